This design comes from an exercise in tuning for small area, a short achievable clock period and few clock cycles on the open sky130 flow, not from production work.
Function was checked by simulation only, so behaviour that the tests miss may differ from the original.
Order is by start time. A run may have started before the one above it ended, and the first run may already hold edits.
Some runs may be left out. An edit can pass the tests and still lose a function that they never use.

==> flow/design.v <==
module clause_bitmap_builder #(
    parameter int INT_SIZE      = 32,
    parameter int CLAUSE_CHUNKS = 63
) (
    input  logic                clk,
    input  logic                rst_flag,
    input  logic                stop_flag,
    input  logic                start,
    input  logic                in_valid,
    output logic                in_ready,
    input  logic [31:0]         clause_chunk,
    input  logic [31:0]         clause_pos,
    input  logic                frame_done,
    output logic                rd_valid,
    input  logic                rd_ready,
    output logic [5:0]          rd_addr,
    output logic [INT_SIZE-1:0] rd_data,
    output logic                done,
    output logic                busy,
    output logic                err_range,
    output logic [15:0]         hit_count
);
    localparam int IDX_W = (CLAUSE_CHUNKS > 1) ? $clog2(CLAUSE_CHUNKS) : 1;
    localparam logic [IDX_W-1:0] LAST_IDX = IDX_W'(CLAUSE_CHUNKS - 1);
    typedef enum logic [1:0] {IDLE, CLEAR, ACCUM, DRAIN} state_t;
    state_t             state_reg, state_next;
    logic [IDX_W-1:0]   index_reg, index_next;
    logic               done_reg, done_next;
    logic               err_range_reg;
    logic [INT_SIZE-1:0] words [CLAUSE_CHUNKS];
    logic               run;
    logic               hit_fire;
    logic               hit_in_range;
    logic               hit_wr;
    logic [IDX_W-1:0]   hit_idx;
    logic [INT_SIZE-1:0] hit_mask;
    logic               unused_pos;
    assign run          = !stop_flag && !start;
    assign in_ready     = (state_reg == ACCUM) && !stop_flag;
    assign hit_fire     = in_valid && in_ready && !start;
    assign hit_in_range = clause_chunk < 32'(CLAUSE_CHUNKS);
    assign hit_idx      = clause_chunk[IDX_W-1:0];
    assign hit_mask     = INT_SIZE'(1) << clause_pos[4:0];
    assign hit_wr       = hit_fire && hit_in_range;
    assign unused_pos   = ^clause_pos[31:5];
    genvar gi;
    generate
        for (gi = 0; gi < CLAUSE_CHUNKS; gi++) begin : g_word
            logic [INT_SIZE-1:0] word_reg;
            always_ff @(posedge clk) begin
                if (rst_flag) begin
                    word_reg <= '0;
                end else if (run) begin
                    if (state_reg == CLEAR && index_reg == IDX_W'(gi))
                        word_reg <= '0;
                    else if (hit_wr && hit_idx == IDX_W'(gi))
                        word_reg <= word_reg | hit_mask;
                end
            end
            assign words[gi] = word_reg;
        end
    endgenerate
    always_ff @(posedge clk) begin
        if (rst_flag) begin
            state_reg <= IDLE;
            index_reg <= '0;
            done_reg  <= 1'b0;
        end else begin
            state_reg <= state_next;
            index_reg <= index_next;
            done_reg  <= done_next;
        end
    end
    always_comb begin
        state_next = state_reg;
        index_next = index_reg;
        done_next  = 1'b0;
        if (stop_flag) begin
        end else if (start) begin
            state_next = CLEAR;
            index_next = '0;
        end else begin
            case (state_reg)
                CLEAR: begin
                    if (index_reg == LAST_IDX) begin
                        state_next = ACCUM;
                        index_next = '0;
                    end else begin
                        index_next = index_reg + 1'b1;
                    end
                end
                ACCUM: begin
                    if (frame_done) begin
                        state_next = DRAIN;
                        index_next = '0;
                    end
                end
                DRAIN: begin
                    if (rd_ready) begin
                        if (index_reg == LAST_IDX) begin
                            state_next = IDLE;
                            index_next = '0;
                            done_next  = 1'b1;
                        end else begin
                            index_next = index_reg + 1'b1;
                        end
                    end
                end
                default: ;
            endcase
        end
    end
    always_ff @(posedge clk) begin
        if (rst_flag)
            err_range_reg <= 1'b0;
        else if (!stop_flag) begin
            if (start)
                err_range_reg <= 1'b0;
            else if (hit_fire && !hit_in_range)
                err_range_reg <= 1'b1;
        end
    end
    assign hit_count = 16'h0000;
    assign rd_valid  = (state_reg == DRAIN) && !stop_flag;
    assign rd_addr   = (state_reg == DRAIN) ? 6'(index_reg) : 6'd0;
    assign rd_data   = (state_reg == DRAIN) ? words[index_reg] : '0;
    assign done      = done_reg && !stop_flag;
    assign busy      = (state_reg != IDLE);
    assign err_range = err_range_reg;
endmodule
==> flow/constraint.sdc <==
create_clock -name core_clock -period 8.0 [get_ports {clk}]
set_input_delay 1.6000 -clock core_clock [delete_from_list [all_inputs] [get_ports {clk}]]
set_output_delay 1.6000 -clock core_clock [all_outputs]
set_load 0.01 [all_outputs]
==> flow/config.mk <==
export PLATFORM = sky130hd
export DESIGN_NAME = clause_bitmap_builder
export DESIGN_NICKNAME = clause_bitmap_builder
export VERILOG_FILES = /design/flow/design.v
export SDC_FILE = /design/flow/constraint.sdc
export NUM_CORES = 4
export LEC_CHECK = 0
export CAP_MARGIN = 20
export CORE_MARGIN = 2
export CORE_UTILIZATION = 20
export PLACE_DENSITY = 0.25
export SLEW_MARGIN = 20
==> flow/run.sh <==
#!/bin/bash
# synth_recipe.tcl (not shown) runs the flow's synth.tcl, then flattens the netlist and writes it again
# the make line also repeats each setting of config.mk as NAME=value (left out here)
make -C /OpenROAD-flow-scripts/flow DESIGN_CONFIG=/design/flow/config.mk WORK_HOME=/design/flow/orfs CLKGATE_MAP_FILE= SYNTH_SCRIPT=/design/flow/synth_recipe.tcl finish
==> impl_metrics.py, run 1 <==
metrics = {
    "run_status": {
        "status": "timing/DRC/antenna clean",
    },
    "placement": {
        "gp_congestion": 0.8705,
        "dp_hpwl_mm": 446.7,
        "port_buffers": 86,
    },
    "critical_path": {
        "worstPathRequired_ns": 6.40,
        "end_kind": "primary output",
        "crit_chain": "inv_1 -> ha_4 -> or3b_2 -> a21boi_0 -> o32ai_1 -> nand4_1 -> buf_4 -> o31ai_1 -> a31oi_1 -> buf_4 -> clkdlybuf4s50_1",
        "crit_fanout": 18,
        "start_kind": "flop",
        "cp_common_cell": "buf_4",
        "worstSetupPathType": "reg2out",
        "critPathSlowestCell": "a21boi_0",
        "slowest_delay_ns": 0.73,
        "worstPathArrival_ns": 6.33,
    },
    "global_routing": {
        "grt_max_degree": 85,
        "antenna_found_initial": 195,
        "met3_usage_pct": 7.244,
        "grt_pass1_vias": 75990,
        "grt_util_met2_pct": 55.84,
        "use_met1_pct": 47.88,
        "track_usage_pct": 36.52,
        "grt_overflow_total": 0,
        "grt_pass1_wl_mm": 930.8,
        "busiest_layer": "met2",
    },
    "timing": {
        "worstMarginPinSlew_ns": 1.283,
        "slew_headroom_pct": 14.49,
        "slew_violations": 0,
        "setup_viol": 0,
        "setup_tns_ns": 0,
        "finalClockSkew_ns": 0.04246,
        "min_period_over_period_pct": 99.08,
        "final_hold_viol_count": 0,
        "rsz0062_at_grt": "no",
        "fin_crit_ns": 7.926,
        "fmax_mhz": 126.2,
    },
    "clock_tree": {
        "clkTransAtPathRegs_ns": 0.06,
        "cts_buffer_depth": 4,
        "postCtsSetupBuffers": 0,
        "ctsHoldBuffers": 0,
        "root_buffer": "clkbuf_16",
        "clock_sinks": 2026,
        "cts_tree": "done",
        "cts_made_buffers": 271,
        "h-tree-depth": 5,
        "insertion_delay_ns": 0.94,
    },
    "synthesis": {
        "yosysUniqueCellTypes": 86,
        "synth-main-ff-cell": "dfxtp_1",
        "netlist_area_mm2": 0.07826,
        "yosysSeqAreaShare_pct": 51.82,
        "synth_top_area_share_pct": 51.82,
        "ys_top_cells_by_area": "dfxtp_1 (52%), a21oi_1 (6.4%), a22o_1 (5.7%), nor2_1 (5.4%), a22oi_1 (4.8%)",
        "ys_warn_count": 2,
        "synth-edff-count": 0,
        "synth_cells": 8909,
        "synth-seq-cells": 2026,
        "synth_commonest_cells": "dfxtp_1 (2026), nor2_1 (1117), a21oi_1 (1006), nand2_1 (636), clkbuf_1 (585)",
        "synthArstFlopShare_pct": 0,
        "synth_most_common_cell": "dfxtp_1",
        "yosys.area.top_type": "dfxtp_1",
        "synth_area_per_cell_um2": 8.785,
    },
    "drt": {
        "wire_per_inst_um": 52.36,
        "drc": 0,
        "first_iter_violations": 13650,
        "via_count": 85000,
        "drtPass1Iterations": 9,
        "ant_nets": 0,
        "drt-total-wl_mm": 750.9,
        "via_per_inst": 5.928,
    },
    "layout": {
        "areaGrowthSynthToFinish_pct": 23.94,
        "fillCellCount": 41830,
        "multiInputGateArea_mm2": 0.03531,
        "final-seq-area_mm2": 0.04057,
        "drive_above_1_share_pct": 13.24,
        "largest_register_ffs": 2016,
        "fin_nets": 8912,
    },
    "floorplan": {
        "start_util_pct": 20.10,
        "fp.coreArea_mm2": 0.3894,
        "die_y_um": 629.6,
        "row_count": 229,
        "io_pins": 130,
        "die_x_um": 629.6,
        "die_area_mm2": 0.3963,
    },
    "worst_hold_path": {
        "hold_class": "reg2reg",
    },
    "job": {
        "drv_cap": 0,
    },
}
cell families (layout without fill, tap and decap cells):
logic type      after synthesis  after routing  synth area share (%)
mux                          40             40                0.5324
buf+inv                     979           1076                 5.487
simple gates               2969           2969                 17.75
flops                      2026           2026                 51.82
fa+ha+maj                     4              4               0.06395
other cells                   1            138              0.004792
xor+xnor                      4              4               0.04477
compound gates             2886           2886                 24.30
stage by stage:
| step | setup WS [ns] | hold WS, ns | instances | util (%) | cell area (µm²) |
|---|---|---|---|---|---|
| floorplan | 3.926 | 0.4168 | 8924 | - | 78320 |
| detailed placement | 0.9134 | 0.4342 | 13760 | 22.62 | 88090 |
| CTS | 0.1106 | 0.4472 | 14220 | 24.83 | 96680 |
| global route | 0.04864 | 0.4670 | 14230 | 24.84 | 96730 |
| finish | 0.07384 | 0.4460 | 14340 | 24.91 | 97000 |
| global placement | 0.3500 | 0.4263 | 13750 | 22.56 | 87830 |
cell usage in the layout, fill, tap and decap left out, types with 14 or more instances in the layout:
master	count
dfxtp_1	2022
nor2_1	1023
a21oi_1	974
nand2_1	602
a22o_1	510
a22oi_1	505
o21ai_0	496
nand3_1	480
buf_4	454
clkbuf_16	283
and3_1	234
nand4_1	210
diode_2	122
nor2_4	97
clkdlybuf4s50_1	85
a32oi_1	81
clkbuf_1	77
a2111oi_0	70
a32o_1	64
nor4_1	63
buf_12	61
clkbuf_8	53
nor3_1	33
a21oi_4	32
nor3_2	29
mux2i_1	27
clkinv_2	22
o31ai_1	20
nand2_4	17
a221oi_1	16
a31oi_1	16
or4_1	16
conb_1	16
nor3b_4	14
final cells by class:
cell class	instances	area share, %
Sequential cell	2026	41.83
Multi-Input combinational cell	5919	36.40
Timing Repair Buffer	609	5.859
Clock buffer	413	8.351
Clock inverter	44	0.4940
Antenna cell	122	0.3147
Inverter	10	0.04644
Tap cell	5197	6.704
worst paths after layout:
kind / startpoint / endpoint / slack (ns) / depth (start not counted)
worst max-delay path: index_reg[0]$_SDFFE_PP0P_ / rd_data[13] / 0.07 / 11
worst min-delay path: g_word[43].word_reg[21]$_SDFFE_PP0P_ / g_word[43].word_reg[21]$_SDFFE_PP0P_ / 0.45 / 2
worst max register to register: index_reg[4]$_SDFFE_PP0P_ / g_word[3].word_reg[23]$_SDFFE_PP0P_ / 2.05 / 9
worst min register to register: g_word[43].word_reg[21]$_SDFFE_PP0P_ / g_word[43].word_reg[21]$_SDFFE_PP0P_ / 0.45 / 2
per-layer routing:
layer  wire length (µm)  vias up
li1                   -    32410
met1             316300    45030
met2             327900     6083
met3              62570     1459
met4              43830       30
met5                218        -
critical path, delay by kind of cell (launching register included):
kind / cells / cell delay (ns)
AO/OA/AOI/OAI: 4 / 1.67
adder cells (fa/ha/maj): 1 / 0.54
buffers and inverters: 4 / 1.54
flip-flops: 1 / 0.39
AND/OR/NAND/NOR: 2 / 1.09
repair_timing:
action	in CTS	in global routing
hold endpoints to repair	0	0
setup endpoints to repair	1	0
resized for setup	1	0
Testbench counts, summed over its fixed seeds: cycles 26,095.
Power of run 1 is not shown: the default activity estimate is doubtful for this run.
==> inputs of run 2 (changes only) <==
==> flow/design.v (replaced) <==
module clause_bitmap_builder #(
    parameter int INT_SIZE      = 32,
    parameter int CLAUSE_CHUNKS = 63
) (
    input  logic                clk,
    input  logic                rst_flag,
    input  logic                stop_flag,
    input  logic                start,
    input  logic                in_valid,
    output logic                in_ready,
    input  logic [31:0]         clause_chunk,
    input  logic [31:0]         clause_pos,
    input  logic                frame_done,
    output logic                rd_valid,
    input  logic                rd_ready,
    output logic [5:0]          rd_addr,
    output logic [INT_SIZE-1:0] rd_data,
    output logic                done,
    output logic                busy,
    output logic                err_range,
    output logic [15:0]         hit_count
);
    localparam int IDX_W = (CLAUSE_CHUNKS > 1) ? $clog2(CLAUSE_CHUNKS) : 1;
    localparam logic [IDX_W-1:0] LAST_IDX = IDX_W'(CLAUSE_CHUNKS - 1);
    logic               acc_reg;       
    logic               drain_reg;     
    logic               clr_reg;       
    logic               done_reg;
    logic               err_range_reg;
    logic [IDX_W-1:0]   index_reg;
    logic [INT_SIZE-1:0] words [CLAUSE_CHUNKS+1];
    logic               act;           
    logic               hit_fire;
    logic               hit_in_range;
    logic               hit_wr;
    logic               shift;
    logic               hold;
    logic [INT_SIZE-1:0] hit_mask;
    logic               unused_pos;
    assign act          = !rst_flag && !stop_flag;
    assign in_ready     = acc_reg && !stop_flag;
    assign hit_fire     = in_valid && in_ready && !start;
    assign hit_in_range = clause_chunk < 32'(CLAUSE_CHUNKS);
    assign hit_wr       = in_valid && in_ready;
    assign hit_mask     = INT_SIZE'(1) << clause_pos[4:0];
    assign unused_pos   = ^clause_pos[31:5];
    assign shift        = drain_reg && rd_ready && !stop_flag;
    assign hold         = !shift && !clr_reg;
    assign words[CLAUSE_CHUNKS] = '0;
    genvar gi;
    generate
        for (gi = 0; gi < CLAUSE_CHUNKS; gi++) begin : g_word
            logic [INT_SIZE-1:0] word_reg;
            logic                sel;
            assign sel = hit_wr && clause_chunk == 32'(gi);
            always_ff @(posedge clk) begin
                word_reg <= (word_reg & {INT_SIZE{hold}})
                          | (words[gi+1] & {INT_SIZE{shift}})
                          | (hit_mask & {INT_SIZE{sel}});
            end
            assign words[gi] = word_reg;
        end
    endgenerate
    always_ff @(posedge clk) begin
        clr_reg <= start && act;
        if (rst_flag) begin
            acc_reg   <= 1'b0;
            drain_reg <= 1'b0;
            index_reg <= '0;
            done_reg  <= 1'b0;
        end else begin
            done_reg <= 1'b0;
            if (!stop_flag) begin
                if (start) begin
                    acc_reg   <= 1'b1;
                    drain_reg <= 1'b0;
                    index_reg <= '0;
                end else if (acc_reg) begin
                    if (frame_done) begin
                        acc_reg   <= 1'b0;
                        drain_reg <= 1'b1;
                        index_reg <= '0;
                    end
                end else if (drain_reg && rd_ready) begin
                    if (index_reg == LAST_IDX) begin
                        drain_reg <= 1'b0;
                        index_reg <= '0;
                        done_reg  <= 1'b1;
                    end else begin
                        index_reg <= index_reg + 1'b1;
                    end
                end
            end
        end
    end
    always_ff @(posedge clk) begin
        if (rst_flag)
            err_range_reg <= 1'b0;
        else if (!stop_flag) begin
            if (start)
                err_range_reg <= 1'b0;
            else if (hit_fire && !hit_in_range)
                err_range_reg <= 1'b1;
        end
    end
    assign hit_count = 16'h0000;
    assign rd_valid  = drain_reg && !stop_flag;
    assign rd_addr   = 6'(index_reg);
    assign rd_data   = words[0];
    assign done      = done_reg && !stop_flag;
    assign busy      = acc_reg || drain_reg;
    assign err_range = err_range_reg;
endmodule
==> run 2 against run 1 <==
Compared with the run above:
- still clean
- via count is 21% lower
- critical endpoint is now in_ready
- synthesized area is 4.7% higher
- maximum frequency is 74% higher
- clock skew is 0.0067 ns lower
- sequential cell count is 1 higher
- register-to-register slack better by 3.0 ns
==> impl_metrics.py, run 2 <==
metrics = {
    "run_status": {
        "status": "timing/DRC/antenna clean",
    },
    "layout": {
        "finish.utilization_pct": 23.36,
        "layout_common_cells": "dfxtp_1 (2026), a21oi_1 (1989), nor3b_1 (1987)",
        "layout_commonest_cell": "dfxtp_1",
        "largest_register_ffs": 2016,
        "fin_nets": 8957,
        "fillCellCount": 44140,
        "drive_above_1_share_pct": 6.206,
        "areaGrowthSynthToFinish_pct": 16.54,
    },
    "critical_path": {
        "end_kind": "primary output",
        "critPathSlowestCell": "clkdlybuf4s50_1",
        "crit_fanout": 11,
        "start_kind": "primary input",
        "cp.depth": 3,
        "worstPathRequired_ns": 6.40,
        "path_delay_family": "buffers and inverters",
        "worstPathArrival_ns": 2.94,
        "slowest_delay_ns": 0.61,
        "cp_common_cell": "clkdlybuf4s50_1",
        "crit_buf_inv": 2,
        "crit_chain": "clkdlybuf4s50_1 -> nor2b_1 -> clkdlybuf4s50_1",
        "worstSetupPathType": "in2out",
        "rr_worst_depth": 5,
    },
    "timing": {
        "setup_viol": 0,
        "final_hold_viol_count": 0,
        "slew_violations": 0,
        "rsz0062_at_grt": "no",
        "fmax_mhz": 220.1,
        "hold_slack_ns": 0.4472,
        "min_period_over_period_pct": 56.80,
        "slew_headroom_pct": 26.77,
        "setup_tns_ns": 0,
        "fin_crit_ns": 4.544,
        "finalClockSkew_ns": 0.03580,
        "worstMarginPinSlew_ns": 1.098,
    },
    "placement": {
        "dp_hpwl_mm": 156.6,
        "gp_congestion": 0.6663,
        "port_buffers": 86,
    },
    "clock_tree": {
        "ctsHoldBuffers": 0,
        "cts_buffer_depth": 4,
        "postCtsSetupBuffers": 0,
        "insertion_delay_ns": 0.90,
        "clkTransAtPathRegs_ns": 0.06,
        "cts_made_buffers": 277,
        "cts_tree": "done",
        "h-tree-depth": 5,
        "root_buffer": "clkbuf_16",
        "post_cts_resized": 0,
        "clock_sinks": 2027,
    },
    "synthesis": {
        "synth_commonest_cells": "dfxtp_1 (2027), a21oi_1 (1989), nor3b_1 (1988), o21ai_0 (1785), clkbuf_1 (691)",
        "ys_top_cells_by_area": "dfxtp_1 (49%), nor3b_1 (18%), a21oi_1 (12%), o21ai_0 (11%), clkbuf_1 (3.2%)",
        "yosys.area.top_type": "dfxtp_1",
        "yosysUniqueCellTypes": 55,
        "synth-seq-cells": 2027,
        "synth_area_per_cell_um2": 8.694,
        "synth-edff-count": 0,
        "synth_top_area_share_pct": 49.50,
        "yosysSeqAreaShare_pct": 49.50,
        "synth_most_common_cell": "dfxtp_1",
        "synth_cells": 9429,
        "netlist_area_mm2": 0.08198,
        "synth-main-ff-cell": "dfxtp_1",
        "ys_warn_count": 2,
        "synthArstFlopShare_pct": 0,
    },
    "floorplan": {
        "die_x_um": 644.2,
        "row_count": 235,
        "die_area_mm2": 0.4150,
        "die_y_um": 644.2,
        "start_util_pct": 20.04,
        "io_pins": 130,
        "fp.coreArea_mm2": 0.4090,
    },
    "worst_hold_path": {
        "hold_class": "reg2reg",
        "min_path_cells": 2,
    },
    "drt": {
        "via_count": 66950,
        "drc": 0,
        "ant_nets": 0,
        "drtPass1Iterations": 7,
        "drt-total-wl_mm": 291.4,
        "first_iter_violations": 4231,
        "via_per_inst": 4.604,
        "wire_per_inst_um": 20.04,
    },
    "global_routing": {
        "antenna_found_initial": 39,
        "grt_pass1_vias": 63140,
        "use_met1_pct": 19.24,
        "track_usage_pct": 13.62,
        "grt_overflow_total": 0,
        "busiest_layer": "met2",
        "grt_pass1_wl_mm": 433.1,
        "met3_usage_pct": 2.512,
        "grt_max_degree": 203,
        "grt_util_met2_pct": 21.27,
    },
    "job": {
        "drv_cap": 0,
    },
}
[run 2: cell count changes in the layout (fill, tap and decap cells not counted), moves of 232 or more]
cell | previous run | this run
buf_4 | 454 | 87
nand2_1 | 602 | 199
a22o_1 | 510 | 0
and3_1 | 234 | 1
a21oi_1 | 974 | 1989
o21ai_1 | 0 | 232
a22oi_1 | 505 | 0
nor2_1 | 1023 | 52
nor3b_1 | 7 | 1987
nand3_1 | 480 | 6
o21ai_0 | 496 | 1785
[run 2: final timing paths]
check / to / slack (ns) / from
worst max-delay path: in_ready / 3.46 / stop_flag
worst min-delay path: g_word[28].word_reg[27]$_DFF_P_ / 0.45 / g_word[29].word_reg[27]$_DFF_P_
worst max register to register: g_word[56].word_reg[11]$_DFF_P_ / 5.00 / acc_reg$_SDFFE_PP0N_
worst min register to register: g_word[28].word_reg[27]$_DFF_P_ / 0.45 / g_word[29].word_reg[27]$_DFF_P_
[run 2: worst reg2reg max path: stages, from the launching register on]
cell and delay [ns]:
dfxtp_1 0.48, nand3b_4 0.24, nor3_4 0.54, buf_12 0.35
nand4_4 0.82, o21ai_1 0.46
[run 2: final cells by class]
class | count | area (µm²) | share of cell area, %
sequential | 2027 | 40580 | 42.48
clock inverter | 41 | 411.6 | 0.4309
antenna | 19 | 47.55 | 0.04976
inverter | 3 | 11.26 | 0.01179
clock buffer | 426 | 8333 | 8.722
tap | 5451 | 6820 | 7.139
multi-input combinational | 6364 | 37070 | 38.80
timing repair buffer | 211 | 2270 | 2.376
[run 2: stage by stage]
stage,instances,worst slack (ns),area [µm²]
after CTS,14520,3.422,95490
after detailed placement,14060,2.440,86750
after global placement,14050,2.420,86710
after floorplan,9444,4.465,82040
final,14540,3.456,95540
after global routing,14530,3.238,95500
[run 2: cell families (layout without fill, tap and decap cells)]
group / count (synthesis) / count (layout) / share of synthesized area [%]
simple gates: 2325 / 2325 / 20.30
flops: 2027 / 2027 / 49.50
other cells: 1 / 35 / 0.004574
fa+ha+maj: 2 / 2 / 0.03052
xor+xnor: 4 / 4 / 0.04273
compound gates: 4017 / 4017 / 24.58
buf+inv: 1053 / 681 / 5.545
[run 2: layer usage]
layer  share of wire, %  vias to the layer above
met5              0.012                        -
met4                2.3                        6
met3                4.7                      369
met2                 43                     1130
met1                 50                    32630
li1                   -                    32820
Testbench counts for the RTL of run 2, summed over its fixed seeds: cycles 18,031.
Power of run 2 is not shown: the default activity estimate is doubtful for this run.
==> inputs of run 3 (changes only) <==
--- a/flow/design.v
+++ b/flow/design.v
@@ -35,4 +35,2 @@
     logic               hit_wr;
-    logic               shift;
-    logic               hold;
     logic [INT_SIZE-1:0] hit_mask;
@@ -44,7 +42,20 @@
     assign hit_wr       = in_valid && in_ready;
-    assign hit_mask     = INT_SIZE'(1) << clause_pos[4:0];
     assign unused_pos   = ^clause_pos[31:5];
-    assign shift        = drain_reg && rd_ready && !stop_flag;
-    assign hold         = !shift && !clr_reg;
     assign words[CLAUSE_CHUNKS] = '0;
+    logic       hi_zero;
+    logic [7:0] sel_row, sel_col;
+    logic [7:0] pos_hi;
+    logic [3:0] pos_lo;
+    assign hi_zero = (clause_chunk[31:6] == '0);
+    always_comb begin
+        for (int i = 0; i < 8; i++) begin
+            sel_row[i] = hit_wr && hi_zero && clause_chunk[5:3] == 3'(i);
+            sel_col[i] = clause_chunk[2:0] == 3'(i);
+            pos_hi[i]  = clause_pos[4:2] == 3'(i);
+        end
+        for (int i = 0; i < 4; i++)
+            pos_lo[i] = clause_pos[1:0] == 2'(i);
+        for (int i = 0; i < INT_SIZE; i++)
+            hit_mask[i] = pos_hi[i/4] && pos_lo[i%4];
+    end
     genvar gi;
@@ -52,11 +63,8 @@
         for (gi = 0; gi < CLAUSE_CHUNKS; gi++) begin : g_word
-            logic [INT_SIZE-1:0] word_reg;
-            logic                sel;
-            assign sel = hit_wr && clause_chunk == 32'(gi);
-            always_ff @(posedge clk) begin
-                word_reg <= (word_reg & {INT_SIZE{hold}})
-                          | (words[gi+1] & {INT_SIZE{shift}})
-                          | (hit_mask & {INT_SIZE{sel}});
-            end
-            assign words[gi] = word_reg;
+            clause_bitmap_word #(.W(INT_SIZE)) u_word (
+                .clk(clk), .drain(drain_reg), .rd_ready(rd_ready),
+                .stop_flag(stop_flag), .clr(clr_reg),
+                .row(sel_row[gi/8]), .col(sel_col[gi%8]),
+                .mask(hit_mask), .nxt(words[gi+1]), .q(words[gi])
+            );
         end
@@ -113 +121,38 @@
 endmodule
+module clause_bitmap_word #(
+    parameter int W = 32
+) (
+    input  logic         clk,
+    input  logic         drain,
+    input  logic         rd_ready,
+    input  logic         stop_flag,
+    input  logic         clr,
+    input  logic         row,
+    input  logic         col,
+    input  logic [W-1:0] mask,
+    input  logic [W-1:0] nxt,
+    output logic [W-1:0] q
+);
+    logic shift, hold, sel;
+    clause_bitmap_word_ctl u_ctl (
+        .drain(drain), .rd_ready(rd_ready), .stop_flag(stop_flag), .clr(clr),
+        .row(row), .col(col), .shift(shift), .hold(hold), .sel(sel)
+    );
+    always_ff @(posedge clk)
+        q <= (q & {W{hold}}) | (nxt & {W{shift}}) | (mask & {W{sel}});
+endmodule
+module clause_bitmap_word_ctl (
+    input  logic drain,
+    input  logic rd_ready,
+    input  logic stop_flag,
+    input  logic clr,
+    input  logic row,
+    input  logic col,
+    output logic shift,
+    output logic hold,
+    output logic sel
+);
+    assign shift = drain && rd_ready && !stop_flag;
+    assign hold  = !shift && !clr;
+    assign sel   = row && col;
+endmodule
==> flow/flow/run.sh (new file) <==
#!/bin/bash
set -euo pipefail
bash standard.sh MATCH_CELL_FOOTPRINT=0 \
    "BUFFER_PORTS_ARGS=-buffer_cell sky130_fd_sc_hd__buf_4" \
    finish > standard.log 2>&1
==> flow/standard.sh (new file) <==
#!/bin/bash
# synth_recipe.tcl (not shown) runs the flow's synth.tcl, then flattens the netlist and writes it again
# the make line also repeats each setting of config.mk as NAME=value (left out here)
make -C /OpenROAD-flow-scripts/flow DESIGN_CONFIG=/design/flow/config.mk WORK_HOME=/design/flow/orfs CLKGATE_MAP_FILE= SYNTH_SCRIPT=/design/flow/synth_recipe.tcl "${@:-finish}"
--- a/flow/config.mk
+++ b/flow/config.mk
@@ -8,5 +8,12 @@
 export CAP_MARGIN = 20
+export CELL_PAD_IN_SITES_DETAIL_PLACEMENT = 1
 export CORE_MARGIN = 2
-export CORE_UTILIZATION = 20
-export PLACE_DENSITY = 0.25
+export CORE_UTILIZATION = 35
+export CTS_BUF_LIST = sky130_fd_sc_hd__clkbuf_4 sky130_fd_sc_hd__clkbuf_8
+export CTS_CLUSTER_DIAMETER = 50
+export CTS_CLUSTER_SIZE = 16
+export PLACE_DENSITY = 0.45
+export SETUP_SLACK_MARGIN = 4.4
 export SLEW_MARGIN = 20
+export SYNTH_HIERARCHICAL = 1
+export SYNTH_MINIMUM_KEEP_SIZE = 0
removed: flow/run.sh
==> run 3 against run 2 <==
Compared with the run above:
- register-to-register slack got worse by 0.25 ns
- non-clock buffer count up 61
- critical path type unchanged
- critical endpoint unchanged
- design area down 15%
- highest routed layer unchanged
- core utilization up 14 points
- sequential cell count stayed put
- worst setup slack better by 0.87 ns
- final cell count is 32% lower
- hold slack improved by 0.0096 ns
- global-route usage rose by 9.1 points
- sequential share of layout area increased by 7.6 points
- first-iteration DRC count rose to 2.8 times the previous value
- via count decreased by 11%
==> impl_metrics.py, run 3 <==
metrics = {
    "run_status": {
        "status": "timing/DRC/antenna clean",
    },
    "critical_path": {
        "worstPathArrival_ns": 2.07,
        "worstPathRequired_ns": 6.40,
        "start_kind": "primary input",
        "crit_fanout": 3,
        "r2r_setup_slack_ns": 4.75,
        "slowest_delay_ns": 0.25,
        "critPathSlowestCell": "and2b_4",
        "end_kind": "primary output",
        "worstSetupPathType": "in2out",
        "crit_chain": "buf_16 -> and2b_4 -> buf_6",
    },
    "clock_tree": {
        "root_buffer": "clkbuf_8",
        "cts_tree": "done",
        "insertion_delay_ns": 0.95,
        "clkTransAtPathRegs_ns": 0.09,
        "cts_buffer_depth": 3,
        "cts_made_buffers": 183,
        "h-tree-depth": 4,
        "clock_sinks": 2027,
    },
    "layout": {
        "areaGrowthSynthToFinish_pct": 7.646,
        "drive_above_1_share_pct": 10.77,
        "largest_register_ffs": 2016,
        "fin_nets": 6952,
        "multiInputGateArea_mm2": 0.02291,
        "layout_commonest_cell": "dfxtp_1",
        "fillCellCount": 23480,
        "final-seq-area_mm2": 0.04059,
        "layout_common_cells": "dfxtp_1 (2025), inv_1 (2020), a222oi_1 (2016)",
    },
    "floorplan": {
        "start_util_pct": 35.14,
        "row_count": 170,
        "die_x_um": 467.7,
        "io_pins": 130,
        "die_area_mm2": 0.2188,
        "fp.coreArea_mm2": 0.2142,
        "die_y_um": 467.7,
    },
    "placement": {
        "gp_congestion": 0.7675,
        "port_buffers": 86,
        "preCtsSetupSlack_ns": 2.389,
        "dp_hpwl_mm": 154.5,
    },
    "global_routing": {
        "grt_pass1_vias": 59630,
        "antenna_found_initial": 12,
        "grt_overflow_total": 0,
        "grt_max_degree": 64,
        "grt_pass1_wl_mm": 381.2,
        "track_usage_pct": 22.69,
    },
    "drt": {
        "drc": 0,
        "drtPass1Iterations": 14,
        "via_count": 59860,
        "ant_nets": 0,
        "via_per_inst": 6.064,
        "drt-total-wl_mm": 259.7,
        "wire_per_inst_um": 26.31,
        "first_iter_violations": 11980,
    },
    "synthesis": {
        "synthArstFlopShare_pct": 0,
        "netlist_area_mm2": 0.07526,
        "synth_top_area_share_pct": 53.92,
        "synth-edff-count": 0,
        "synth_most_common_cell": "dfxtp_1",
        "synth_area_per_cell_um2": 10.81,
        "yosys.area.top_type": "dfxtp_1",
        "synth_cells": 6962,
        "ys_warn_count": 10,
        "synth-seq-cells": 2027,
        "synth-main-ff-cell": "dfxtp_1",
        "ys_top_cells_by_area": "dfxtp_1 (54%), a222oi_1 (27%), inv_1 (10%), buf_6 (3.8%), buf_4 (1.4%)",
        "synth_commonest_cells": "dfxtp_1 (2027), inv_1 (2020), a222oi_1 (2016), buf_6 (252), buf_2 (190)",
        "yosysUniqueCellTypes": 37,
        "yosysSeqAreaShare_pct": 53.92,
    },
    "job": {
        "drv_cap": 0,
    },
    "timing": {
        "setup_tns_ns": 0,
        "rsz0062_at_grt": "yes",
        "slew_violations": 0,
        "fmax_mhz": 272.5,
        "setup_viol": 0,
        "fin_crit_ns": 3.670,
        "slew_headroom_pct": 26.91,
        "worstMarginPinSlew_ns": 1.096,
        "finalClockSkew_ns": 0.03874,
        "final_hold_viol_count": 0,
        "min_period_over_period_pct": 45.87,
        "fin_ws_ns": 4.330,
        "hold_slack_ns": 0.4568,
    },
    "worst_hold_path": {
        "hold_class": "reg2reg",
    },
}
==> run 3: critical path: cells and delay by family <==
kind	cells	cell delay (ns)
buffers and inverters	2	0.22
AND/OR/NAND/NOR	1	0.25
==> run 3: final timing paths <==
path	from	to	depth (start not counted)
min	g_word[20].u_word.q[30]$_DFF_P_	g_word[19].u_word.q[30]$_DFF_P_	2
min reg2reg	g_word[20].u_word.q[30]$_DFF_P_	g_word[19].u_word.q[30]$_DFF_P_	2
max	stop_flag	in_ready	3
max reg2reg	acc_reg$_SDFFE_PP0N_	g_word[37].u_word.q[30]$_DFF_P_	10
==> run 3: routing by layer <==
| layer | part of all wire [%] | track usage, % |
|---|---|---|
| met5 | 0.0085 | 0 |
| met1 | 40 | 27.09 |
| met3 | 5.4 | 2.720 |
| met2 | 52 | 41.77 |
| met4 | 3.3 | 7.537 |
==> run 3: cell type report <==
type / instances / area share, %
Antenna cell: 7 / 0.02162
Multi-Input combinational cell: 2375 / 28.28
Inverter: 2020 / 9.359
Timing Repair Buffer: 272 / 2.724
Clock buffer: 217 / 3.548
Sequential cell: 2027 / 50.10
Clock inverter: 115 / 1.585
Tap cell: 2838 / 4.383
==> run 3: metrics by stage <==
stage / util, % / instance area, µm² / cells
finish: 37.82 / 81010 / 9871
global route: 37.82 / 81010 / 9868
CTS: 37.79 / 80950 / 9863
detailed placement: 35.75 / 76580 / 9522
global placement: 35.65 / 76360 / 9511
floorplan: - / 75510 / 7009
==> run 3: kinds of logic (layout without fill, tap and decap cells) <==
kind of cell / Yosys count / after routing / synth area share, %
buffers and inverters: 2607 / 2624 / 16.54
AO/OA/AOI/OAI: 2032 / 2032 / 26.96
flip-flops: 2027 / 2027 / 53.92
AND/OR/NAND/NOR: 289 / 289 / 2.500
XOR/XNOR: 4 / 4 / 0.04655
adder cells (fa/ha/maj): 2 / 2 / 0.03324
other: 1 / 55 / 0.004983
==> run 3: Yosys stat by module (local to each module, per instance), excerpt <==
module	copies in the design	area [µm²]	flops+latches
clause_bitmap_word_ctl	63	21.27	0
clause_bitmap_builder	1	1085	11
==> run 3: what timing repair did <==
action | 4_1_cts | 5_1_grt
setup buffers | 7 | 1
gates cloned | 2 | 0
hold buffers | 0 | 0
gates resized for setup | 25 | 5
endpoints found under the setup margin | 685 | 113
Testbench counts for the RTL of run 3, summed over its fixed seeds: cycles 18,031.
Power of run 3 is not shown: the default activity estimate is doubtful for this run.
==> inputs of run 4 (changes only) <==
--- a/flow/design.v
+++ b/flow/design.v
@@ -27,3 +27,2 @@
     logic               clr_reg;       
-    logic               done_reg;
     logic               err_range_reg;
@@ -38,6 +37,6 @@
     assign act          = !rst_flag && !stop_flag;
-    assign in_ready     = acc_reg && !stop_flag;
-    assign hit_fire     = in_valid && in_ready && !start;
+    assign in_ready     = !(acc_o_n || stop_flag);
+    assign hit_fire     = in_valid && acc_reg && !stop_flag && !start;
     assign hit_in_range = clause_chunk < 32'(CLAUSE_CHUNKS);
-    assign hit_wr       = in_valid && in_ready;
+    assign hit_wr       = in_valid && acc_reg && !stop_flag;
     assign unused_pos   = ^clause_pos[31:5];
@@ -71,30 +70,31 @@
     endgenerate
-    always_ff @(posedge clk) begin
-        clr_reg <= start && act;
+    logic             acc_next, drain_next, done_next;
+    logic [IDX_W-1:0] index_next;
+    always_comb begin
+        acc_next   = acc_reg;
+        drain_next = drain_reg;
+        index_next = index_reg;
+        done_next  = 1'b0;
         if (rst_flag) begin
-            acc_reg   <= 1'b0;
-            drain_reg <= 1'b0;
-            index_reg <= '0;
-            done_reg  <= 1'b0;
-        end else begin
-            done_reg <= 1'b0;
-            if (!stop_flag) begin
-                if (start) begin
-                    acc_reg   <= 1'b1;
-                    drain_reg <= 1'b0;
-                    index_reg <= '0;
-                end else if (acc_reg) begin
-                    if (frame_done) begin
-                        acc_reg   <= 1'b0;
-                        drain_reg <= 1'b1;
-                        index_reg <= '0;
-                    end
-                end else if (drain_reg && rd_ready) begin
-                    if (index_reg == LAST_IDX) begin
-                        drain_reg <= 1'b0;
-                        index_reg <= '0;
-                        done_reg  <= 1'b1;
-                    end else begin
-                        index_reg <= index_reg + 1'b1;
-                    end
+            acc_next   = 1'b0;
+            drain_next = 1'b0;
+            index_next = '0;
+        end else if (!stop_flag) begin
+            if (start) begin
+                acc_next   = 1'b1;
+                drain_next = 1'b0;
+                index_next = '0;
+            end else if (acc_reg) begin
+                if (frame_done) begin
+                    acc_next   = 1'b0;
+                    drain_next = 1'b1;
+                    index_next = '0;
+                end
+            end else if (drain_reg && rd_ready) begin
+                if (index_reg == LAST_IDX) begin
+                    drain_next = 1'b0;
+                    index_next = '0;
+                    done_next  = 1'b1;
+                end else begin
+                    index_next = index_reg + 1'b1;
                 end
@@ -102,2 +102,8 @@
         end
+    end
+    always_ff @(posedge clk) begin
+        clr_reg   <= start && act;
+        acc_reg   <= acc_next;
+        drain_reg <= drain_next;
+        index_reg <= index_next;
     end
@@ -114,6 +120,12 @@
     assign hit_count = 16'h0000;
-    assign rd_valid  = drain_reg && !stop_flag;
+    logic acc_o_n, drain_o_n, done_o_n;
+    always_ff @(posedge clk) begin
+        acc_o_n   <= !acc_next;
+        drain_o_n <= !drain_next;
+        done_o_n  <= !done_next;
+    end
+    assign rd_valid  = !(drain_o_n || stop_flag);
     assign rd_addr   = 6'(index_reg);
     assign rd_data   = words[0];
-    assign done      = done_reg && !stop_flag;
+    assign done      = !(done_o_n || stop_flag);
     assign busy      = acc_reg || drain_reg;
--- a/flow/config.mk
+++ b/flow/config.mk
@@ -10,8 +10,8 @@
 export CORE_MARGIN = 2
-export CORE_UTILIZATION = 35
+export CORE_UTILIZATION = 30
 export CTS_BUF_LIST = sky130_fd_sc_hd__clkbuf_4 sky130_fd_sc_hd__clkbuf_8
-export CTS_CLUSTER_DIAMETER = 50
-export CTS_CLUSTER_SIZE = 16
-export PLACE_DENSITY = 0.45
-export SETUP_SLACK_MARGIN = 4.4
+export CTS_CLUSTER_DIAMETER = 55
+export CTS_CLUSTER_SIZE = 18
+export PLACE_DENSITY = 0.4
+export SETUP_SLACK_MARGIN = 4.5
 export SLEW_MARGIN = 20
==> run 4 against run 3 <==
Compared with the run above:
- clock skew down 0.0036 ns
- via count up 0.43%
- register-to-register slack better by 0.05 ns
- design area up 1.3%
- still clean on timing, DRC and antenna
- critical endpoint is now done
- core utilization down 4.9 points
- worst setup slack better by 0.028 ns
==> impl_metrics.py, run 4 <==
metrics = {
    "run_status": {
        "status": "timing/DRC/antenna clean",
    },
    "global_routing": {
        "grt_pass1_wl_mm": 393.4,
        "antenna_found_initial": 17,
        "grt_max_degree": 54,
        "grt_overflow_total": 0,
        "track_usage_pct": 20.05,
        "grt_pass1_vias": 59610,
    },
    "synthesis": {
        "yosysSeqAreaShare_pct": 53.94,
        "ys_warn_count": 10,
        "synth-seq-cells": 2029,
        "synth-main-ff-cell": "dfxtp_1",
        "ys_top_cells_by_area": "dfxtp_1 (54%), a222oi_1 (27%), inv_1 (10%), buf_6 (3.8%), buf_4 (1.4%)",
        "yosysUniqueCellTypes": 38,
        "synth_most_common_cell": "dfxtp_1",
        "yosys.area.top_type": "dfxtp_1",
        "synth_cells": 6966,
        "synth_area_per_cell_um2": 10.81,
        "synth_top_area_share_pct": 53.94,
        "synth_commonest_cells": "dfxtp_1 (2029), inv_1 (2022), a222oi_1 (2016), buf_6 (252), buf_2 (189)",
        "synthArstFlopShare_pct": 0,
        "netlist_area_mm2": 0.07531,
        "synth-edff-count": 0,
    },
    "timing": {
        "rsz0062_at_grt": "yes",
        "worstMarginPinSlew_ns": 1.293,
        "final_hold_viol_count": 0,
        "slew_violations": 0,
        "slew_headroom_pct": 13.70,
        "fin_crit_ns": 3.642,
        "fmax_mhz": 274.6,
        "setup_viol": 0,
        "setup_tns_ns": 0,
        "finalClockSkew_ns": 0.03515,
        "min_period_over_period_pct": 45.52,
    },
    "clock_tree": {
        "cts_made_buffers": 177,
        "clock_sinks": 2029,
        "cts_tree": "done",
        "insertion_delay_ns": 0.97,
        "ctsHoldBuffers": 0,
        "h-tree-depth": 4,
        "clkTransAtPathRegs_ns": 0.11,
        "root_buffer": "clkbuf_8",
        "cts_buffer_depth": 3,
    },
    "drt": {
        "ant_nets": 0,
        "via_count": 60120,
        "drtPass1Iterations": 13,
        "drt-total-wl_mm": 270.8,
        "drc": 0,
        "wire_per_inst_um": 26.07,
        "via_per_inst": 5.788,
        "first_iter_violations": 11380,
    },
    "floorplan": {
        "die_area_mm2": 0.2550,
        "die_y_um": 505.0,
        "die_x_um": 505.0,
        "fp.coreArea_mm2": 0.2491,
        "start_util_pct": 30.23,
        "row_count": 183,
        "io_pins": 130,
    },
    "placement": {
        "numPlacedInstances": 10040,
        "dp_hpwl_mm": 164.3,
        "port_buffers": 86,
        "dpl-instance-area_mm2": 0.07742,
        "gp_congestion": 0.7637,
    },
    "layout": {
        "drive_above_1_share_pct": 10.84,
        "fin_nets": 6976,
        "fillCellCount": 27690,
        "areaGrowthSynthToFinish_pct": 8.957,
        "final_cells": 10390,
        "final-seq-area_mm2": 0.04063,
        "multiInputGateArea_mm2": 0.02293,
        "largest_register_ffs": 2016,
        "design_area_mm2": 0.08205,
        "layout_commonest_cell": "dfxtp_1",
        "layout_common_cells": "dfxtp_1 (2026), inv_1 (2022), a222oi_1 (2016)",
    },
    "critical_path": {
        "crit_fanout": 5,
        "r2r-end": "g_word[17].u_word.q[28]$_DFF_P_",
        "end_kind": "primary output",
        "worstSetupPathType": "in2out",
        "worstPathArrival_ns": 2.04,
        "r2r_setup_slack_ns": 4.80,
        "worstPathRequired_ns": 6.40,
        "start_kind": "primary input",
        "rr_worst_depth": 6,
        "reg2reg_from": "drain_reg$_DFF_P_",
    },
    "job": {
        "drv_cap": 0,
    },
    "worst_hold_path": {
        "min_path_cells": 2,
        "hp-start": "g_word[36].u_word.q[2]$_DFF_P_",
        "hold_class": "reg2reg",
        "min_to": "g_word[35].u_word.q[2]$_DFF_P_",
    },
}
run 4: cell count changes in the layout (fill, tap and decap cells not counted), moves of 4 or more:
cell        delta
buf_4         +29
clkinvlp_4    -21
inv_8         +14
and2_1        +11
clkbuf_4      -10
and2_2         -9
clkinv_2       -7
clkinv_8       +7
inv_6          +6
buf_6          -5
bufinv_16      +4
nor3_1         -4
run 4: metrics by stage:
| step | util (%) | setup slack, ns | hold WS (ns) |
|---|---|---|---|
| after floorplan | - | 3.801 | 0.4337 |
| after global placement | 31.01 | 2.857 | 0.4445 |
| after detailed placement | 31.08 | 2.915 | 0.4525 |
| after CTS | 32.89 | 4.312 | 0.4712 |
| after global routing | 32.93 | 4.343 | 0.4845 |
| final | 32.94 | 4.358 | 0.4651 |
run 4: final cells by class:
| cell class | count | share of cell area, % |
|---|---|---|
| inverters | 2022 | 9.250 |
| clock buffers | 207 | 3.411 |
| diodes | 8 | 0.02440 |
| clock inverters | 117 | 1.860 |
| repair buffers | 296 | 2.911 |
| multi-input cells | 2377 | 27.95 |
| well taps | 3330 | 5.078 |
| flip-flops and latches | 2029 | 49.52 |
run 4: worst max-delay path, stage by stage:
cell and delay, ns:
buf_16 0.11, buf_16 0.13, nor2_4 0.08, buf_6 0.10
run 4: per-module statistics from Yosys, one instance, submodules excluded, excerpt:
| module | flops+latches | copies in the design | cells inside | area, µm² |
|---|---|---|---|---|
| clause_bitmap_word_ctl | 0 | 63 | 3 | 21.27 |
| clause_bitmap_builder | 13 | 1 | 162 | 1131 |
run 4: cells by family (layout without fill, tap and decap cells):
logic type | count (synthesis) | in the layout | synth area share (%)
other | 1 | 56 | 0.004980
AOI/OAI and AO/OA | 2032 | 2032 | 26.94
and+or+nand+nor | 289 | 291 | 2.497
buffers and inverters | 2609 | 2642 | 16.54
DFF | 2029 | 2029 | 53.94
adders and majority gates | 2 | 2 | 0.03322
xor gates and xnor gates | 4 | 4 | 0.04652
run 4: layer usage:
metal,up-vias,GRT usage (%),part of all wire [%]
li1,26840,-,-
met1,31140,24.08,40
met2,1763,36.92,52
met3,381,2.509,5.1
met4,0,5.996,2.7
met5,-,0,0
run 4: what timing repair did:
item / CTS / global route
endpoints found under the setup margin: 526 / 84
pin swaps: 2 / 4
gates cloned: 3 / 2
setup buffers: 7 / 1
gates resized for setup: 21 / 7
run 4: how the worst max path moves through the flow:
stage                          start                              end  depth (start not counted)
global route               stop_flag                             done                          4
global placement    clause_chunk[31]  g_word[55].u_word.q[30]$_DFF_P_                          8
finish                     stop_flag                             done                          4
floorplan              clause_pos[0]   g_word[0].u_word.q[10]$_DFF_P_                          5
detailed placement  clause_chunk[31]  g_word[35].u_word.q[30]$_DFF_P_                          9
CTS                        stop_flag                             done                          4
Testbench counts for the RTL of run 4, summed over its fixed seeds: cycles 18,031.
Power of run 4 is not shown: the default activity estimate is doubtful for this run.
==> inputs of run 5 (changes only) <==
--- a/flow/design.v
+++ b/flow/design.v
@@ -29,3 +29,3 @@
     logic [IDX_W-1:0]   index_reg;
-    logic [INT_SIZE-1:0] words [CLAUSE_CHUNKS+1];
+    logic [INT_SIZE-1:0] words [CLAUSE_CHUNKS];
     logic               act;           
@@ -42,3 +42,2 @@
     assign unused_pos   = ^clause_pos[31:5];
-    assign words[CLAUSE_CHUNKS] = '0;
     logic       hi_zero;
@@ -59,10 +58,18 @@
     end
+    logic pop;
+    assign pop = rd_ready && !stop_flag;
     genvar gi;
     generate
-        for (gi = 0; gi < CLAUSE_CHUNKS; gi++) begin : g_word
+        for (gi = 0; gi < CLAUSE_CHUNKS - 1; gi++) begin : g_word
             clause_bitmap_word #(.W(INT_SIZE)) u_word (
-                .clk(clk), .drain(drain_reg), .rd_ready(rd_ready),
-                .stop_flag(stop_flag), .clr(clr_reg),
+                .clk(clk), .drain(drain_reg), .pop(pop), .clr(clr_reg),
                 .row(sel_row[gi/8]), .col(sel_col[gi%8]),
                 .mask(hit_mask), .nxt(words[gi+1]), .q(words[gi])
+            );
+        end
+        begin : g_word_last
+            clause_bitmap_word_last #(.W(INT_SIZE)) u_word (
+                .clk(clk), .drain(drain_reg), .pop(pop), .clr(clr_reg),
+                .row(sel_row[(CLAUSE_CHUNKS-1)/8]), .col(sel_col[(CLAUSE_CHUNKS-1)%8]),
+                .mask(hit_mask), .q(words[CLAUSE_CHUNKS-1])
             );
@@ -138,4 +145,3 @@
     input  logic         drain,
-    input  logic         rd_ready,
-    input  logic         stop_flag,
+    input  logic         pop,
     input  logic         clr,
@@ -149,4 +155,4 @@
     clause_bitmap_word_ctl u_ctl (
-        .drain(drain), .rd_ready(rd_ready), .stop_flag(stop_flag), .clr(clr),
-        .row(row), .col(col), .shift(shift), .hold(hold), .sel(sel)
+        .drain(drain), .pop(pop), .clr(clr), .row(row), .col(col),
+        .shift(shift), .hold(hold), .sel(sel)
     );
@@ -155,6 +161,25 @@
 endmodule
+module clause_bitmap_word_last #(
+    parameter int W = 32
+) (
+    input  logic         clk,
+    input  logic         drain,
+    input  logic         pop,
+    input  logic         clr,
+    input  logic         row,
+    input  logic         col,
+    input  logic [W-1:0] mask,
+    output logic [W-1:0] q
+);
+    logic shift, hold, sel;
+    clause_bitmap_word_ctl u_ctl (
+        .drain(drain), .pop(pop), .clr(clr), .row(row), .col(col),
+        .shift(shift), .hold(hold), .sel(sel)
+    );
+    always_ff @(posedge clk)
+        q <= (q & {W{hold}}) | (mask & {W{sel}});
+endmodule
 module clause_bitmap_word_ctl (
     input  logic drain,
-    input  logic rd_ready,
-    input  logic stop_flag,
+    input  logic pop,
     input  logic clr,
@@ -166,3 +191,3 @@
 );
-    assign shift = drain && rd_ready && !stop_flag;
+    assign shift = drain && pop;
     assign hold  = !shift && !clr;
==> run 5 against run 4 <==
Compared with the run above:
- critical path type is now in2reg
- via count decreased by 1.1%
- sequential cell count stayed put
- die area down 0.49%
- synthesized area decreased by 0.50%
- largest cell class unchanged
==> impl_metrics.py, run 5 <==
metrics = {
    "run_status": {
        "status": "timing/DRC/antenna clean",
    },
    "layout": {
        "fin_nets": 6910,
        "layout_commonest_cell": "dfxtp_1",
        "areaGrowthSynthToFinish_pct": 9.518,
        "finish.utilization_pct": 33.03,
        "layout_common_cells": "dfxtp_1 (2026), inv_1 (1989), a222oi_1 (1984)",
        "largest_register_ffs": 1984,
        "drive_above_1_share_pct": 11.67,
        "fillCellCount": 27450,
    },
    "floorplan": {
        "die_y_um": 503.8,
        "io_pins": 130,
        "fp.coreArea_mm2": 0.2484,
        "die_x_um": 503.8,
        "row_count": 183,
        "die_area_mm2": 0.2538,
        "start_util_pct": 30.16,
    },
    "drt": {
        "drt-total-wl_mm": 252.2,
        "drc": 0,
        "via_per_inst": 5.752,
        "wire_per_inst_um": 24.40,
        "via_count": 59450,
        "drtPass1Iterations": 14,
        "first_iter_violations": 11380,
        "ant_nets": 0,
    },
    "timing": {
        "fin_crit_ns": 3.525,
        "fin_ws_ns": 4.475,
        "worstMarginPinSlew_ns": 1.144,
        "slew_headroom_pct": 23.72,
        "fmax_mhz": 283.7,
        "slew_violations": 0,
        "finalClockSkew_ns": 0.05603,
        "min_period_over_period_pct": 44.06,
        "setup_tns_ns": 0,
        "setup_viol": 0,
        "final_hold_viol_count": 0,
        "rsz0062_at_grt": "yes",
        "hold_slack_ns": 0.4688,
    },
    "synthesis": {
        "synth_cells": 6930,
        "netlist_area_mm2": 0.07493,
        "synth_area_per_cell_um2": 10.81,
        "ys_warn_count": 10,
    },
    "critical_path": {
        "end_kind": "flop",
        "crit_fanout": 113,
        "start_kind": "primary input",
        "rr_worst_depth": 6,
        "worstPathRequired_ns": 8.97,
        "worstPathArrival_ns": 4.49,
        "r2r_setup_slack_ns": 5.05,
        "worstSetupPathType": "in2reg",
    },
    "global_routing": {
        "grt_overflow_total": 0,
        "antenna_found_initial": 8,
        "grt_pass1_vias": 59390,
        "grt_pass1_wl_mm": 379.3,
        "track_usage_pct": 18.93,
        "grt_max_degree": 114,
    },
    "worst_hold_path": {
        "hold_class": "reg2reg",
        "min_path_cells": 2,
    },
    "job": {
        "drv_cap": 0,
    },
    "clock_tree": {
        "insertion_delay_ns": 1.02,
        "h-tree-depth": 4,
        "clock_sinks": 2029,
        "cts_buffer_depth": 3,
        "root_buffer": "clkbuf_8",
        "clkTransAtPathRegs_ns": 0.11,
        "cts_tree": "done",
        "cts_made_buffers": 188,
    },
    "placement": {
        "gp_congestion": 0.7446,
        "preCtsSetupSlack_ns": 2.573,
        "dp_hpwl_mm": 156.8,
        "port_buffers": 86,
    },
}
[run 5: timing repair]
item	4_1_cts	5_1_grt
pin swaps	4	1
setup buffers	9	0
setup endpoints to repair	1319	153
gates resized for setup	26	7
hold buffers	0	0
[run 5: through the flow]
step / area, µm² / instances
floorplan: 75090 / 6945
global placement: 77030 / 9958
detailed placement: 77160 / 9964
CTS: 81920 / 10330
global route: 82060 / 10330
finish: 82060 / 10340
[run 5: critical path, stage by stage]
cell and delay (ns):
buf_12 0.12, buf_4 0.15, nor2b_4 0.36, buf_12 0.49, and2_1 0.81, buf_4 0.38, a222oi_1 0.14, inv_1 0.11
[run 5: final timing paths]
kind | from | endpoint
max | stop_flag | g_word[56].u_word.q[25]$_DFF_P_
min | g_word[18].u_word.q[31]$_DFF_P_ | g_word[17].u_word.q[31]$_DFF_P_
max reg2reg | drain_reg$_DFF_P_ | g_word[56].u_word.q[25]$_DFF_P_
min reg2reg | g_word[18].u_word.q[31]$_DFF_P_ | g_word[17].u_word.q[31]$_DFF_P_
[run 5: final cells by class]
cell class                 count  area [µm²]  share of cell area, %
sequential                  2029       40630                  49.51
multi-input combinational   2343       22860                  27.86
inverter                    1989        7466                  9.098
tap                         3330        4167                  5.077
clock buffer                 217        2918                  3.556
timing repair buffer         286        2341                  2.853
clock inverter               139        1673                  2.038
antenna                        2       5.005               0.006099
[run 5: layer usage]
layer / vias to the layer above / track usage, % / share of wire (%)
li1: 26700 / - / -
met1: 30590 / 25.22 / 44
met2: 1802 / 31.84 / 48
met3: 356 / 2.449 / 5.6
met4: 2 / 5.614 / 2.5
met5: - / 0 / 0.0048
Testbench counts for the RTL of run 5, summed over its fixed seeds: cycles 18,031.
Power of run 5 is not shown: the default activity estimate is doubtful for this run.
==> inputs of run 6 (changes only) <==
==> flow/flow/run.sh (replaced) <==
#!/bin/bash
set -euo pipefail
bash standard.sh MATCH_CELL_FOOTPRINT=0 \
    "BUFFER_PORTS_ARGS=-buffer_cell sky130_fd_sc_hd__buf_2" \
    "CTS_ARGS=-sink_clustering_enable -repair_clock_nets -sink_clustering_size 18 -sink_clustering_max_diameter 55 -buf_list {sky130_fd_sc_hd__clkbuf_4 sky130_fd_sc_hd__clkbuf_8} -dont_use_dummy_load" \
    finish > standard.log 2>&1
--- a/flow/config.mk
+++ b/flow/config.mk
@@ -11,5 +11,2 @@
 export CORE_UTILIZATION = 30
-export CTS_BUF_LIST = sky130_fd_sc_hd__clkbuf_4 sky130_fd_sc_hd__clkbuf_8
-export CTS_CLUSTER_DIAMETER = 55
-export CTS_CLUSTER_SIZE = 18
 export PLACE_DENSITY = 0.4
==> run 6 against run 5 <==
Compared with the run above:
- still clean
- die area did not move
- non-clock buffer count fell by 26
- synthesized area did not move
- synthesized cell count did not move
- core utilization fell by 0.92 points
- maximum frequency rose by 0.26%
- sequential cell count did not move
- critical path depth fell by 2
- via count fell by 0.93%
- register-to-register slack got worse by 0.14 ns
- sequential share of layout area rose by 1.4 points
- critical path type unchanged
==> impl_metrics.py, run 6 <==
metrics = {
    "clock_tree": {
        "cts_tree": "done",
        "insertion_delay_ns": 0.96,
        "clock_sinks": 2029,
        "ctsHoldBuffers": 0,
        "root_buffer": "clkbuf_8",
        "h-tree-depth": 4,
        "clkTransAtPathRegs_ns": 0.09,
        "cts_buffer_depth": 3,
        "cts_made_buffers": 202,
    },
    "critical_path": {
        "worstPathArrival_ns": 4.33,
        "reg2reg_from": "clr_reg$_DFF_P_",
        "cp.depth": 6,
        "critPathSlowestCell": "nor2_4",
        "crit_chain": "buf_2 -> nand2b_1 -> nor2_4 -> buf_4 -> a222oi_1 -> inv_1",
        "crit_fanout": 39,
        "rr_worst_depth": 5,
        "slowest_delay_ns": 0.92,
        "path_delay_family": "simple AND/OR/NAND/NOR gates",
        "crit_buf_inv": 3,
        "end_kind": "flop",
        "start_kind": "primary input",
        "worstSetupPathType": "in2reg",
        "worstPathRequired_ns": 8.81,
        "crit_start": "clause_pos[0]",
    },
    "floorplan": {
        "fp.coreArea_mm2": 0.2484,
        "die_x_um": 503.8,
        "die_y_um": 503.8,
        "io_pins": 130,
        "start_util_pct": 30.16,
        "row_count": 183,
        "die_area_mm2": 0.2538,
    },
    "timing": {
        "fmax_mhz": 284.4,
        "setup_tns_ns": 0,
        "fin_crit_ns": 3.516,
        "final_hold_viol_count": 0,
        "min_period_over_period_pct": 43.95,
        "worstMarginPinSlew_ns": 1.139,
        "fin_ws_ns": 4.484,
        "rsz0062_at_grt": "yes",
        "slew_headroom_pct": 23.91,
        "setup_viol": 0,
        "finalClockSkew_ns": 0.1302,
        "slew_violations": 0,
        "hold_slack_ns": 0.3735,
    },
    "drt": {
        "via_per_inst": 5.796,
        "ant_nets": 0,
        "drc": 0,
        "first_iter_violations": 10770,
        "wire_per_inst_um": 24.51,
        "via_count": 58890,
        "drt-total-wl_mm": 249.0,
        "drtPass1Iterations": 14,
    },
    "layout": {
        "final-seq-area_mm2": 0.04063,
        "areaGrowthSynthToFinish_pct": 6.479,
        "drive_above_1_share_pct": 9.468,
        "fillCellCount": 27530,
        "layout_common_cells": "dfxtp_1 (2026), inv_1 (1989), a222oi_1 (1984)",
        "multiInputGateArea_mm2": 0.02286,
        "layout_commonest_cell": "dfxtp_1",
        "fin_nets": 6898,
        "largest_register_ffs": 1984,
    },
    "global_routing": {
        "grt_max_degree": 115,
        "grt_overflow_total": 0,
        "grt_pass1_vias": 59390,
        "grt_pass1_wl_mm": 374.0,
        "track_usage_pct": 18.67,
        "antenna_found_initial": 15,
    },
    "job": {
        "drv_cap": 0,
    },
    "placement": {
        "port_buffers": 86,
        "preCtsSetupSlack_ns": 2.601,
        "dp_hpwl_mm": 153.1,
        "gp_congestion": 0.7467,
    },
    "worst_hold_path": {
        "hold_class": "reg2reg",
        "min_path_cells": 2,
        "hp-start": "g_word[34].u_word.q[16]$_DFF_P_",
    },
    "synthesis": {
        "synth_cells": 6930,
        "ys_warn_count": 10,
        "netlist_area_mm2": 0.07493,
        "synth_area_per_cell_um2": 10.81,
    },
    "run_status": {
        "status": "timing/DRC/antenna clean",
    },
}
[run 6: through the flow]
stage / cell area [µm²] / std cells / util (%)
3_5_place_dp: 76740 / 9942 / 30.89
2_1_floorplan: 75090 / 6945 / -
3_3_place_gp: 76650 / 9938 / 30.86
5_1_grt: 79780 / 10160 / 32.11
6_report: 79790 / 10160 / 32.12
4_1_cts: 79660 / 10150 / 32.06
[run 6: worst register-to-register path, cell delays in order (launching register included)]
cell	delay (ns)
dfxtp_4	0.89
buf_4	0.95
a21oi_4	0.38
buf_16	0.28
a222oi_1	0.31
inv_1	0.06
[run 6: worst paths after layout]
path / endpoint / slack [ns]
worst max-delay path: g_word[61].u_word.q[30]$_DFF_P_ / 4.48
worst min-delay path: g_word[33].u_word.q[16]$_DFF_P_ / 0.37
worst max register to register: g_word[32].u_word.q[10]$_DFF_P_ / 4.91
worst min register to register: g_word[33].u_word.q[16]$_DFF_P_ / 0.37
[run 6: layout make-up]
type / count / area share [%]
clock buffer: 202 / 3.485
sequential: 2029 / 50.92
multi-input combinational: 2343 / 28.65
tap: 3330 / 5.222
timing repair buffer: 260 / 2.344
antenna: 8 / 0.02509
inverter: 1989 / 9.357
[run 6: timing repair]
item	4_1_cts	5_1_grt
setup endpoints to repair	1319	129
setup buffers	5	2
resized for setup	33	5
pin swaps	4	2
[run 6: layer usage]
metal  GRT usage, %  share of wire (%)  up-vias  routed length (µm)
met3          2.602                5.2      350               12960
met2          33.23                 50     1582              124300
li1               -                  -    26500                   -
met1          23.45                 43    30450              105900
met4          4.966                2.3        4                5814
met5              0             0.0088        -                  22
Power of run 6 is not shown: the default activity estimate is doubtful for this run.
==> inputs of run 7 (changes only) <==
--- a/flow/config.mk
+++ b/flow/config.mk
@@ -12,3 +12,3 @@
 export PLACE_DENSITY = 0.4
-export SETUP_SLACK_MARGIN = 4.5
+export SETUP_SLACK_MARGIN = 4.8
 export SLEW_MARGIN = 20
==> run 7 against run 6 <==
Compared with the run above:
- worst setup slack better by 0.023 ns
- global-route usage up 0.28 points
- critical path depth down 3
- design area up 1.3%
- synthesized cell count unchanged
- highest routed layer is now met4
- critical endpoint is now done
- core utilization up 0.42 points
- register-to-register slack better by 0.18 ns
- die area unchanged
- non-clock buffer count up 46
- via count up 1.1%
- clock-buffer cell count down 5
- final cell count up 0.51%
==> impl_metrics.py, run 7 <==
metrics = {
    "clock_tree": {
        "clock_sinks": 2029,
        "ctsHoldBuffers": 0,
        "h-tree-depth": 4,
        "cts_buffer_depth": 3,
        "cts_tree": "done",
        "insertion_delay_ns": 1.04,
        "clkTransAtPathRegs_ns": 0.10,
        "root_buffer": "clkbuf_8",
        "cts_made_buffers": 197,
    },
    "critical_path": {
        "start_kind": "primary input",
        "crit_fanout": 4,
        "worstSetupPathType": "in2out",
        "worstPathRequired_ns": 6.40,
        "worstPathArrival_ns": 1.89,
        "end_kind": "primary output",
        "slowest_delay_ns": 0.11,
        "crit_chain": "buf_12 -> nor2_4 -> buf_6",
        "critPathSlowestCell": "buf_12",
    },
    "layout": {
        "layout_common_cells": "inv_1 (1989), dfxtp_1 (1989), a222oi_1 (1984)",
        "final-seq-area_mm2": 0.04069,
        "fillCellCount": 27450,
        "multiInputGateArea_mm2": 0.02303,
        "drive_above_1_share_pct": 10.78,
        "fin_nets": 6952,
        "final_cells": 10210,
        "largest_register_ffs": 1984,
        "areaGrowthSynthToFinish_pct": 7.858,
    },
    "worst_hold_path": {
        "hold_class": "reg2reg",
    },
    "timing": {
        "worstMarginPinSlew_ns": 1.192,
        "min_period_over_period_pct": 43.66,
        "fin_crit_ns": 3.493,
        "fmax_mhz": 286.3,
        "final_hold_viol_count": 0,
        "finalClockSkew_ns": 0.1264,
        "setup_tns_ns": 0,
        "slew_headroom_pct": 20.45,
        "slew_violations": 0,
        "rsz0062_at_grt": "yes",
        "setup_viol": 0,
    },
    "placement": {
        "gp_congestion": 0.7460,
        "numPlacedInstances": 9934,
        "port_buffers": 86,
        "dp_hpwl_mm": 148.0,
    },
    "global_routing": {
        "grt_pass1_wl_mm": 381.3,
        "antenna_found_initial": 15,
        "grt_max_degree": 96,
        "grt_overflow_total": 0,
        "grt_pass1_vias": 60290,
        "track_usage_pct": 18.96,
    },
    "synthesis": {
        "synth_area_per_cell_um2": 10.81,
        "netlist_area_mm2": 0.07493,
        "synth_cells": 6930,
        "ys_warn_count": 10,
    },
    "drt": {
        "via_count": 59530,
        "drc": 0,
        "drtPass1Iterations": 13,
        "ant_nets": 0,
        "via_per_inst": 5.828,
        "first_iter_violations": 11110,
        "drt-total-wl_mm": 251.7,
        "wire_per_inst_um": 24.65,
    },
    "job": {
        "drv_cap": 0,
    },
    "floorplan": {
        "die_x_um": 503.8,
        "row_count": 183,
        "start_util_pct": 30.16,
        "fp.coreArea_mm2": 0.2484,
        "die_area_mm2": 0.2538,
        "die_y_um": 503.8,
        "io_pins": 130,
    },
    "run_status": {
        "status": "timing/DRC/antenna clean",
    },
}
[run 7: through the flow]
step,util (%),hold slack [ns],setup slack (ns),instance area [µm²]
final,32.53,0.4098,4.507,80820
after global routing,32.53,0.4125,4.490,80820
after CTS,32.39,0.4022,4.482,80460
after detailed placement,30.90,0.4549,2.742,76770
after global placement,30.86,0.4444,2.770,76680
after floorplan,-,0.4337,4.174,75110
[run 7: final cells by class]
type,count,share of cell area (%)
Clock buffer,197,3.355
Multi-Input combinational cell,2356,28.50
Inverter,1989,9.238
Antenna cell,6,0.01858
Tap cell,3330,5.155
Timing Repair Buffer,306,3.383
Sequential cell,2029,50.35
[run 7: worst max-delay path, delay by kind of cell]
family	cells	cell delay (ns)
buffers and inverters	2	0.21
and+or+nand+nor	1	0.08
[run 7: what timing repair did]
| action | 4_1_cts | 5_1_grt |
|---|---|---|
| pin swaps | 15 | 5 |
| setup buffers | 49 | 8 |
| gates resized for setup | 139 | 25 |
| setup endpoints to repair | 2033 | 364 |
| cloned | 13 | 0 |
[run 7: final timing paths]
check | cells after the start | start | to | slack (ns)
setup reg to reg | 6 | clr_reg$_DFF_P_ | g_word[12].u_word.q[3]$_DFF_P_ | 5.09
setup / recovery | 3 | stop_flag | done | 4.51
hold reg to reg | 2 | g_word[39].u_word.q[21]$_DFF_P_ | g_word[38].u_word.q[21]$_DFF_P_ | 0.41
hold / removal | 2 | g_word[39].u_word.q[21]$_DFF_P_ | g_word[38].u_word.q[21]$_DFF_P_ | 0.41
[run 7: routing by layer]
layer / track usage [%] / routed length (µm) / vias up
met3: 2.502 / 14240 / 321
met1: 25.62 / 112700 / 30910
met5: 0 / 0 / -
met4: 4.589 / 5305 / 0
li1: - / - / 26580
met2: 31.86 / 119500 / 1716
Power of run 7 is not shown: the default activity estimate is doubtful for this run.
==> inputs of run 8 (changes only) <==
--- a/flow/design.v
+++ b/flow/design.v
@@ -55,4 +55,2 @@
             pos_lo[i] = clause_pos[1:0] == 2'(i);
-        for (int i = 0; i < INT_SIZE; i++)
-            hit_mask[i] = pos_hi[i/4] && pos_lo[i%4];
     end
@@ -60,2 +58,11 @@
     assign pop = rd_ready && !stop_flag;
+    localparam int HALF = (CLAUSE_CHUNKS + 1) / 2;
+    logic [INT_SIZE-1:0] hit_mask_lo, hit_mask_hi;
+    clause_bitmap_mask #(.W(INT_SIZE)) u_mask_lo (
+        .pos_hi(pos_hi), .pos_lo(pos_lo), .mask(hit_mask_lo)
+    );
+    clause_bitmap_mask #(.W(INT_SIZE)) u_mask_hi (
+        .pos_hi(pos_hi), .pos_lo(pos_lo), .mask(hit_mask_hi)
+    );
+    assign hit_mask = hit_mask_lo;
     genvar gi;
@@ -66,3 +73,4 @@
                 .row(sel_row[gi/8]), .col(sel_col[gi%8]),
-                .mask(hit_mask), .nxt(words[gi+1]), .q(words[gi])
+                .mask(gi < HALF ? hit_mask_lo : hit_mask_hi),
+                .nxt(words[gi+1]), .q(words[gi])
             );
@@ -73,3 +81,3 @@
                 .row(sel_row[(CLAUSE_CHUNKS-1)/8]), .col(sel_col[(CLAUSE_CHUNKS-1)%8]),
-                .mask(hit_mask), .q(words[CLAUSE_CHUNKS-1])
+                .mask(hit_mask_hi), .q(words[CLAUSE_CHUNKS-1])
             );
@@ -195 +203,12 @@
 endmodule
+module clause_bitmap_mask #(
+    parameter int W = 32
+) (
+    input  logic [7:0]   pos_hi,
+    input  logic [3:0]   pos_lo,
+    output logic [W-1:0] mask
+);
+    always_comb
+        for (int i = 0; i < W; i++)
+            mask[i] = pos_hi[i/4] && pos_lo[i%4];
+endmodule
==> run 8 against run 7 <==
Compared with the run above:
- first-iteration DRC count is 15% higher
- synthesized cell count is 0.42% higher
- final cell count is 0.25% lower
- clock skew is 0.0091 ns lower
- core utilization is 0.24 points lower
==> impl_metrics.py, run 8 <==
metrics = {
    "timing": {
        "rsz0062_at_grt": "yes",
        "setup_tns_ns": 0,
        "fmax_mhz": 286.1,
        "fin_crit_ns": 3.495,
        "finalClockSkew_ns": 0.1173,
        "final_hold_viol_count": 0,
        "min_period_over_period_pct": 43.69,
        "slew_violations": 0,
        "fin_ws_ns": 4.505,
        "slew_headroom_pct": 19.68,
        "setup_viol": 0,
        "worstMarginPinSlew_ns": 1.205,
    },
    "floorplan": {
        "start_util_pct": 30.21,
        "die_x_um": 504.6,
        "row_count": 183,
        "die_area_mm2": 0.2546,
        "io_pins": 130,
        "fp.coreArea_mm2": 0.2489,
        "die_y_um": 504.6,
    },
    "global_routing": {
        "antenna_found_initial": 16,
        "met3_usage_pct": 2.529,
        "busiest_layer": "met2",
        "use_met1_pct": 27.18,
        "grt_overflow_total": 0,
        "grt_util_met2_pct": 31.06,
        "track_usage_pct": 19.48,
        "grt_max_degree": 97,
        "grt_pass1_wl_mm": 387.7,
        "grt_pass1_vias": 58640,
    },
    "placement": {
        "dpl-instance-area_mm2": 0.07689,
        "preCtsSetupSlack_ns": 2.552,
        "gp_congestion": 0.7592,
        "dp_hpwl_mm": 159.3,
        "port_buffers": 86,
    },
    "clock_tree": {
        "clock_sinks": 2029,
        "insertion_delay_ns": 0.99,
        "cts_buffer_depth": 3,
        "h-tree-depth": 4,
        "root_buffer": "clkbuf_8",
        "cts_made_buffers": 199,
        "cts_tree": "done",
        "clkTransAtPathRegs_ns": 0.11,
        "ctsHoldBuffers": 0,
    },
    "drt": {
        "via_count": 59620,
        "drtPass1Iterations": 13,
        "drt-total-wl_mm": 261.0,
        "wire_per_inst_um": 25.62,
        "ant_nets": 0,
        "drc": 0,
        "via_per_inst": 5.853,
        "first_iter_violations": 12830,
    },
    "layout": {
        "fin_nets": 6924,
        "drive_above_1_share_pct": 10.06,
        "design_area_mm2": 0.08036,
        "largest_register_ffs": 1984,
        "layout_commonest_cell": "dfxtp_1",
        "layout_common_cells": "dfxtp_1 (2008), inv_1 (1989), a222oi_1 (1984)",
        "areaGrowthSynthToFinish_pct": 6.883,
    },
    "synthesis": {
        "synth_cells": 6959,
        "ys_warn_count": 11,
        "netlist_area_mm2": 0.07518,
        "synth_area_per_cell_um2": 10.80,
    },
    "critical_path": {
        "path_delay_family": "buffers and inverters",
        "crit_chain": "buf_12 -> nor2_4 -> buf_6",
        "r2r_setup_slack_ns": 5.01,
        "rr_worst_depth": 6,
        "cp.depth": 3,
        "worstPathArrival_ns": 1.90,
        "worstSetupPathType": "in2out",
        "reg2reg_from": "clr_reg$_DFF_P_",
        "worstPathRequired_ns": 6.40,
        "crit_buf_inv": 2,
        "slowest_delay_ns": 0.11,
        "start_kind": "primary input",
        "crit_start": "stop_flag",
        "crit_fanout": 5,
        "end_kind": "primary output",
        "r2r-end": "g_word[17].u_word.q[29]$_DFF_P_",
        "critPathSlowestCell": "buf_12",
    },
    "worst_hold_path": {
        "hold_class": "reg2reg",
        "min_path_cells": 2,
        "hp-start": "g_word[52].u_word.q[26]$_DFF_P_",
        "min_to": "g_word[51].u_word.q[26]$_DFF_P_",
    },
    "job": {
        "drv_cap": 0,
    },
    "run_status": {
        "status": "timing/DRC/antenna clean",
    },
}
[run 8: how the worst max path moves through the flow]
stage | end
after detailed placement | g_word[5].u_word.q[30]$_DFF_P_
after global placement | g_word[4].u_word.q[30]$_DFF_P_
after CTS | rd_valid
final | rd_valid
after global routing | rd_valid
after floorplan | g_word[0].u_word.q[0]$_DFF_P_
[run 8: per-stage QoR]
stage          hold WS (ns)  instances  utilization (%)
2_1_floorplan        0.4337       6974                -
5_1_grt              0.3834      10180            32.28
6_report             0.3623      10190            32.29
4_1_cts              0.3620      10170            32.15
3_5_place_dp         0.4543       9951            30.89
3_3_place_gp         0.4443       9945            30.84
[run 8: per-layer routing]
metal  vias up  part of all wire (%)
li1      26530                     -
met4         0                   3.1
met1     30750                    45
met2      1959                    45
met3       381                   6.2
met5         -                     0
[run 8: repair_timing]
item,4_1_cts,5_1_grt
resized for setup,94,21
endpoints found under the setup margin,2020,487
setup buffers,13,5
pin swaps,5,3
cloned,2,2
[run 8: layout make-up]
type                            count  area [µm²]
Tap cell                         3330        4167
Antenna cell                        8       20.02
Timing Repair Buffer              254        2111
Fill cell                       27620      168500
Clock buffer                      199        2739
Multi-Input combinational cell   2378       23200
Sequential cell                  2029       40650
Inverter                         1989        7466
[run 8: worst register-to-register path, delay by kind of cell (launching register included)]
kind	cells	cell delay (ns)
flops	1	0.67
compound gates	2	0.64
buf+inv	4	1.50
Testbench counts for the RTL of run 8, summed over its fixed seeds: cycles 18,031.
Power of run 8 is not shown: the default activity estimate is doubtful for this run.
==> inputs of run 9 (changes only) <==
==> flow/flow/run.sh (replaced) <==
#!/bin/bash
set -euo pipefail
bash standard.sh MATCH_CELL_FOOTPRINT=0 \
    "BUFFER_PORTS_ARGS=-buffer_cell sky130_fd_sc_hd__buf_2" \
    "CTS_ARGS=-sink_clustering_enable -repair_clock_nets -sink_clustering_size 18 -sink_clustering_max_diameter 65 -buf_list {sky130_fd_sc_hd__clkbuf_4 sky130_fd_sc_hd__clkbuf_8} -dont_use_dummy_load" \
    finish > standard.log 2>&1
==> run 9 against run 8 <==
Compared with the run above:
- final cell count down 0.33%
- sequential cell count unchanged
- die area unchanged
- core utilization down 0.22 points
- largest cell class unchanged
==> impl_metrics.py, run 9 <==
metrics = {
    "critical_path": {
        "worstPathArrival_ns": 1.90,
        "crit_chain": "buf_12 -> nor2_4 -> buf_6",
        "worstSetupPathType": "in2out",
        "path_delay_family": "buffers and inverters",
        "reg2reg_from": "clr_reg$_DFF_P_",
        "critPathSlowestCell": "buf_12",
        "rr_worst_depth": 6,
        "r2r-end": "g_word[17].u_word.q[0]$_DFF_P_",
        "r2r_setup_slack_ns": 4.91,
        "end_kind": "primary output",
        "crit_buf_inv": 2,
        "crit_fanout": 5,
        "slowest_delay_ns": 0.11,
        "start_kind": "primary input",
        "worstPathRequired_ns": 6.40,
    },
    "layout": {
        "layout_common_cells": "dfxtp_1 (2014), inv_1 (1989), a222oi_1 (1984)",
        "finish.utilization_pct": 32.07,
        "largest_register_ffs": 1984,
        "fillCellCount": 27600,
        "drive_above_1_share_pct": 9.511,
        "layout_commonest_cell": "dfxtp_1",
        "fin_nets": 6888,
        "areaGrowthSynthToFinish_pct": 6.166,
    },
    "timing": {
        "setup_viol": 0,
        "worstMarginPinSlew_ns": 1.194,
        "fin_ws_ns": 4.504,
        "slew_violations": 0,
        "setup_tns_ns": 0,
        "slew_headroom_pct": 20.38,
        "fmax_mhz": 286.1,
        "fin_crit_ns": 3.496,
        "min_period_over_period_pct": 43.70,
        "final_hold_viol_count": 0,
        "finalClockSkew_ns": 0.1438,
        "rsz0062_at_grt": "yes",
    },
    "clock_tree": {
        "cts_made_buffers": 160,
        "cts_tree": "done",
        "ctsHoldBuffers": 0,
        "root_buffer": "clkbuf_8",
        "clock_sinks": 2029,
        "cts_buffer_depth": 3,
        "insertion_delay_ns": 0.99,
        "clkTransAtPathRegs_ns": 0.11,
        "h-tree-depth": 4,
    },
    "floorplan": {
        "fp.coreArea_mm2": 0.2489,
        "die_area_mm2": 0.2546,
        "die_y_um": 504.6,
        "row_count": 183,
        "io_pins": 130,
        "die_x_um": 504.6,
        "start_util_pct": 30.21,
    },
    "placement": {
        "preCtsSetupSlack_ns": 2.552,
        "port_buffers": 86,
        "gp_congestion": 0.7592,
        "dp_hpwl_mm": 159.3,
    },
    "synthesis": {
        "synth_cells": 6959,
        "ys_warn_count": 11,
        "synth_area_per_cell_um2": 10.80,
        "netlist_area_mm2": 0.07518,
    },
    "global_routing": {
        "grt_pass1_vias": 58390,
        "grt_max_degree": 97,
        "track_usage_pct": 19.39,
        "antenna_found_initial": 18,
        "grt_overflow_total": 0,
        "grt_pass1_wl_mm": 386.1,
    },
    "drt": {
        "ant_nets": 0,
        "via_count": 59580,
        "drtPass1Iterations": 11,
        "wire_per_inst_um": 25.73,
        "first_iter_violations": 12120,
        "drt-total-wl_mm": 261.2,
        "drc": 0,
        "via_per_inst": 5.868,
    },
    "job": {
        "drv_cap": 0,
    },
    "worst_hold_path": {
        "min_to": "g_word[51].u_word.q[26]$_DFF_P_",
        "hp-start": "g_word[52].u_word.q[26]$_DFF_P_",
        "min_path_cells": 2,
        "hold_class": "reg2reg",
    },
    "run_status": {
        "status": "timing/DRC/antenna clean",
    },
}
[run 9: cell count changes in the layout (fill, tap and decap cells not counted), sizes merged]
| cell | delta |
|---|---|
| diode | +2 |
| and2 | +2 |
| clkbuf | -40 |
| buf | +2 |
[run 9: worst max-delay path by stage]
| stage | startpoint | endpoint | slack [ns] | cells after the start |
|---|---|---|---|---|
| after global placement | stop_flag | g_word[4].u_word.q[30]$_DFF_P_ | 2.54 | 7 |
| after CTS | stop_flag | rd_valid | 4.48 | 3 |
| after floorplan | rd_ready | g_word[0].u_word.q[0]$_DFF_P_ | 4.17 | 5 |
| after global routing | stop_flag | rd_valid | 4.49 | 3 |
| after detailed placement | stop_flag | g_word[5].u_word.q[30]$_DFF_P_ | 2.55 | 7 |
| final | stop_flag | rd_valid | 4.50 | 3 |
[run 9: tightest hold or removal path, delay by kind of cell, from the launching register on]
kind	cells	cell delay, ns
buffers and inverters	1	0.05
AO/OA/AOI/OAI	1	0.08
flip-flops	1	0.34
[run 9: per-layer routing]
metal  part of all wire (%)  track usage, %  up-vias  wire length, µm
li1                       -               -    26500                -
met1                     45           27.09    30700           118500
met2                     45           31.20     2021           118800
met3                    6.3           2.354      357            16440
met4                    2.9           5.697        0             7488
met5                      0               0        -                0
[run 9: per-stage QoR]
step / area (µm²) / hold WS, ns / cells
2_1_floorplan: 75290 / 0.4337 / 6974
3_3_place_gp: 76760 / 0.4443 / 9945
3_5_place_dp: 76890 / 0.4543 / 9951
4_1_cts: 79430 / 0.3960 / 10120
5_1_grt: 79810 / 0.4150 / 10150
6_report: 79820 / 0.3812 / 10150
[run 9: layout make-up]
type,count,area (µm²),share of cell area [%]
clock buffer,160,2202,2.759
sequential,2029,40650,50.92
inverter,1989,7466,9.353
multi-input combinational,2380,23220,29.09
tap,3330,4167,5.220
antenna,10,25.02,0.03135
timing repair buffer,255,2093,2.622
[run 9: what timing repair did]
item,4_1_cts,5_1_grt
gates cloned,2,4
resized for setup,85,25
setup endpoints to repair,2032,534
pin swaps,5,4
endpoints found under the hold margin,0,0
setup buffers,11,8
Power of run 9 is not shown: the default activity estimate is doubtful for this run.
==> inputs of run 10 (changes only) <==
--- a/flow/config.mk
+++ b/flow/config.mk
@@ -12,3 +12,3 @@
 export PLACE_DENSITY = 0.4
-export SETUP_SLACK_MARGIN = 4.8
+export SETUP_SLACK_MARGIN = 4.65
 export SLEW_MARGIN = 20
==> run 10 against run 9 <==
Compared with the run above:
- still clean on timing, DRC and antenna
- non-clock buffer count shrank 13
- sequential share of layout area rose by 0.14 points
- synthesized cell count did not move
- via count is 0.21% higher
- critical endpoint unchanged
- largest cell class unchanged
==> impl_metrics.py, run 10 <==
metrics = {
    "critical_path": {
        "crit_fanout": 5,
        "slowest_delay_ns": 0.12,
        "start_kind": "primary input",
        "worstSetupPathType": "in2out",
        "rr_worst_depth": 6,
        "worstPathArrival_ns": 1.90,
        "r2r-end": "g_word[18].u_word.q[23]$_DFF_P_",
        "critPathSlowestCell": "buf_12",
        "end_kind": "primary output",
        "worstPathRequired_ns": 6.40,
        "crit_chain": "buf_12 -> nor2_4 -> buf_6",
        "reg2reg_from": "clr_reg$_DFF_P_",
        "r2r_setup_slack_ns": 4.82,
    },
    "floorplan": {
        "io_pins": 130,
        "row_count": 183,
        "die_area_mm2": 0.2546,
        "start_util_pct": 30.21,
        "die_x_um": 504.6,
        "die_y_um": 504.6,
        "fp.coreArea_mm2": 0.2489,
    },
    "global_routing": {
        "track_usage_pct": 19.66,
        "antenna_found_initial": 18,
        "grt_pass1_wl_mm": 389.3,
        "grt_max_degree": 45,
        "grt_pass1_vias": 57990,
        "grt_overflow_total": 0,
    },
    "placement": {
        "port_buffers": 86,
        "gp_congestion": 0.7612,
        "dp_hpwl_mm": 160.0,
        "dpl-instance-area_mm2": 0.07691,
    },
    "layout": {
        "areaGrowthSynthToFinish_pct": 5.843,
        "multiInputGateArea_mm2": 0.02316,
        "drive_above_1_share_pct": 8.950,
        "largest_register_ffs": 1984,
        "final-seq-area_mm2": 0.04063,
        "layout_commonest_cell": "dfxtp_1",
        "fin_nets": 6868,
        "fillCellCount": 27640,
        "layout_common_cells": "dfxtp_1 (2026), inv_1 (1989), a222oi_1 (1984)",
        "design_area_mm2": 0.07958,
    },
    "drt": {
        "drc": 0,
        "drtPass1Iterations": 13,
        "via_per_inst": 5.890,
        "drt-total-wl_mm": 263.6,
        "ant_nets": 0,
        "wire_per_inst_um": 26.01,
        "via_count": 59710,
        "first_iter_violations": 11920,
    },
    "clock_tree": {
        "root_buffer": "clkbuf_8",
        "insertion_delay_ns": 0.96,
        "cts_tree": "done",
        "h-tree-depth": 4,
        "clock_sinks": 2029,
        "clkTransAtPathRegs_ns": 0.07,
        "cts_buffer_depth": 3,
        "cts_made_buffers": 158,
    },
    "synthesis": {
        "netlist_area_mm2": 0.07518,
        "synth_cells": 6959,
        "ys_warn_count": 11,
        "synth_area_per_cell_um2": 10.80,
    },
    "worst_hold_path": {
        "min_to": "g_word[11].u_word.q[7]$_DFF_P_",
        "hold_class": "reg2reg",
        "min_path_cells": 2,
        "hp-start": "g_word[12].u_word.q[7]$_DFF_P_",
    },
    "timing": {
        "finalClockSkew_ns": 0.1239,
        "worstMarginPinSlew_ns": 1.191,
        "fin_crit_ns": 3.499,
        "setup_viol": 0,
        "rsz0062_at_grt": "yes",
        "final_hold_viol_count": 0,
        "slew_headroom_pct": 20.62,
        "fmax_mhz": 285.8,
        "hold_slack_ns": 0.3815,
        "slew_violations": 0,
        "min_period_over_period_pct": 43.73,
        "setup_tns_ns": 0,
    },
    "job": {
        "drv_cap": 0,
    },
    "run_status": {
        "status": "timing/DRC/antenna clean",
    },
}
==> run 10: metrics by stage <==
| stage | setup WS (ns) | instances | util [%] |
|---|---|---|---|
| final | 4.501 | 10140 | 31.97 |
| after global routing | 4.487 | 10130 | 31.97 |
| after detailed placement | 2.666 | 9950 | 30.90 |
| after CTS | 4.481 | 10120 | 31.87 |
| after global placement | 2.747 | 9943 | 30.82 |
| after floorplan | 4.174 | 6974 | - |
==> run 10: worst max-delay path by stage <==
stage	startpoint	end	slack [ns]
after floorplan	rd_ready	g_word[0].u_word.q[0]$_DFF_P_	4.17
after global placement	stop_flag	g_word[2].u_word.q[5]$_DFF_P_	2.75
after detailed placement	stop_flag	g_word[2].u_word.q[4]$_DFF_P_	2.67
after CTS	stop_flag	rd_valid	4.48
after global routing	stop_flag	rd_valid	4.49
final	stop_flag	rd_valid	4.50
==> run 10: worst max-delay path, delay by kind of cell <==
family / cells / cell delay [ns]
AND/OR/NAND/NOR: 1 / 0.08
buffers and inverters: 2 / 0.22
==> run 10: final cells by class <==
class | instances | share of cell area (%)
Timing Repair Buffer | 242 | 2.445
Inverter | 1989 | 9.382
Tap cell | 3330 | 5.236
Sequential cell | 2029 | 51.06
Antenna cell | 13 | 0.04088
Clock buffer | 158 | 2.733
Multi-Input combinational cell | 2375 | 29.11
==> run 10: layer usage <==
| layer | routed length, µm | global-route usage [%] | vias to the layer above |
|---|---|---|---|
| li1 | - | - | 26420 |
| met1 | 122200 | 27.97 | 30990 |
| met2 | 119200 | 31.29 | 1982 |
| met3 | 16090 | 2.208 | 309 |
| met4 | 6104 | 5.480 | 2 |
| met5 | 13 | 0 | - |
==> run 10: timing repair <==
action,4_1_cts,5_1_grt
setup buffers,8,0
setup endpoints to repair,1970,665
resized for setup,53,15
pin swaps,4,2
hold buffers,0,0
hold endpoints to repair,0,0
Power of run 10 is not shown: the default activity estimate is doubtful for this run.
==> inputs of run 11 (changes only) <==
--- a/flow/config.mk
+++ b/flow/config.mk
@@ -10,4 +10,4 @@
 export CORE_MARGIN = 2
-export CORE_UTILIZATION = 30
-export PLACE_DENSITY = 0.4
+export CORE_UTILIZATION = 38
+export PLACE_DENSITY = 0.5
 export SETUP_SLACK_MARGIN = 4.65
==> run 11 against run 10 <==
Compared with the run above:
- die area is 21% lower
- final cell count decreased by 7.2%
- sequential cell count stayed put
- global-route usage is 3.8 points higher
- routed wire length down 5.7%
==> impl_metrics.py, run 11 <==
metrics = {
    "run_status": {
        "status": "timing/DRC/antenna clean",
    },
    "critical_path": {
        "worstPathRequired_ns": 6.40,
        "start_kind": "primary input",
        "rr_worst_depth": 5,
        "reg2reg_from": "clr_reg$_DFF_P_",
        "worstPathArrival_ns": 1.90,
        "end_kind": "primary output",
        "crit_buf_inv": 2,
        "critPathSlowestCell": "buf_12",
        "cp.depth": 3,
        "crit_start": "stop_flag",
        "slowest_delay_ns": 0.11,
        "path_delay_family": "buffers and inverters",
        "crit_fanout": 4,
        "worstSetupPathType": "in2out",
        "crit_chain": "buf_12 -> nor2_4 -> buf_6",
    },
    "floorplan": {
        "die_area_mm2": 0.2014,
        "fp.coreArea_mm2": 0.1970,
        "die_y_um": 448.8,
        "start_util_pct": 38.16,
        "row_count": 163,
        "io_pins": 130,
        "die_x_um": 448.8,
    },
    "worst_hold_path": {
        "hold_class": "reg2reg",
        "hp-start": "g_word[33].u_word.q[26]$_DFF_P_",
        "min_path_cells": 2,
    },
    "timing": {
        "worstMarginPinSlew_ns": 1.230,
        "finalClockSkew_ns": 0.09326,
        "min_period_over_period_pct": 43.78,
        "fmax_mhz": 285.6,
        "setup_tns_ns": 0,
        "setup_viol": 0,
        "fin_crit_ns": 3.502,
        "slew_violations": 0,
        "slew_headroom_pct": 17.98,
        "final_hold_viol_count": 0,
        "rsz0062_at_grt": "yes",
    },
    "clock_tree": {
        "insertion_delay_ns": 0.98,
        "h-tree-depth": 4,
        "clock_sinks": 2029,
        "clkTransAtPathRegs_ns": 0.11,
        "root_buffer": "clkbuf_8",
        "ctsHoldBuffers": 0,
        "cts_buffer_depth": 3,
        "cts_made_buffers": 149,
        "cts_tree": "done",
    },
    "global_routing": {
        "grt_pass1_vias": 59860,
        "track_usage_pct": 23.41,
        "grt_max_degree": 123,
        "antenna_found_initial": 16,
        "grt_pass1_wl_mm": 369.7,
        "grt_overflow_total": 0,
    },
    "drt": {
        "drtPass1Iterations": 12,
        "first_iter_violations": 11750,
        "drc": 0,
        "via_per_inst": 6.318,
        "wire_per_inst_um": 26.41,
        "drt-total-wl_mm": 248.5,
        "via_count": 59460,
        "ant_nets": 0,
    },
    "layout": {
        "finish.utilization_pct": 39.65,
        "fin_nets": 6835,
        "drive_above_1_share_pct": 8.491,
        "final_cells": 9410,
        "areaGrowthSynthToFinish_pct": 3.907,
        "layout_common_cells": "dfxtp_1 (2026), inv_1 (1989), a222oi_1 (1984)",
        "largest_register_ffs": 1984,
        "layout_commonest_cell": "dfxtp_1",
    },
    "job": {
        "drv_cap": 0,
    },
    "placement": {
        "port_buffers": 86,
        "gp_congestion": 0.7762,
        "dp_hpwl_mm": 149.1,
        "numPlacedInstances": 9240,
    },
    "synthesis": {
        "synth_cells": 6959,
        "synth_area_per_cell_um2": 10.80,
        "netlist_area_mm2": 0.07518,
        "ys_warn_count": 11,
    },
}
run 11: cell type report:
class	instances	area, µm²
fill	21760	118900
timing repair buffer	218	1585
tap	2640	3303
multi-input combinational	2375	23060
sequential	2029	40630
clock buffer	149	2051
inverter	1989	7466
antenna	10	25.02
run 11: tightest hold or removal path: stages (launching register included):
cell and delay [ns]:
dfxtp_1 0.34, a222oi_1 0.08, inv_1 0.05
run 11: stage by stage:
stage          hold WS, ns  worst slack (ns)  cell area (µm²)
2_1_floorplan       0.4337             4.174            75290
3_3_place_gp        0.4425             2.566            75650
3_5_place_dp        0.4529             2.823            75690
4_1_cts             0.4062             4.471            77940
5_1_grt             0.4183             4.480            78120
6_report            0.4085             4.498            78120
run 11: worst paths after layout:
check,endpoint,slack [ns]
setup reg to reg,g_word[22].u_word.q[22]$_DFF_P_,4.90
hold reg to reg,g_word[32].u_word.q[26]$_DFF_P_,0.41
setup / recovery,in_ready,4.50
hold / removal,g_word[32].u_word.q[26]$_DFF_P_,0.41
run 11: repair_timing:
| action | CTS | global route |
|---|---|---|
| pin swaps | 3 | 2 |
| endpoints found under the setup margin | 1341 | 880 |
| setup buffers | 8 | 1 |
| endpoints found under the hold margin | 0 | 0 |
| resized for setup | 42 | 20 |
run 11: per-layer routing:
| layer | vias up | share of wire (%) | track usage [%] |
|---|---|---|---|
| met1 | 30600 | 38 | 26.64 |
| met5 | - | 0 | 0 |
| met3 | 494 | 5.7 | 2.985 |
| li1 | 26350 | - | - |
| met4 | 0 | 4.1 | 10.13 |
| met2 | 2019 | 53 | 43.52 |
Power of run 11 is not shown: the default activity estimate is doubtful for this run.
==> inputs of run 12 (changes only) <==
==> flow/flow/run.sh (replaced) <==
#!/bin/bash
set -euo pipefail
bash standard.sh MATCH_CELL_FOOTPRINT=0 \
    "BUFFER_PORTS_ARGS=-buffer_cell sky130_fd_sc_hd__buf_1" \
    "CTS_ARGS=-sink_clustering_enable -repair_clock_nets -sink_clustering_size 18 -sink_clustering_max_diameter 65 -buf_list {sky130_fd_sc_hd__clkbuf_4 sky130_fd_sc_hd__clkbuf_8} -dont_use_dummy_load" \
    finish > standard.log 2>&1
--- a/flow/config.mk
+++ b/flow/config.mk
@@ -10,4 +10,4 @@
 export CORE_MARGIN = 2
-export CORE_UTILIZATION = 38
-export PLACE_DENSITY = 0.5
+export CORE_UTILIZATION = 30
+export PLACE_DENSITY = 0.4
 export SETUP_SLACK_MARGIN = 4.65
==> run 12 against run 11 <==
Compared with the run above:
- still clean
- routed wire length increased by 3.9%
- core utilization decreased by 7.8 points
- worst setup slack got worse by 0.0074 ns
- via count increased by 0.15%
- global-route usage decreased by 4.1 points
- critical path type unchanged
- largest cell class unchanged
- highest routed layer unchanged
==> impl_metrics.py, run 12 <==
metrics = {
    "global_routing": {
        "antenna_found_initial": 17,
        "track_usage_pct": 19.31,
        "grt_pass1_wl_mm": 385.6,
        "grt_util_met2_pct": 30.46,
        "grt_max_degree": 98,
        "grt_pass1_vias": 58210,
        "use_met1_pct": 27.59,
        "busiest_layer": "met2",
        "met3_usage_pct": 2.203,
        "grt_overflow_total": 0,
    },
    "timing": {
        "slew_violations": 0,
        "final_hold_viol_count": 0,
        "fin_crit_ns": 3.509,
        "min_period_over_period_pct": 43.87,
        "slew_headroom_pct": 20.69,
        "fmax_mhz": 284.9,
        "setup_tns_ns": 0,
        "finalClockSkew_ns": 0.1087,
        "rsz0062_at_grt": "yes",
        "setup_viol": 0,
        "hold_slack_ns": 0.4100,
        "worstMarginPinSlew_ns": 1.190,
    },
    "floorplan": {
        "die_y_um": 504.6,
        "fp.coreArea_mm2": 0.2489,
        "die_x_um": 504.6,
        "row_count": 183,
        "die_area_mm2": 0.2546,
        "start_util_pct": 30.21,
        "io_pins": 130,
    },
    "drt": {
        "drt-total-wl_mm": 258.2,
        "via_count": 59550,
        "wire_per_inst_um": 25.48,
        "drtPass1Iterations": 14,
        "ant_nets": 0,
        "first_iter_violations": 11590,
        "via_per_inst": 5.875,
        "drc": 0,
    },
    "layout": {
        "largest_register_ffs": 1984,
        "finish.utilization_pct": 31.86,
        "layout_commonest_cell": "dfxtp_1",
        "drive_above_1_share_pct": 7.865,
        "layout_common_cells": "dfxtp_1 (2026), inv_1 (1989), a222oi_1 (1984)",
        "fin_nets": 6877,
        "areaGrowthSynthToFinish_pct": 5.485,
        "final_cells": 10140,
    },
    "critical_path": {
        "crit_fanout": 4,
        "r2r-end": "g_word[20].u_word.q[21]$_DFF_P_",
        "worstPathArrival_ns": 1.91,
        "end_kind": "primary output",
        "rr_worst_depth": 5,
        "r2r_setup_slack_ns": 4.90,
        "crit_start": "stop_flag",
        "worstPathRequired_ns": 6.40,
        "worstSetupPathType": "in2out",
        "start_kind": "primary input",
        "reg2reg_from": "clr_reg$_DFF_P_",
    },
    "clock_tree": {
        "cts_made_buffers": 160,
        "h-tree-depth": 4,
        "clkTransAtPathRegs_ns": 0.09,
        "ctsHoldBuffers": 0,
        "root_buffer": "clkbuf_8",
        "cts_buffer_depth": 3,
        "clock_sinks": 2029,
        "insertion_delay_ns": 1.01,
        "cts_tree": "done",
    },
    "placement": {
        "dp_hpwl_mm": 158.6,
        "port_buffers": 86,
        "numPlacedInstances": 9956,
        "gp_congestion": 0.7506,
    },
    "worst_hold_path": {
        "hp-start": "g_word[42].u_word.q[18]$_DFF_P_",
        "hold_class": "reg2reg",
        "min_to": "g_word[41].u_word.q[18]$_DFF_P_",
        "min_path_cells": 2,
    },
    "synthesis": {
        "ys_warn_count": 11,
        "synth_area_per_cell_um2": 10.80,
        "netlist_area_mm2": 0.07518,
        "synth_cells": 6959,
    },
    "job": {
        "drv_cap": 0,
    },
    "run_status": {
        "status": "timing/DRC/antenna clean",
    },
}
## run 12: metal layers
metal / wire [µm] / part of all wire (%)
met4: 6849 / 2.7
met2: 115300 / 45
met3: 15340 / 5.9
met1: 120700 / 47
met5: 0 / 0
## run 12: worst max path at each step
| stage | end | slack [ns] | cells after the start |
|---|---|---|---|
| global placement | g_word[11].u_word.q[21]$_DFF_P_ | 2.56 | 8 |
| floorplan | g_word[0].u_word.q[0]$_DFF_P_ | 4.17 | 5 |
| detailed placement | g_word[11].u_word.q[16]$_DFF_P_ | 2.48 | 8 |
| CTS | rd_valid | 4.47 | 3 |
| global route | rd_valid | 4.49 | 3 |
| finish | rd_valid | 4.49 | 3 |
## run 12: cell type report
type	count	area, µm²
antenna	3	7.507
clock buffer	160	2202
fill	27630	169600
inverter	1989	7466
multi-input combinational	2375	23060
sequential	2029	40630
tap	3330	4167
timing repair buffer	249	1780
## run 12: stage by stage
step | worst slack [ns] | area, µm²
3_3_place_gp | 2.564 | 76610
3_5_place_dp | 2.479 | 76700
6_report | 4.491 | 79310
4_1_cts | 4.469 | 79110
5_1_grt | 4.487 | 79310
2_1_floorplan | 4.174 | 75290
## run 12: timing repair
action                      CTS  global route
pin swaps                     3             2
setup buffers                10             0
hold endpoints to repair      0             0
setup endpoints to repair  2020           197
resized for setup            42            19
## run 12: critical path: stages
cell and delay, ns:
buf_12 0.11, nor2_4 0.09, buf_6 0.11
Power of run 12 is not shown: the default activity estimate is doubtful for this run.
==> inputs of run 13 (changes only) <==
--- a/flow/config.mk
+++ b/flow/config.mk
@@ -10,4 +10,4 @@
 export CORE_MARGIN = 2
-export CORE_UTILIZATION = 30
-export PLACE_DENSITY = 0.4
+export CORE_UTILIZATION = 38
+export PLACE_DENSITY = 0.5
 export SETUP_SLACK_MARGIN = 4.65
==> run 13 against run 12 <==
Compared with the run above:
- first-iteration DRC count grew 2.4%
- non-clock buffer count shrank 27
- global-route usage grew 4.0 points
- sequential cell count is the same
- register-to-register slack lost 0.02 ns
- synthesized cell count is the same
- core utilization grew 7.7 points
- design area shrank 1.6%
==> impl_metrics.py, run 13 <==
metrics = {
    "global_routing": {
        "antenna_found_initial": 12,
        "grt_pass1_wl_mm": 368.4,
        "grt_overflow_total": 0,
        "grt_max_degree": 127,
        "grt_pass1_vias": 59460,
        "track_usage_pct": 23.35,
    },
    "drt": {
        "drc": 0,
        "ant_nets": 0,
        "wl_met2_mm": 130.1,
        "via_count": 59600,
        "wl_met1_mm": 93.45,
        "via_per_inst": 6.333,
        "met3_wirelength_mm": 14.55,
        "drt-total-wl_mm": 248.5,
        "drtPass1Iterations": 14,
        "routed.top_layer": "met4",
        "first_iter_violations": 11860,
        "wire_per_inst_um": 26.40,
    },
    "floorplan": {
        "die_area_mm2": 0.2014,
        "io_pins": 130,
        "die_y_um": 448.8,
        "row_count": 163,
        "fp.coreArea_mm2": 0.1970,
        "die_x_um": 448.8,
        "start_util_pct": 38.16,
    },
    "layout": {
        "layout_common_cells": "dfxtp_1 (2026), inv_1 (1989), a222oi_1 (1984)",
        "fin_nets": 6839,
        "layout_commonest_cell": "dfxtp_1",
        "areaGrowthSynthToFinish_pct": 3.751,
        "drive_above_1_share_pct": 7.289,
        "largest_register_ffs": 1984,
    },
    "clock_tree": {
        "ctsHoldBuffers": 0,
        "root_buffer": "clkbuf_8",
        "cts_tree": "done",
        "insertion_delay_ns": 0.92,
        "cts_buffer_depth": 3,
        "clock_sinks": 2029,
        "h-tree-depth": 4,
        "cts_made_buffers": 149,
        "clkTransAtPathRegs_ns": 0.11,
    },
    "run_status": {
        "status": "timing/DRC/antenna clean",
    },
    "job": {
        "drv_cap": 0,
    },
    "critical_path": {
        "worstPathArrival_ns": 1.91,
        "end_kind": "primary output",
        "crit_chain": "buf_12 -> nor2_4 -> buf_6",
        "crit_fanout": 4,
        "start_kind": "primary input",
        "rr_worst_depth": 7,
        "slowest_delay_ns": 0.11,
        "worstPathRequired_ns": 6.40,
        "critPathSlowestCell": "buf_12",
        "worstSetupPathType": "in2out",
    },
    "worst_hold_path": {
        "hold_class": "reg2reg",
        "min_path_cells": 2,
    },
    "timing": {
        "worstMarginPinSlew_ns": 1.204,
        "setup_viol": 0,
        "min_period_over_period_pct": 43.82,
        "slew_violations": 0,
        "fmax_mhz": 285.2,
        "fin_ws_ns": 4.494,
        "finalClockSkew_ns": 0.06485,
        "fin_crit_ns": 3.506,
        "rsz0062_at_grt": "yes",
        "setup_tns_ns": 0,
        "final_hold_viol_count": 0,
        "slew_headroom_pct": 19.70,
    },
    "synthesis": {
        "synth_cells": 6959,
        "ys_warn_count": 11,
        "synth_area_per_cell_um2": 10.80,
        "netlist_area_mm2": 0.07518,
    },
    "placement": {
        "port_buffers": 86,
        "gp_congestion": 0.7687,
        "dp_hpwl_mm": 150.0,
        "preCtsSetupSlack_ns": 2.498,
    },
}
-- run 13: worst paths after layout --
check,from,slack [ns],end
hold / removal,g_word[61].u_word.q[28]$_DFF_P_,0.44,g_word[60].u_word.q[28]$_DFF_P_
setup reg to reg,drain_reg$_DFF_P_,4.88,g_word[34].u_word.q[4]$_DFF_P_
setup / recovery,stop_flag,4.49,in_ready
hold reg to reg,g_word[61].u_word.q[28]$_DFF_P_,0.44,g_word[60].u_word.q[28]$_DFF_P_
-- run 13: repair_timing --
| item | CTS | global route |
|---|---|---|
| gates resized for setup | 61 | 18 |
| pin swaps | 3 | 1 |
| gates cloned | 0 | 0 |
| setup buffers | 7 | 1 |
| setup endpoints to repair | 1938 | 714 |
-- run 13: final cells by class --
cell class,count,area [µm²]
Tap cell,2640,3303
Sequential cell,2029,40630
Fill cell,21780,119000
Timing Repair Buffer,222,1461
Antenna cell,8,20.02
Inverter,1989,7466
Multi-Input combinational cell,2375,23070
Clock buffer,149,2051
-- run 13: per-stage QoR --
step           instances  instance area [µm²]  hold WS (ns)  utilization (%)
6_report            9412                78000        0.4355            39.59
5_1_grt             9411                78000        0.4480            39.59
4_1_cts             9403                77900        0.4354            39.54
2_1_floorplan       6974                75290        0.4337                -
3_5_place_dp        9247                75640        0.4505            38.40
3_3_place_gp        9245                75590        0.4423            38.37
-- run 13: layer usage --
layer / track usage, % / up-vias
li1: - / 26370
met1: 26.71 / 30660
met2: 43.15 / 2079
met3: 2.855 / 496
met4: 10.52 / 0
met5: 0 / -
-- run 13: critical path: cells and delay by family --
family	cells	cell delay (ns)
simple gates	1	0.08
buf+inv	2	0.21
Power of run 13 is not shown: the default activity estimate is doubtful for this run.

-- static timing again, ports no longer ideal --
How much do the figures lean on ideal ports? The routed layouts below were timed once more, with nothing changed but the port constraints.
Step 1, drivers: a clkbuf_16 drives clk and a buf_2 each remaining input, both assumed.
Step 2, shift: input delay + t, output delay - t, t = (earliest + latest rising clock arrival at the registers) / 2. This alone moves slack from input paths to output paths.
Slacks: no drivers / after step 1 / after step 2; pairs: no drivers / after step 1.
run	shift t [ns]	slack for setup (ns)	worst hold slack (ns)	latest minus earliest clock arrival (ns)
run 1	1.044	0.074 / -0.039 / 1.005	0.446 / 0.446 / 0.446	0.058 / 0.058
run 2	0.988	3.456 / 3.429 / 2.555	0.447 / 0.447 / 0.447	0.042 / 0.041
run 3	1.015	4.330 / 4.101 / 3.307	0.457 / 0.457 / 0.457	0.047 / 0.047
run 4	1.035	4.358 / 4.183 / 3.468	0.465 / 0.465 / 0.465	0.052 / 0.052
run 5	1.077	4.475 / 4.437 / 3.443	0.469 / 0.469 / 0.469	0.083 / 0.082
run 6	1.004	4.484 / 4.451 / 3.476	0.373 / 0.373 / 0.373	0.187 / 0.186
run 7	1.048	4.507 / 4.454 / 3.828	0.410 / 0.410 / 0.410	0.154 / 0.155
run 8	1.027	4.505 / 4.456 / 3.801	0.362 / 0.362 / 0.362	0.168 / 0.168
run 9	1.003	4.504 / 4.455 / 3.832	0.381 / 0.381 / 0.381	0.146 / 0.146
run 10	0.997	4.501 / 4.446 / 3.766	0.381 / 0.381 / 0.381	0.162 / 0.163
run 11	1.002	4.498 / 4.449 / 3.754	0.408 / 0.408 / 0.408	0.124 / 0.124
run 12	1.025	4.491 / 4.443 / 3.693	0.410 / 0.410 / 0.410	0.139 / 0.138
run 13	0.994	4.494 / 4.447 / 3.702	0.435 / 0.435 / 0.435	0.125 / 0.125
After both steps every run listed still meets setup and hold. For run 5, which loses most, drivers alone change the setup slack by -0.038 ns; drivers and shift together by -1.032 ns.
